This is an optimization exercise on Yosys and OpenROAD, whose aim is small area, a short achievable clock period and few clock cycles per item, not a production implementation.
At most, simulation tests tie the RTL to the original design; equivalence was not proved.
Order is by start time. A run may have started before the one above it ended, and the first run may already hold edits.
Not every run is shown, and edits may drop behaviour that the tests do not exercise.
The RTL of run 2 was laid out without a check of its function.
No activity file was given, so power comes from the tool's default toggle rates.

==> flow/design.v <==
`timescale 1ns / 1ps
package pcxrle_pkg;
   localparam int BYTE_W = 8;
   localparam int CFG_W  = 13;
   localparam int RUN_W  = 6;
   localparam int RGB_W  = 24;
   localparam logic [BYTE_W-1:0] RUN_MARK   = 8'd191;
   localparam logic [BYTE_W-1:0] COUNT_MASK = 8'd63;
   localparam int PALETTE_ENTRIES_DEF = 256;
   localparam int MAX_DIMENSION_DEF   = 4096;
   localparam logic [CFG_W-1:0] DIM_RESET = 13'd256;
   localparam logic CSR_IMAGE_WIDTH  = 1'b0;
   localparam logic CSR_IMAGE_HEIGHT = 1'b1;
   localparam logic CMD_DATA    = 1'b0;
   localparam logic CMD_PALETTE = 1'b1;
   typedef struct packed {
      logic pal_we;
      logic set_run;
      logic take_run;
      logic load_literal;
      logic emit;
   } ctrl_cmd_type;
   typedef struct packed {
      logic is_palette;
      logic run_pending;
      logic is_header;
      logic run_len_zero;
      logic out_free;
      logic burst_done;
   } ctrl_status_type;
endpackage
`timescale 1ns / 1ps
module pcxrle_ram #(
   parameter int WIDTH = 24,
   parameter int DEPTH = 256
) (
   input  logic                     clock,
   input  logic                     we,
   input  logic [$clog2(DEPTH)-1:0] waddr,
   input  logic [WIDTH-1:0]         wdata,
   input  logic [$clog2(DEPTH)-1:0] raddr,
   output logic [WIDTH-1:0]         rdata
);
   logic [WIDTH-1:0] mem [DEPTH];
   logic [WIDTH-1:0] rdata_ff;
   always_ff @(posedge clock) begin
      if (we) begin
         mem[waddr] <= wdata;
      end
      rdata_ff <= mem[raddr];
   end
   assign rdata = rdata_ff;
endmodule
`timescale 1ns / 1ps
import pcxrle_pkg::*;
module pcxrle_ctrl
(
   input  logic            clock,
   input  logic            reset,
   input  logic            req_valid,
   output logic            req_stall,
   input  pcxrle_pkg::ctrl_status_type status,
   output pcxrle_pkg::ctrl_cmd_type    cmd
);
   typedef enum logic {
      S_IDLE,
      S_EMIT
   } state_type;
   state_type state_ff, state_in;
   logic      stall_ff, stall_in;
   logic      take_beat;
   always_comb begin
      cmd       = '0;
      state_in  = state_ff;
      take_beat = 1'b0;
      case (state_ff)
         S_IDLE: begin
            take_beat        = req_valid;
            cmd.pal_we       = take_beat & status.is_palette;
            cmd.take_run     = take_beat & ~status.is_palette & status.run_pending;
            cmd.set_run      = take_beat & ~status.is_palette & ~status.run_pending
                               & status.is_header;
            cmd.load_literal = take_beat & ~status.is_palette & ~status.run_pending
                               & ~status.is_header;
            if (cmd.load_literal || (cmd.take_run && !status.run_len_zero)) begin
               state_in = S_EMIT;
            end
         end
         S_EMIT: begin
            cmd.emit = status.out_free;
            if (cmd.emit && status.burst_done) begin
               state_in = S_IDLE;
            end
         end
         default: begin
            state_in = S_IDLE;
         end
      endcase
      stall_in = (state_in == S_EMIT);
   end
   always_ff @(posedge clock) begin
      if (reset) begin
         state_ff <= S_IDLE;
         stall_ff <= 1'b0;
      end else begin
         state_ff <= state_in;
         stall_ff <= stall_in;
      end
   end
   assign req_stall = stall_ff;
endmodule
`timescale 1ns / 1ps
import pcxrle_pkg::*;
module pcxrle_dp
#(
   parameter int PALETTE_ENTRIES = PALETTE_ENTRIES_DEF,
   parameter int MAX_DIMENSION   = MAX_DIMENSION_DEF
) (
   input  logic              clock,
   input  logic              reset,
   input  logic              req_cmd,
   input  logic [BYTE_W-1:0] req_data_byte,
   input  logic [BYTE_W-1:0] req_pal_index,
   input  logic [BYTE_W-1:0] req_pal_red,
   input  logic [BYTE_W-1:0] req_pal_green,
   input  logic [BYTE_W-1:0] req_pal_blue,
   output logic              rsp_valid,
   input  logic              rsp_stall,
   output logic [BYTE_W-1:0] rsp_red,
   output logic [BYTE_W-1:0] rsp_green,
   output logic [BYTE_W-1:0] rsp_blue,
   output logic              rsp_last_of_burst,
   output logic              rsp_last_of_image,
   input  logic              csr_write,
   input  logic              csr_index,
   input  logic [CFG_W-1:0]  csr_data,
   input  pcxrle_pkg::ctrl_cmd_type      cmd,
   output pcxrle_pkg::ctrl_status_type   status
);
   localparam int DIM_W = $clog2(MAX_DIMENSION + 1);
   localparam int TOT_W = 2 * DIM_W;
   localparam int AW    = $clog2(PALETTE_ENTRIES);
   localparam logic [31:0]     MAX_DIM_C = 32'(MAX_DIMENSION);
   localparam logic [BYTE_W:0] PAL_LIMIT = (BYTE_W + 1)'(PALETTE_ENTRIES);
   logic [CFG_W-1:0]  width_ff, width_in;
   logic [CFG_W-1:0]  height_ff, height_in;
   logic [TOT_W-1:0]  total_ff, total_in;
   logic              run_pending_ff, run_pending_in;
   logic [RUN_W-1:0]  run_len_ff, run_len_in;
   logic [BYTE_W-1:0] idx_ff, idx_in;
   logic [RUN_W-1:0]  remain_ff, remain_in;
   logic [TOT_W-1:0]  cnt_ff, cnt_in;
   logic              rsp_valid_ff, rsp_valid_in;
   logic [RGB_W-1:0]  rgb_ff, rgb_in;
   logic              lob_ff, lob_in;
   logic              loi_ff, loi_in;
   logic [31:0]       width_ext, height_ext;
   logic [DIM_W-1:0]  dim_w, dim_h;
   logic [TOT_W:0]    cnt_next_full;
   logic              last_img;
   logic              idx_in_range;
   logic              wr_in_range;
   logic [AW-1:0]     ram_raddr;
   logic [RGB_W-1:0]  ram_rdata;
   always_comb begin
      width_ext  = 32'(width_ff);
      height_ext = 32'(height_ff);
      if (width_ff == '0) begin
         dim_w = DIM_W'(1);
      end else if (width_ext > MAX_DIM_C) begin
         dim_w = DIM_W'(MAX_DIMENSION);
      end else begin
         dim_w = DIM_W'(width_ext);
      end
      if (height_ff == '0) begin
         dim_h = DIM_W'(1);
      end else if (height_ext > MAX_DIM_C) begin
         dim_h = DIM_W'(MAX_DIMENSION);
      end else begin
         dim_h = DIM_W'(height_ext);
      end
      total_in = TOT_W'(dim_w) * TOT_W'(dim_h);
   end
   assign wr_in_range  = ({1'b0, req_pal_index} < PAL_LIMIT);
   assign idx_in_range = ({1'b0, idx_ff} < PAL_LIMIT);
   assign ram_raddr    = (cmd.take_run || cmd.load_literal) ? req_data_byte[AW-1:0]
                                                           : idx_ff[AW-1:0];
   pcxrle_ram #(
      .WIDTH (RGB_W),
      .DEPTH (PALETTE_ENTRIES)
   ) u_palette (
      .clock (clock),
      .we    (cmd.pal_we & wr_in_range),
      .waddr (req_pal_index[AW-1:0]),
      .wdata ({req_pal_red, req_pal_green, req_pal_blue}),
      .raddr (ram_raddr),
      .rdata (ram_rdata)
   );
   assign cnt_next_full = {1'b0, cnt_ff} + (TOT_W + 1)'(1);
   assign last_img      = (cnt_next_full >= {1'b0, total_ff});
   always_comb begin
      status.is_palette   = (req_cmd == CMD_PALETTE);
      status.run_pending  = run_pending_ff;
      status.is_header    = (req_data_byte > RUN_MARK);
      status.run_len_zero = (run_len_ff == '0);
      status.out_free     = ~rsp_valid_ff | ~rsp_stall;
      status.burst_done   = last_img | (remain_ff == RUN_W'(1));
   end
   always_comb begin
      width_in       = width_ff;
      height_in      = height_ff;
      run_pending_in = run_pending_ff;
      run_len_in     = run_len_ff;
      idx_in         = idx_ff;
      remain_in      = remain_ff;
      cnt_in         = cnt_ff;
      rsp_valid_in   = rsp_valid_ff & rsp_stall;
      rgb_in         = rgb_ff;
      lob_in         = lob_ff;
      loi_in         = loi_ff;
      if (csr_write) begin
         if (csr_index == CSR_IMAGE_WIDTH) begin
            width_in = csr_data;
         end else begin
            height_in = csr_data;
         end
      end
      if (cmd.set_run) begin
         run_pending_in = 1'b1;
         run_len_in     = RUN_W'(req_data_byte & COUNT_MASK);
      end
      if (cmd.take_run) begin
         run_pending_in = 1'b0;
         run_len_in     = '0;
         idx_in         = req_data_byte;
         remain_in      = run_len_ff;
      end
      if (cmd.load_literal) begin
         idx_in    = req_data_byte;
         remain_in = RUN_W'(1);
      end
      if (cmd.emit) begin
         rsp_valid_in = 1'b1;
         rgb_in       = idx_in_range ? ram_rdata : '0;
         lob_in       = status.burst_done;
         loi_in       = last_img;
         remain_in    = remain_ff - RUN_W'(1);
         cnt_in       = last_img ? '0 : cnt_next_full[TOT_W-1:0];
      end
   end
   always_ff @(posedge clock) begin
      if (reset) begin
         width_ff       <= DIM_RESET;
         height_ff      <= DIM_RESET;
         run_pending_ff <= 1'b0;
         run_len_ff     <= '0;
         cnt_ff         <= '0;
         rsp_valid_ff   <= 1'b0;
      end else begin
         width_ff       <= width_in;
         height_ff      <= height_in;
         run_pending_ff <= run_pending_in;
         run_len_ff     <= run_len_in;
         cnt_ff         <= cnt_in;
         rsp_valid_ff   <= rsp_valid_in;
      end
   end
   always_ff @(posedge clock) begin
      total_ff  <= total_in;
      idx_ff    <= idx_in;
      remain_ff <= remain_in;
      rgb_ff    <= rgb_in;
      lob_ff    <= lob_in;
      loi_ff    <= loi_in;
   end
   assign rsp_valid         = rsp_valid_ff;
   assign rsp_red           = rgb_ff[RGB_W-1 -: BYTE_W];
   assign rsp_green         = rgb_ff[2*BYTE_W-1 -: BYTE_W];
   assign rsp_blue          = rgb_ff[BYTE_W-1:0];
   assign rsp_last_of_burst = lob_ff;
   assign rsp_last_of_image = loi_ff;
endmodule
`timescale 1ns / 1ps
import pcxrle_pkg::*;
module pcx_rle_palette_decoder_core
#(
   parameter int PALETTE_ENTRIES = PALETTE_ENTRIES_DEF,
   parameter int MAX_DIMENSION   = MAX_DIMENSION_DEF
) (
   input  logic              clock,
   input  logic              reset,
   input  logic              req_valid,
   output logic              req_stall,
   input  logic              req_cmd,
   input  logic [BYTE_W-1:0] req_data_byte,
   input  logic [BYTE_W-1:0] req_pal_index,
   input  logic [BYTE_W-1:0] req_pal_red,
   input  logic [BYTE_W-1:0] req_pal_green,
   input  logic [BYTE_W-1:0] req_pal_blue,
   output logic              rsp_valid,
   input  logic              rsp_stall,
   output logic [BYTE_W-1:0] rsp_red,
   output logic [BYTE_W-1:0] rsp_green,
   output logic [BYTE_W-1:0] rsp_blue,
   output logic              rsp_last_of_burst,
   output logic              rsp_last_of_image,
   input  logic              csr_valid,
   output logic              csr_ready,
   input  logic              csr_index,
   input  logic [CFG_W-1:0]  csr_data
);
   pcxrle_pkg::ctrl_cmd_type    dp_cmd;
   pcxrle_pkg::ctrl_status_type dp_status;
   assign csr_ready = 1'b1;
   pcxrle_ctrl u_ctrl (
      .clock     (clock),
      .reset     (reset),
      .req_valid (req_valid),
      .req_stall (req_stall),
      .status    (dp_status),
      .cmd       (dp_cmd)
   );
   pcxrle_dp #(
      .PALETTE_ENTRIES (PALETTE_ENTRIES),
      .MAX_DIMENSION   (MAX_DIMENSION)
   ) u_dp (
      .clock             (clock),
      .reset             (reset),
      .req_cmd           (req_cmd),
      .req_data_byte     (req_data_byte),
      .req_pal_index     (req_pal_index),
      .req_pal_red       (req_pal_red),
      .req_pal_green     (req_pal_green),
      .req_pal_blue      (req_pal_blue),
      .rsp_valid         (rsp_valid),
      .rsp_stall         (rsp_stall),
      .rsp_red           (rsp_red),
      .rsp_green         (rsp_green),
      .rsp_blue          (rsp_blue),
      .rsp_last_of_burst (rsp_last_of_burst),
      .rsp_last_of_image (rsp_last_of_image),
      .csr_write         (csr_valid & csr_ready),
      .csr_index         (csr_index),
      .csr_data          (csr_data),
      .cmd               (dp_cmd),
      .status            (dp_status)
   );
endmodule
==> flow/run.sh <==
#!/bin/bash
# synth_recipe.tcl (not shown) runs the flow's synth.tcl, then flattens the netlist and writes it again
# the make line also repeats each setting of config.mk as NAME=value (left out here)
make -C /OpenROAD-flow-scripts/flow DESIGN_CONFIG=/design/flow/config.mk WORK_HOME=/design/flow/orfs CLKGATE_MAP_FILE= SYNTH_SCRIPT=/design/flow/synth_recipe.tcl finish
==> flow/config.mk <==
export PLATFORM = sky130hd
export DESIGN_NAME = pcx_rle_palette_decoder_core
export DESIGN_NICKNAME = pcx_rle_palette_decoder_core
export VERILOG_FILES = /design/flow/design.v
export SDC_FILE = /design/flow/constraint.sdc
export NUM_CORES = 4
export LEC_CHECK = 0
export CAP_MARGIN = 20
export CORE_MARGIN = 2
export CORE_UTILIZATION = 30
export PLACE_DENSITY = 0.35
export SLEW_MARGIN = 20
export SYNTH_MEMORY_MAX_BITS = 8192
==> flow/constraint.sdc <==
create_clock -name core_clock -period 6.0 [get_ports {clock}]
set_input_delay 1.2000 -clock core_clock [delete_from_list [all_inputs] [get_ports {clock}]]
set_output_delay 1.2000 -clock core_clock [all_outputs]
set_load 0.01 [all_outputs]
==> results.cfg, run 1 <==
[outcome]
outcome = finished clean

[drt]
drc = 0
first_pass_iters = 6
viasPerCell = 4.984
drtIter0Drc = 14200
wl_per_cell_microns = 30.79
wirelength_microns = 922300
ant_nets = 0
dr_total_vias = 149300

[flow_run]
maxCapViolations = 0

[floorplanning]
coreArea_sq_mm = 0.8229
start_util_pct = 30.11
pin_count = 89
die-area_sq_mm = 0.8333
rows = 333
die_x_microns = 912.9
dieHeight_microns = 912.9

[cts]
cts_made_buffers = 735
root_buffer = clkbuf_16
clkSlewWorstSetupHoldPaths_ns = 0.06
ctsLongestPathBuffers = 4
cts.sinks = 6295
cts_tree = built
htree_num_levels = 6
clk_latency_ns = 1.16

[logic_synthesis]
dominantRegCellSynth = edfxtp_1
synth_common_cells = edfxtp_1 (6184), nand2_1 (4069), a21oi_1 (1973)
synth_top_cell_by_area = edfxtp_1
ys_seq_area_share_pct = 75.83
yosysMostFrequentCell = edfxtp_1
async_reset_ff_share_pct = 0
syn-cell-area_sq_mm = 0.2478
ys_seq_elements = 6295
syn_nets = 17610
synthTopCellsByArea = edfxtp_1 (75%), nand2_1 (6.2%), mux2i_1 (4.7%), a21oi_1 (4.0%), or4_1 (1.2%)
synthesis.yosys.warnings = 3
synth.distinct_cells = 60
synthCells = 17330
synth_edf_count = 6184
yosysTopAreaCellShare_pct = 74.94
syn_avg_cell_area_sq_um = 14.30

[placed_design]
place_ws_ns = -0.3319
dp_hpwl_microns = 565300
port_buffers = 87
dp.cells = 28570
gp_congestion = 0.7879

[sta]
tightest_slew_ns = 1.353
setup_slack_ns = 0.3215
setup_viol = 0
max_slew_margin_pct = 9.825
holdWs_ns = 0.3749
fmax_mhz = 176.1
min_period_ns = 5.679
finalMaxSlewViolations = 0
period_share_pct = 94.64
rsz0062_at_grt = false
final_hold_viol_count = 0
skew_ns = 0.08115

[setup_path]
end_kind = register
path_max_fanout = 4
required_ns = 7.07
r2r-end = u_dp.total_ff[24]$_DFF_P_
rr_worst_depth = 25
path_class = register to register
r2r_setup_slack_ns = 0.32
worstReg2RegStart = u_dp.height_ff[1]$_SDFFE_PP0P_
crit_arrival_ns = 6.75
critPathLaunchType = register

[grt]
grt_usage_pct = 21.44
grt_util_met1_pct = 30.83
met3_usage_pct = 2.320
grt_busiest_layer = met2
grt_pass1_wl_microns = 1267000
grt_overflow = 0
grtUsageMet2_pct = 35.62
antenna_found_initial = 84
grt_pass1_vias = 148200
grt_max_degree = 131

[power]
p_leak_nw = 100.5
power.density_mw_per_mm2 = 330.3
vdd_drop_max_uv = 280.5

[final_layout]
fin_nets = 18710
instances_no_fill = 29950
final_util_pct = 35.99
drive_above_1_share_pct = 14.14
layout-area-overhead-vs-synth_pct = 19.52
fillCellCount = 79000

[hold_path]
hold_class = input port to register
min_from = reset
min_delay_path_depth = 2
min_to = u_dp.rsp_valid_ff$_SDFF_PP0_
## kinds of logic after synthesis
group	share of synthesized area (%)
AND/OR/NAND/NOR	9.382
adder cells (fa/ha/maj)	1.482
flip-flops	75.83
XOR/XNOR	0.1767
AO/OA/AOI/OAI	6.345
other	0.001513
multiplexers	4.682
buffers and inverters	2.096
## cells in the final DEF, fill, tap and decap left out, drive strengths merged, types with 12 or more instances in the layout
cell type	instances
diode	45
ha	100
clkdlybuf4s50	62
fa	121
a21oi	1974
xnor2	36
clkinv	317
edfxtp	6184
nand2b	28
o2111a	24
o21ai	428
nand3	30
clkbuf	962
and2	14
o41ai	73
nor3	21
nor2	368
nor4	419
o22ai	384
inv	258
nand2	4070
dfxtp	111
mux2i	1159
or4	384
bufinv	21
and3	12
nor2b	34
xor2	14
buf	1320
## layer usage
layer / part of all wire, % / routed length [microns]
met2: 48 / 438400
met4: 1.8 / 16680
met1: 46 / 427800
met5: 0.0029 / 27
met3: 4.3 / 39420
## stage by stage
stage	instance area [sq um]	power [W]	TNS [ns]
4_1_cts	295800	0.09907	0
5_1_grt	296100	0.1009	0
2_1_floorplan	247800	0.05190	0
3_3_place_gp	273100	0.05619	-3.497
3_5_place_dp	273200	0.05617	-0.9876
6_report	296200	0.09781	0
## layout make-up
type / count / area (sq um) / share of cell area [%]
diodes: 45 / 112.6 / 0.03802
clock inverters: 370 / 3052 / 1.030
well taps: 10890 / 13620 / 4.599
clock buffers: 962 / 19480 / 6.578
flip-flops and latches: 6295 / 187900 / 63.45
inverters: 235 / 882.1 / 0.2978
multi-input cells: 9777 / 56960 / 19.23
repair buffers: 1382 / 14130 / 4.772
## sequential cells by signal (all words and copies together) (netlist names)
| register | count |
|---|---|
| u_dp.run_pending_ff | 1 |
| u_dp.cnt_ff | 26 |
| u_dp.remain_ff | 6 |
| u_ctrl.stall_ff | 1 |
| u_dp.total_ff | 26 |
| u_dp.lob_ff | 1 |
| u_dp.loi_ff | 1 |
| u_dp.rgb_ff | 24 |
| u_dp.rsp_valid_ff | 1 |
| u_dp.width_ff | 13 |
| u_dp.u_palette.rdata_ff | 24 |
| u_dp.run_len_ff | 6 |
| u_dp.idx_ff | 8 |
| u_dp.height_ff | 13 |
| u_dp.u_palette.mem | 6144 |
## what timing repair did
item	4_1_cts	5_1_grt
pin swaps	0	11
hold endpoints to repair	0	0
cloned	0	0
endpoints found under the setup margin	3	7
hold buffers	0	0
gates resized for setup	1	35
setup buffers	0	3
## worst max-delay path by stage
stage	startpoint	endpoint	cells past startpoint
finish	u_dp.height_ff[1]$_SDFFE_PP0P_	u_dp.total_ff[24]$_DFF_P_	25
global route	u_dp.width_ff[11]$_SDFFE_PP0P_	u_dp.total_ff[24]$_DFF_P_	26
CTS	u_dp.width_ff[4]$_SDFFE_PP0P_	u_dp.total_ff[24]$_DFF_P_	25
detailed placement	req_data_byte[7]	u_dp.u_palette.rdata_ff[11]$_DFF_P_	16
global placement	req_data_byte[7]	u_dp.u_palette.rdata_ff[6]$_DFF_P_	16
floorplan	u_dp.height_ff[12]$_SDFFE_PP0P_	u_dp.total_ff[24]$_DFF_P_	23
## worst max-delay path: stages, from the launching register on
cell and delay [ns]:
dfxtp_1 0.36, nor4_2 0.32, a31oi_2 0.18, nor2_4 0.18, buf_4 0.13, buf_4 0.09
buf_4 0.10, nand2_1 0.10, fa_1 0.59, inv_1 0.06, fa_1 0.49, fa_1 0.54
inv_1 0.05, fa_1 0.47, inv_1 0.04, ha_1 0.33, nor3_1 0.07, nor2_1 0.11
o41ai_2 0.09, buf_4 0.16, nand4b_1 0.27, a31oi_4 0.31, a41o_1 0.21, nor2_2 0.06
a31oi_1 0.16, xor2_1 0.16
## where the power goes
part | internal, W | total, W | switching [W] | leakage, nW
registers | 0.0484 | 0.0486 | 0.000206 | 56.5
clock network | 0.0238 | 0.0427 | 0.0189 | 10.9
logic | 0.00184 | 0.00650 | 0.00466 | 33.0
total | 0.0741 | 0.0978 | 0.0237 | 100
Testbench counts, summed over its fixed seeds: cycles 54,554, pixels 37,581.
==> inputs of run 2 (changes only) <==
==> flow/design.v (replaced) <==
`timescale 1ns / 1ps
package pcxrle_pkg;
   localparam int BYTE_W = 8;
   localparam int CFG_W  = 13;
   localparam int RUN_W  = 6;
   localparam int RGB_W  = 24;
   localparam logic [BYTE_W-1:0] RUN_MARK   = 8'd191;
   localparam logic [BYTE_W-1:0] COUNT_MASK = 8'd63;
   localparam int PALETTE_ENTRIES_DEF = 256;
   localparam int MAX_DIMENSION_DEF   = 4096;
   localparam logic [CFG_W-1:0] DIM_RESET = 13'd256;
   localparam logic CSR_IMAGE_WIDTH  = 1'b0;
   localparam logic CSR_IMAGE_HEIGHT = 1'b1;
   localparam logic CMD_DATA    = 1'b0;
   localparam logic CMD_PALETTE = 1'b1;
   typedef struct packed {
      logic pal_we;
      logic set_run;
      logic take_run;
      logic load_literal;
      logic emit;
   } ctrl_cmd_type;
   typedef struct packed {
      logic is_palette;
      logic run_pending;
      logic is_header;
      logic run_len_zero;
      logic out_free;
      logic burst_done;
   } ctrl_status_type;
endpackage
`timescale 1ns / 1ps
module pcxrle_ram #(
   parameter int WIDTH = 24,
   parameter int DEPTH = 256
) (
   input  logic             clock,
   input  logic             we,
   input  logic [15:0]      sel_hi,
   input  logic [15:0]      sel_lo,
   input  logic [WIDTH-1:0] wdata,
   output logic [WIDTH-1:0] rdata
);
   logic [DEPTH-1:0] dec;
   logic [WIDTH-1:0] row  [DEPTH];
   logic [WIDTH-1:0] lvl0 [DEPTH];
   for (genvar i = 0; i < DEPTH; i++) begin : g_row
      assign dec[i] = sel_hi[i / 16] & sel_lo[i % 16];
      always_ff @(posedge clock) begin
         if (we & dec[i]) begin
            row[i] <= wdata;
         end
      end
      assign lvl0[i] = row[i] & {WIDTH{dec[i]}};
   end
   logic [WIDTH-1:0] lvl1 [DEPTH/2];
   logic [WIDTH-1:0] lvl2 [DEPTH/4];
   logic [WIDTH-1:0] lvl3 [DEPTH/8];
   logic [WIDTH-1:0] lvl4 [DEPTH/16];
   logic [WIDTH-1:0] lvl5 [DEPTH/32];
   logic [WIDTH-1:0] lvl6 [DEPTH/64];
   logic [WIDTH-1:0] lvl7 [DEPTH/128];
   for (genvar i = 0; i < DEPTH/2; i++)   begin : g_l1 assign lvl1[i] = lvl0[2*i] | lvl0[2*i+1]; end
   for (genvar i = 0; i < DEPTH/4; i++)   begin : g_l2 assign lvl2[i] = lvl1[2*i] | lvl1[2*i+1]; end
   for (genvar i = 0; i < DEPTH/8; i++)   begin : g_l3 assign lvl3[i] = lvl2[2*i] | lvl2[2*i+1]; end
   for (genvar i = 0; i < DEPTH/16; i++)  begin : g_l4 assign lvl4[i] = lvl3[2*i] | lvl3[2*i+1]; end
   for (genvar i = 0; i < DEPTH/32; i++)  begin : g_l5 assign lvl5[i] = lvl4[2*i] | lvl4[2*i+1]; end
   for (genvar i = 0; i < DEPTH/64; i++)  begin : g_l6 assign lvl6[i] = lvl5[2*i] | lvl5[2*i+1]; end
   for (genvar i = 0; i < DEPTH/128; i++) begin : g_l7 assign lvl7[i] = lvl6[2*i] | lvl6[2*i+1]; end
   assign rdata = lvl7[0] | lvl7[1];
endmodule
`timescale 1ns / 1ps
import pcxrle_pkg::*;
module pcxrle_ctrl #(
   parameter int DEPTH = 3
) (
   input  logic              clock,
   input  logic              reset,
   input  logic              req_valid,
   output logic              req_stall,
   input  logic              req_cmd,
   input  logic [BYTE_W-1:0] req_data_byte,
   input  logic [BYTE_W-1:0] req_pal_index,
   input  logic [BYTE_W-1:0] req_pal_red,
   input  logic [BYTE_W-1:0] req_pal_green,
   input  logic [BYTE_W-1:0] req_pal_blue,
   output logic              pal_we,
   output logic [15:0]       pal_sel_hi,
   output logic [15:0]       pal_sel_lo,
   output logic [RGB_W-1:0]  pal_wdata,
   input  logic [RGB_W-1:0]  pal_rdata,
   output logic              head_valid,
   output logic [RGB_W-1:0]  head_rgb,
   output logic [RUN_W-1:0]  head_n,
   input  logic              pop
);
   localparam int PW = (DEPTH > 1) ? $clog2(DEPTH) : 1;
   localparam int CW = $clog2(DEPTH + 1);
   logic              stall_ff;
   logic              take;
   logic [BYTE_W-1:0] idx;
   logic              v1_ff;
   logic              cmd1_ff;
   logic [15:0]       hi1_ff, lo1_ff;
   logic [RGB_W-1:0]  wd1_ff;
   assign take = req_valid & ~stall_ff;
   assign idx  = (req_cmd == CMD_PALETTE) ? req_pal_index : req_data_byte;
   always_ff @(posedge clock) begin
      if (reset) begin
         v1_ff <= 1'b0;
      end else begin
         v1_ff <= take;
      end
   end
   always_ff @(posedge clock) begin
      cmd1_ff <= req_cmd;
      hi1_ff  <= 16'(1) << idx[7:4];
      lo1_ff  <= 16'(1) << idx[3:0];
      wd1_ff  <= {req_pal_red, req_pal_green, req_pal_blue};
   end
   assign pal_we     = v1_ff & (cmd1_ff == CMD_PALETTE);
   assign pal_sel_hi = hi1_ff;
   assign pal_sel_lo = lo1_ff;
   assign pal_wdata  = wd1_ff;
   logic             is_data;
   logic             is_header;
   logic [3:0]       hi_bin, lo_bin;
   logic [RUN_W-1:0] hdr_count;
   logic             pending_ff;
   logic [RUN_W-1:0] runlen_ff;
   logic             push;
   logic [RUN_W-1:0] push_n;
   always_comb begin
      hi_bin = '0;
      lo_bin = '0;
      for (int i = 0; i < 16; i++) begin
         if (hi1_ff[i]) hi_bin = hi_bin | 4'(i);
         if (lo1_ff[i]) lo_bin = lo_bin | 4'(i);
      end
   end
   assign is_data   = v1_ff & (cmd1_ff == CMD_DATA);
   assign is_header = |hi1_ff[15:12];             
   assign hdr_count = {hi_bin[1:0], lo_bin};      
   assign push      = is_data & (pending_ff ? (runlen_ff != '0) : ~is_header);
   assign push_n    = pending_ff ? runlen_ff : RUN_W'(1);
   always_ff @(posedge clock) begin
      if (reset) begin
         pending_ff <= 1'b0;
         runlen_ff  <= '0;
      end else if (is_data) begin
         pending_ff <= ~pending_ff & is_header;
         if (!pending_ff && is_header) begin
            runlen_ff <= hdr_count;
         end
      end
   end
   logic [RGB_W-1:0] q_rgb [DEPTH];
   logic [RUN_W-1:0] q_n   [DEPTH];
   logic [PW-1:0]    wr_ff, rd_ff;
   logic [CW-1:0]    cnt_ff, cnt_in;
   logic [PW-1:0] wr_inc, rd_inc;
   assign wr_inc = (wr_ff == PW'(DEPTH - 1)) ? '0 : wr_ff + PW'(1);
   assign rd_inc = (rd_ff == PW'(DEPTH - 1)) ? '0 : rd_ff + PW'(1);
   always_ff @(posedge clock) begin
      if (push) begin
         q_rgb[wr_ff] <= pal_rdata;
         q_n[wr_ff]   <= push_n;
      end
   end
   assign cnt_in = cnt_ff + CW'(push) - CW'(pop);
   always_ff @(posedge clock) begin
      if (reset) begin
         wr_ff    <= '0;
         rd_ff    <= '0;
         cnt_ff   <= '0;
         stall_ff <= 1'b0;
      end else begin
         if (push) wr_ff <= wr_inc;
         if (pop)  rd_ff <= rd_inc;
         cnt_ff   <= cnt_in;
         stall_ff <= ((CW+1)'(cnt_in) + (CW+1)'(take & (req_cmd == CMD_DATA)))
                     >= (CW+1)'(DEPTH);
      end
   end
   assign head_valid = (cnt_ff != '0);
   assign head_rgb   = q_rgb[rd_ff];
   assign head_n     = q_n[rd_ff];
   assign req_stall  = stall_ff;
endmodule
`timescale 1ns / 1ps
import pcxrle_pkg::*;
module pcxrle_dp #(
   parameter int MAX_DIMENSION = MAX_DIMENSION_DEF
) (
   input  logic              clock,
   input  logic              reset,
   input  logic              head_valid,
   input  logic [RGB_W-1:0]  head_rgb,
   input  logic [RUN_W-1:0]  head_n,
   output logic              pop,
   output logic              rsp_valid,
   input  logic              rsp_stall,
   output logic [BYTE_W-1:0] rsp_red,
   output logic [BYTE_W-1:0] rsp_green,
   output logic [BYTE_W-1:0] rsp_blue,
   output logic              rsp_last_of_burst,
   output logic              rsp_last_of_image,
   input  logic              csr_write,
   input  logic              csr_index,
   input  logic [CFG_W-1:0]  csr_data
);
   localparam int DIM_W = $clog2(MAX_DIMENSION + 1);    
   localparam int TOT_W = 2 * DIM_W;                     
   localparam int CNT_W = TOT_W - 1;                     
   logic             csr_v_ff;
   logic             csr_i_ff;
   logic [CFG_W-1:0] csr_d_ff;
   logic [CFG_W-1:0] width_ff, height_ff;
   always_ff @(posedge clock) begin
      if (reset) begin
         csr_v_ff <= 1'b0;
      end else begin
         csr_v_ff <= csr_write;
      end
   end
   always_ff @(posedge clock) begin
      csr_i_ff <= csr_index;
      csr_d_ff <= csr_data;
   end
   always_ff @(posedge clock) begin
      if (reset) begin
         width_ff  <= DIM_RESET;
         height_ff <= DIM_RESET;
      end else if (csr_v_ff) begin
         if (csr_i_ff == CSR_IMAGE_WIDTH) begin
            width_ff <= csr_d_ff;
         end else begin
            height_ff <= csr_d_ff;
         end
      end
   end
   logic [DIM_W-1:0] dim_w, dim_h;
   assign dim_w = (width_ff == '0) ? DIM_W'(1)
                : (32'(width_ff) > 32'(MAX_DIMENSION)) ? DIM_W'(MAX_DIMENSION)
                : DIM_W'(width_ff);
   assign dim_h = (height_ff == '0) ? DIM_W'(1)
                : (32'(height_ff) > 32'(MAX_DIMENSION)) ? DIM_W'(MAX_DIMENSION)
                : DIM_W'(height_ff);
   logic             busy_ff;
   logic [3:0]       step_ff;
   logic [TOT_W-1:0] prod_ff;
   logic [DIM_W:0]   psum;
   assign psum = {1'b0, prod_ff[TOT_W-1:DIM_W]} + (prod_ff[0] ? {1'b0, dim_w} : '0);
   always_ff @(posedge clock) begin
      if (reset) begin
         busy_ff <= 1'b0;
         step_ff <= '0;
         prod_ff <= TOT_W'(32'(DIM_RESET) * 32'(DIM_RESET));
      end else if (csr_v_ff) begin
         busy_ff <= 1'b1;
         step_ff <= '0;
      end else if (busy_ff) begin
         if (step_ff == '0) begin
            prod_ff <= {DIM_W'(0), dim_h};
         end else begin
            prod_ff <= {psum, prod_ff[DIM_W-1:1]};
         end
         step_ff <= step_ff + 4'd1;
         if (step_ff == 4'(DIM_W)) begin
            busy_ff <= 1'b0;
         end
      end
   end
   logic             o_valid_ff;
   logic [RGB_W-1:0] o_rgb_ff;
   logic             o_lob_ff, o_loi_ff;
   logic [RUN_W-1:0] rem_ff;         
   logic [CNT_W-1:0] cnt1_ff;        
   logic             o_free, ready, rep, emit, last;
   logic [RUN_W-1:0] n_cur;
   assign o_free = ~o_valid_ff | ~rsp_stall;
   assign ready  = ~busy_ff & ~csr_v_ff;
   assign rep    = (rem_ff != '0);
   assign emit   = o_free & ready & (rep | head_valid);
   assign pop    = o_free & ready & ~rep & head_valid;
   assign n_cur  = rep ? rem_ff : head_n;
   assign last   = ({1'b0, cnt1_ff} >= prod_ff);
   always_ff @(posedge clock) begin
      if (reset) begin
         o_valid_ff <= 1'b0;
         rem_ff     <= '0;
         cnt1_ff    <= CNT_W'(1);
      end else begin
         if (emit) begin
            o_valid_ff <= 1'b1;
            rem_ff     <= last ? '0 : n_cur - RUN_W'(1);
            cnt1_ff    <= last ? CNT_W'(1) : cnt1_ff + CNT_W'(1);
         end else if (o_free) begin
            o_valid_ff <= 1'b0;
         end
      end
   end
   always_ff @(posedge clock) begin
      if (emit) begin
         if (!rep) begin
            o_rgb_ff <= head_rgb;
         end
         o_lob_ff <= last | (n_cur == RUN_W'(1));
         o_loi_ff <= last;
      end
   end
   assign rsp_valid         = o_valid_ff;
   assign rsp_red           = o_rgb_ff[RGB_W-1 -: BYTE_W];
   assign rsp_green         = o_rgb_ff[2*BYTE_W-1 -: BYTE_W];
   assign rsp_blue          = o_rgb_ff[BYTE_W-1:0];
   assign rsp_last_of_burst = o_lob_ff;
   assign rsp_last_of_image = o_loi_ff;
endmodule
`timescale 1ns / 1ps
import pcxrle_pkg::*;
module pcx_rle_palette_decoder_core
#(
   parameter int PALETTE_ENTRIES = PALETTE_ENTRIES_DEF,
   parameter int MAX_DIMENSION   = MAX_DIMENSION_DEF
) (
   input  logic              clock,
   input  logic              reset,
   input  logic              req_valid,
   output logic              req_stall,
   input  logic              req_cmd,
   input  logic [BYTE_W-1:0] req_data_byte,
   input  logic [BYTE_W-1:0] req_pal_index,
   input  logic [BYTE_W-1:0] req_pal_red,
   input  logic [BYTE_W-1:0] req_pal_green,
   input  logic [BYTE_W-1:0] req_pal_blue,
   output logic              rsp_valid,
   input  logic              rsp_stall,
   output logic [BYTE_W-1:0] rsp_red,
   output logic [BYTE_W-1:0] rsp_green,
   output logic [BYTE_W-1:0] rsp_blue,
   output logic              rsp_last_of_burst,
   output logic              rsp_last_of_image,
   input  logic              csr_valid,
   output logic              csr_ready,
   input  logic              csr_index,
   input  logic [CFG_W-1:0]  csr_data
);
   logic              pal_we;
   logic [15:0]       pal_sel_hi, pal_sel_lo;
   logic [RGB_W-1:0]  pal_wdata, pal_rdata;
   logic              head_valid;
   logic [RGB_W-1:0]  head_rgb;
   logic [RUN_W-1:0]  head_n;
   logic              pop;
   assign csr_ready = 1'b1;
   pcxrle_ctrl #(
      .DEPTH (4)
   ) u_ctrl (
      .clock         (clock),
      .reset         (reset),
      .req_valid     (req_valid),
      .req_stall     (req_stall),
      .req_cmd       (req_cmd),
      .req_data_byte (req_data_byte),
      .req_pal_index (req_pal_index),
      .req_pal_red   (req_pal_red),
      .req_pal_green (req_pal_green),
      .req_pal_blue  (req_pal_blue),
      .pal_we        (pal_we),
      .pal_sel_hi    (pal_sel_hi),
      .pal_sel_lo    (pal_sel_lo),
      .pal_wdata     (pal_wdata),
      .pal_rdata     (pal_rdata),
      .head_valid    (head_valid),
      .head_rgb      (head_rgb),
      .head_n        (head_n),
      .pop           (pop)
   );
   pcxrle_ram #(
      .WIDTH (RGB_W),
      .DEPTH (PALETTE_ENTRIES)
   ) u_palette (
      .clock  (clock),
      .we     (pal_we),
      .sel_hi (pal_sel_hi),
      .sel_lo (pal_sel_lo),
      .wdata  (pal_wdata),
      .rdata  (pal_rdata)
   );
   pcxrle_dp #(
      .MAX_DIMENSION (MAX_DIMENSION)
   ) u_dp (
      .clock             (clock),
      .reset             (reset),
      .head_valid        (head_valid),
      .head_rgb          (head_rgb),
      .head_n            (head_n),
      .pop               (pop),
      .rsp_valid         (rsp_valid),
      .rsp_stall         (rsp_stall),
      .rsp_red           (rsp_red),
      .rsp_green         (rsp_green),
      .rsp_blue          (rsp_blue),
      .rsp_last_of_burst (rsp_last_of_burst),
      .rsp_last_of_image (rsp_last_of_image),
      .csr_write         (csr_valid & csr_ready),
      .csr_index         (csr_index),
      .csr_data          (csr_data)
   );
endmodule
--- a/flow/config.mk
+++ b/flow/config.mk
@@ -7,7 +7,8 @@
 export LEC_CHECK = 0
 export CAP_MARGIN = 20
 export CORE_MARGIN = 2
-export CORE_UTILIZATION = 30
-export PLACE_DENSITY = 0.35
+export CORE_UTILIZATION = 55
+export PLACE_DENSITY = 0.65
+export SETUP_SLACK_MARGIN = 3.4
 export SLEW_MARGIN = 20
 export SYNTH_MEMORY_MAX_BITS = 8192
==> results.cfg, run 2 <==
[placed_design]
dp_hpwl_microns = 1145000
port_buffers = 87
place_ws_ns = -0.02338
dp.cells = 19240
gp_congestion = 1.323

[grt]
grt_usage_pct = 91.77
grt_pass1_vias = 215200
grt_max_degree = 144
grt_pass1_wl_microns = 2591000
grt_overflow = 3969

[floorplanning]
dieHeight_microns = 659.8
pin_count = 89
start_util_pct = 55.28
die_x_microns = 659.8
rows = 240

[logic_synthesis]
yosysTopAreaCellShare_pct = 79.85
synthTopCellsByArea = edfxtp_1 (80%), a22oi_1 (4.5%), a22o_1 (2.4%), a221oi_1 (1.8%), dfxtp_1 (1.5%)
synthesis.yosys.warnings = 12
dominantRegCellSynth = edfxtp_1
synth.distinct_cells = 75
async_reset_ff_share_pct = 0
syn-cell-area_sq_mm = 0.2366
synth_top_cell_by_area = edfxtp_1
ys_seq_area_share_pct = 81.36
synthCells = 13050
yosysMostFrequentCell = edfxtp_1
syn_avg_cell_area_sq_um = 18.12
syn_nets = 13170
ys_seq_elements = 6469
synth_common_cells = edfxtp_1 (6290), a22oi_1 (1428), clkbuf_1 (730)
synth_edf_count = 6290

[cts]
root_buffer = clkbuf_16
ctsLongestPathBuffers = 4
cts.sinks = 6469
cts_made_buffers = 649
htree_num_levels = 6

[outcome]
stop_stage = global routing (5_1_grt)
outcome = did not finish
error_line = [ERROR GRT-0116] Global routing finished with congestion. Check the congestion regions in the DRC Viewer.
==> run 2: through the flow <==
step,instance area (sq um),power [W]
CTS,282900,0.09449
global placement,256600,0.05523
floorplan,239600,0.05263
detailed placement,257600,0.05532
==> run 2: cells by family after synthesis <==
logic type      synth area share, %
fa+ha+maj                    0.2867
compound gates                11.41
mux                          0.3025
xor+xnor                     0.1370
flops                         81.36
other cells                0.001585
buf+inv                       1.711
simple gates                  4.793
==> run 2: how the worst min path moves through the flow <==
stage	slack, ns	endpoint
global placement	0.46	u_ctrl.v1_ff$_SDFF_PP0_
detailed placement	0.44	u_ctrl.v1_ff$_SDFF_PP0_
CTS	0.46	u_ctrl.v1_ff$_SDFF_PP0_
floorplan	0.42	u_dp.width_ff[10]$_SDFFE_PP0P_
==> run 2: routing by layer <==
layer | track usage [%] | overflow
met1 | 92.03 | 717
met2 | 96.39 | 1384
met3 | 89.24 | 758
met4 | 87.81 | 1002
met5 | 80.25 | 108
==> run 2: power groups by stage <==
stage	Sequential (W)	Combinational, W	Clock (W)
3_5_place_dp	0.0511	0.00420	0
4_1_cts	0.0501	0.00455	0.0399
3_3_place_gp	0.0511	0.00412	0
2_1_floorplan	0.0512	0.00144	0
==> run 2: repair_timing <==
action                      CTS
pin swaps                   111
setup buffers               180
setup endpoints to repair  6574
gates cloned                  7
hold buffers                  0
gates resized for setup     526
==> inputs of run 3 (changes only) <==
--- a/flow/design.v
+++ b/flow/design.v
@@ -32,12 +32,12 @@
 `timescale 1ns / 1ps
 module pcxrle_ram #(
    parameter int WIDTH = 24,
-   parameter int DEPTH = 256
+   parameter int DEPTH = 256,
+   parameter int GROUPS = 8
 ) (
    input  logic             clock,
    input  logic             we,
-   input  logic [15:0]      sel_hi,
-   input  logic [15:0]      sel_lo,
+   input  logic [DEPTH-1:0] sel,
    input  logic [WIDTH-1:0] wdata,
    output logic [WIDTH-1:0] rdata
 );
@@ -45,7 +45,7 @@
    logic [WIDTH-1:0] row  [DEPTH];
    logic [WIDTH-1:0] lvl0 [DEPTH];
    for (genvar i = 0; i < DEPTH; i++) begin : g_row
-      assign dec[i] = sel_hi[i / 16] & sel_lo[i % 16];
+      assign dec[i] = sel[i];
       always_ff @(posedge clock) begin
          if (we & dec[i]) begin
             row[i] <= wdata;
@@ -53,21 +53,28 @@
       end
       assign lvl0[i] = row[i] & {WIDTH{dec[i]}};
    end
-   logic [WIDTH-1:0] lvl1 [DEPTH/2];
-   logic [WIDTH-1:0] lvl2 [DEPTH/4];
-   logic [WIDTH-1:0] lvl3 [DEPTH/8];
-   logic [WIDTH-1:0] lvl4 [DEPTH/16];
-   logic [WIDTH-1:0] lvl5 [DEPTH/32];
-   logic [WIDTH-1:0] lvl6 [DEPTH/64];
-   logic [WIDTH-1:0] lvl7 [DEPTH/128];
-   for (genvar i = 0; i < DEPTH/2; i++)   begin : g_l1 assign lvl1[i] = lvl0[2*i] | lvl0[2*i+1]; end
-   for (genvar i = 0; i < DEPTH/4; i++)   begin : g_l2 assign lvl2[i] = lvl1[2*i] | lvl1[2*i+1]; end
-   for (genvar i = 0; i < DEPTH/8; i++)   begin : g_l3 assign lvl3[i] = lvl2[2*i] | lvl2[2*i+1]; end
-   for (genvar i = 0; i < DEPTH/16; i++)  begin : g_l4 assign lvl4[i] = lvl3[2*i] | lvl3[2*i+1]; end
-   for (genvar i = 0; i < DEPTH/32; i++)  begin : g_l5 assign lvl5[i] = lvl4[2*i] | lvl4[2*i+1]; end
-   for (genvar i = 0; i < DEPTH/64; i++)  begin : g_l6 assign lvl6[i] = lvl5[2*i] | lvl5[2*i+1]; end
-   for (genvar i = 0; i < DEPTH/128; i++) begin : g_l7 assign lvl7[i] = lvl6[2*i] | lvl6[2*i+1]; end
-   assign rdata = lvl7[0] | lvl7[1];
+   localparam int GSZ = DEPTH / GROUPS;
+   logic [WIDTH-1:0] grp    [GROUPS];
+   logic [WIDTH-1:0] grp_ff [GROUPS];
+   always_comb begin
+      for (int g = 0; g < GROUPS; g++) begin
+         grp[g] = '0;
+         for (int k = 0; k < GSZ; k++) begin
+            grp[g] = grp[g] | lvl0[g*GSZ + k];
+         end
+      end
+   end
+   always_ff @(posedge clock) begin
+      for (int g = 0; g < GROUPS; g++) begin
+         grp_ff[g] <= grp[g];
+      end
+   end
+   always_comb begin
+      rdata = '0;
+      for (int g = 0; g < GROUPS; g++) begin
+         rdata = rdata | grp_ff[g];
+      end
+   end
 endmodule
 `timescale 1ns / 1ps
 import pcxrle_pkg::*;
@@ -85,8 +92,7 @@
    input  logic [BYTE_W-1:0] req_pal_green,
    input  logic [BYTE_W-1:0] req_pal_blue,
    output logic              pal_we,
-   output logic [15:0]       pal_sel_hi,
-   output logic [15:0]       pal_sel_lo,
+   output logic [255:0]      pal_sel,
    output logic [RGB_W-1:0]  pal_wdata,
    input  logic [RGB_W-1:0]  pal_rdata,
    output logic              head_valid,
@@ -101,9 +107,14 @@
    logic [BYTE_W-1:0] idx;
    logic              v1_ff;
    logic              cmd1_ff;
-   logic [15:0]       hi1_ff, lo1_ff;
+   logic [255:0]      sel1_ff;
+   logic [15:0]       hi_oh, lo_oh;
    logic [RGB_W-1:0]  wd1_ff;
+   logic              hdr1_ff;
+   logic [RUN_W-1:0]  cnt1_ff;
    assign take = req_valid & ~stall_ff;
+   assign hi_oh = 16'(1) << idx[7:4];
+   assign lo_oh = 16'(1) << idx[3:0];
    assign idx  = (req_cmd == CMD_PALETTE) ? req_pal_index : req_data_byte;
    always_ff @(posedge clock) begin
       if (reset) begin
@@ -114,33 +125,26 @@
    end
    always_ff @(posedge clock) begin
       cmd1_ff <= req_cmd;
-      hi1_ff  <= 16'(1) << idx[7:4];
-      lo1_ff  <= 16'(1) << idx[3:0];
+      for (int i = 0; i < 256; i++) begin
+         sel1_ff[i] <= hi_oh[i / 16] & lo_oh[i % 16];
+      end
       wd1_ff  <= {req_pal_red, req_pal_green, req_pal_blue};
+      hdr1_ff <= (req_data_byte > RUN_MARK);
+      cnt1_ff <= RUN_W'(req_data_byte & COUNT_MASK);
    end
    assign pal_we     = v1_ff & (cmd1_ff == CMD_PALETTE);
-   assign pal_sel_hi = hi1_ff;
-   assign pal_sel_lo = lo1_ff;
+   assign pal_sel    = sel1_ff;
    assign pal_wdata  = wd1_ff;
    logic             is_data;
    logic             is_header;
-   logic [3:0]       hi_bin, lo_bin;
    logic [RUN_W-1:0] hdr_count;
    logic             pending_ff;
    logic [RUN_W-1:0] runlen_ff;
    logic             push;
    logic [RUN_W-1:0] push_n;
-   always_comb begin
-      hi_bin = '0;
-      lo_bin = '0;
-      for (int i = 0; i < 16; i++) begin
-         if (hi1_ff[i]) hi_bin = hi_bin | 4'(i);
-         if (lo1_ff[i]) lo_bin = lo_bin | 4'(i);
-      end
-   end
    assign is_data   = v1_ff & (cmd1_ff == CMD_DATA);
-   assign is_header = |hi1_ff[15:12];             
-   assign hdr_count = {hi_bin[1:0], lo_bin};      
+   assign is_header = hdr1_ff;                   
+   assign hdr_count = cnt1_ff;                   
    assign push      = is_data & (pending_ff ? (runlen_ff != '0) : ~is_header);
    assign push_n    = pending_ff ? runlen_ff : RUN_W'(1);
    always_ff @(posedge clock) begin
@@ -161,13 +165,49 @@
    logic [PW-1:0] wr_inc, rd_inc;
    assign wr_inc = (wr_ff == PW'(DEPTH - 1)) ? '0 : wr_ff + PW'(1);
    assign rd_inc = (rd_ff == PW'(DEPTH - 1)) ? '0 : rd_ff + PW'(1);
+   logic             push3_ff;
+   logic [RUN_W-1:0] n3_ff;
+   always_ff @(posedge clock) begin
+      if (reset) begin
+         push3_ff <= 1'b0;
+      end else begin
+         push3_ff <= push;
+      end
+   end
    always_ff @(posedge clock) begin
-      if (push) begin
+      n3_ff <= push_n;
+   end
+   always_ff @(posedge clock) begin
+      if (push3_ff) begin
          q_rgb[wr_ff] <= pal_rdata;
-         q_n[wr_ff]   <= push_n;
+         q_n[wr_ff]   <= n3_ff;
+      end
+   end
+   assign cnt_in = cnt_ff + CW'(push3_ff) - CW'(pop);
+   logic [CW:0] base;
+   logic        ge_hi, ge_mid, ge_lo, stall_in;
+   assign base   = (CW+1)'(cnt_ff) + (CW+1)'(push3_ff) + (CW+1)'(push);
+   assign ge_hi  = (base >= (CW+1)'(DEPTH + 1));
+   assign ge_mid = (base >= (CW+1)'(DEPTH));
+   assign ge_lo  = (base >= (CW+1)'(DEPTH - 1));
+   always_comb begin
+      case ({pop, take_push})
+         2'b10:   stall_in = ge_hi;
+         2'b01:   stall_in = ge_lo;
+         default: stall_in = ge_mid;
+      endcase
+   end
+   logic pend_in_ff;
+   logic take_data, take_push;
+   assign take_data = take & (req_cmd == CMD_DATA);
+   assign take_push = take_data & (pend_in_ff | (req_data_byte <= RUN_MARK));
+   always_ff @(posedge clock) begin
+      if (reset) begin
+         pend_in_ff <= 1'b0;
+      end else if (take_data) begin
+         pend_in_ff <= ~pend_in_ff & (req_data_byte > RUN_MARK);
       end
    end
-   assign cnt_in = cnt_ff + CW'(push) - CW'(pop);
    always_ff @(posedge clock) begin
       if (reset) begin
          wr_ff    <= '0;
@@ -175,11 +215,10 @@
          cnt_ff   <= '0;
          stall_ff <= 1'b0;
       end else begin
-         if (push) wr_ff <= wr_inc;
+         if (push3_ff) wr_ff <= wr_inc;
          if (pop)  rd_ff <= rd_inc;
          cnt_ff   <= cnt_in;
-         stall_ff <= ((CW+1)'(cnt_in) + (CW+1)'(take & (req_cmd == CMD_DATA)))
-                     >= (CW+1)'(DEPTH);
+         stall_ff <= stall_in;
       end
    end
    assign head_valid = (cnt_ff != '0);
@@ -215,7 +254,7 @@
    logic             csr_v_ff;
    logic             csr_i_ff;
    logic [CFG_W-1:0] csr_d_ff;
-   logic [CFG_W-1:0] width_ff, height_ff;
+   logic [DIM_W-1:0] dim_w, dim_h;
    always_ff @(posedge clock) begin
       if (reset) begin
          csr_v_ff <= 1'b0;
@@ -227,25 +266,22 @@
       csr_i_ff <= csr_index;
       csr_d_ff <= csr_data;
    end
+   logic [DIM_W-1:0] csr_dim;
+   assign csr_dim = (csr_d_ff == '0) ? DIM_W'(1)
+                  : (32'(csr_d_ff) > 32'(MAX_DIMENSION)) ? DIM_W'(MAX_DIMENSION)
+                  : DIM_W'(csr_d_ff);
    always_ff @(posedge clock) begin
       if (reset) begin
-         width_ff  <= DIM_RESET;
-         height_ff <= DIM_RESET;
+         dim_w <= DIM_W'(DIM_RESET);
+         dim_h <= DIM_W'(DIM_RESET);
       end else if (csr_v_ff) begin
          if (csr_i_ff == CSR_IMAGE_WIDTH) begin
-            width_ff <= csr_d_ff;
+            dim_w <= csr_dim;
          end else begin
-            height_ff <= csr_d_ff;
+            dim_h <= csr_dim;
          end
       end
    end
-   logic [DIM_W-1:0] dim_w, dim_h;
-   assign dim_w = (width_ff == '0) ? DIM_W'(1)
-                : (32'(width_ff) > 32'(MAX_DIMENSION)) ? DIM_W'(MAX_DIMENSION)
-                : DIM_W'(width_ff);
-   assign dim_h = (height_ff == '0) ? DIM_W'(1)
-                : (32'(height_ff) > 32'(MAX_DIMENSION)) ? DIM_W'(MAX_DIMENSION)
-                : DIM_W'(height_ff);
    logic             busy_ff;
    logic [3:0]       step_ff;
    logic [TOT_W-1:0] prod_ff;
@@ -272,41 +308,53 @@
       end
    end
    logic             o_valid_ff;
+   logic [RGB_W-1:0] cur_rgb_ff;     
+   logic             cur_lob_ff, cur_loi_ff;
    logic [RGB_W-1:0] o_rgb_ff;
    logic             o_lob_ff, o_loi_ff;
    logic [RUN_W-1:0] rem_ff;         
    logic [CNT_W-1:0] cnt1_ff;        
    logic             o_free, ready, rep, emit, last;
+   logic             nxt_lob;
+   logic [RGB_W-1:0] nxt_rgb;
    logic [RUN_W-1:0] n_cur;
-   assign o_free = ~o_valid_ff | ~rsp_stall;
-   assign ready  = ~busy_ff & ~csr_v_ff;
-   assign rep    = (rem_ff != '0);
-   assign emit   = o_free & ready & (rep | head_valid);
-   assign pop    = o_free & ready & ~rep & head_valid;
-   assign n_cur  = rep ? rem_ff : head_n;
-   assign last   = ({1'b0, cnt1_ff} >= prod_ff);
+   assign o_free  = ~o_valid_ff | ~rsp_stall;
+   assign ready   = ~busy_ff & ~csr_v_ff;
+   assign rep     = (rem_ff != '0);
+   assign emit    = o_free & ready & (rep | head_valid);
+   assign pop     = o_free & ready & ~rep & head_valid;
+   assign n_cur   = rep ? rem_ff : head_n;
+   assign last    = ({1'b0, cnt1_ff} >= prod_ff);
+   assign nxt_lob = last | (n_cur == RUN_W'(1));
+   assign nxt_rgb = rep ? cur_rgb_ff : head_rgb;
    always_ff @(posedge clock) begin
       if (reset) begin
-         o_valid_ff <= 1'b0;
          rem_ff     <= '0;
          cnt1_ff    <= CNT_W'(1);
-      end else begin
-         if (emit) begin
-            o_valid_ff <= 1'b1;
-            rem_ff     <= last ? '0 : n_cur - RUN_W'(1);
-            cnt1_ff    <= last ? CNT_W'(1) : cnt1_ff + CNT_W'(1);
-         end else if (o_free) begin
-            o_valid_ff <= 1'b0;
-         end
+      end else if (emit) begin
+         rem_ff     <= last ? '0 : n_cur - RUN_W'(1);
+         cnt1_ff    <= last ? CNT_W'(1) : cnt1_ff + CNT_W'(1);
       end
    end
    always_ff @(posedge clock) begin
+      o_valid_ff <= ~reset & (emit | (o_valid_ff & rsp_stall));
+   end
+   always_ff @(posedge clock) begin
       if (emit) begin
-         if (!rep) begin
-            o_rgb_ff <= head_rgb;
-         end
-         o_lob_ff <= last | (n_cur == RUN_W'(1));
+         cur_rgb_ff <= nxt_rgb;
+         cur_lob_ff <= nxt_lob;
+         cur_loi_ff <= last;
+      end
+   end
+   always_ff @(posedge clock) begin
+      if (emit) begin
+         o_rgb_ff <= nxt_rgb;
+         o_lob_ff <= nxt_lob;
          o_loi_ff <= last;
+      end else begin
+         o_rgb_ff <= cur_rgb_ff & {RGB_W{o_valid_ff}};
+         o_lob_ff <= cur_lob_ff & o_valid_ff;
+         o_loi_ff <= cur_loi_ff & o_valid_ff;
       end
    end
    assign rsp_valid         = o_valid_ff;
@@ -346,7 +394,7 @@
    input  logic [CFG_W-1:0]  csr_data
 );
    logic              pal_we;
-   logic [15:0]       pal_sel_hi, pal_sel_lo;
+   logic [PALETTE_ENTRIES-1:0] pal_sel;
    logic [RGB_W-1:0]  pal_wdata, pal_rdata;
    logic              head_valid;
    logic [RGB_W-1:0]  head_rgb;
@@ -354,7 +402,7 @@
    logic              pop;
    assign csr_ready = 1'b1;
    pcxrle_ctrl #(
-      .DEPTH (4)
+      .DEPTH (5)
    ) u_ctrl (
       .clock         (clock),
       .reset         (reset),
@@ -367,8 +415,7 @@
       .req_pal_green (req_pal_green),
       .req_pal_blue  (req_pal_blue),
       .pal_we        (pal_we),
-      .pal_sel_hi    (pal_sel_hi),
-      .pal_sel_lo    (pal_sel_lo),
+      .pal_sel       (pal_sel),
       .pal_wdata     (pal_wdata),
       .pal_rdata     (pal_rdata),
       .head_valid    (head_valid),
@@ -382,8 +429,7 @@
    ) u_palette (
       .clock  (clock),
       .we     (pal_we),
-      .sel_hi (pal_sel_hi),
-      .sel_lo (pal_sel_lo),
+      .sel    (pal_sel),
       .wdata  (pal_wdata),
       .rdata  (pal_rdata)
    );
--- a/flow/config.mk
+++ b/flow/config.mk
@@ -5,10 +5,13 @@
 export SDC_FILE = /design/flow/constraint.sdc
 export NUM_CORES = 4
 export LEC_CHECK = 0
+export ABC_CLOCK_PERIOD_IN_PS = 2000
 export CAP_MARGIN = 20
 export CORE_MARGIN = 2
-export CORE_UTILIZATION = 55
-export PLACE_DENSITY = 0.65
-export SETUP_SLACK_MARGIN = 3.4
+export CORE_UTILIZATION = 45
+export CTS_CLUSTER_DIAMETER = 100
+export CTS_CLUSTER_SIZE = 25
+export PLACE_DENSITY = 0.55
+export SETUP_SLACK_MARGIN = 2.8
 export SLEW_MARGIN = 20
 export SYNTH_MEMORY_MAX_BITS = 8192
==> results.cfg, run 3 <==
[sta]
min_period_ns = 3.199
period_share_pct = 53.31
fin_tns_setup_ns = 0
max_slew_margin_pct = 9.204
setup_viol = 0
rsz0062_at_grt = false
skew_ns = 0.08835
final_hold_viol_count = 0
tightest_slew_ns = 1.362
finalMaxSlewViolations = 0
fmax_mhz = 312.6

[power]
clkPwrFrac_pct = 30.9
pwr-share-seq_pct = 64.9
power_switching_w = 0.01800
sw_frac_of_total_pct = 21.79
vdd_drop_max_uv = 248.3
internal-power_w = 0.06461
p_leak_nw = 83.33
power.density_mw_per_mm2 = 310.9
p_comb_share_pct = 4.2

[cts]
post_cts_buffers = 0
clk_latency_ns = 1.06
htree_num_levels = 5
root_buffer = clkbuf_16
cts_tree = built
cts.sinks = 6959
clkSlewWorstSetupHoldPaths_ns = 0.10
cts_made_buffers = 319
ctsLongestPathBuffers = 4

[grt]
grt_overflow = 0
grt_pass1_vias = 132200
antenna_found_initial = 99
grt_max_degree = 162
grt_pass1_wl_microns = 1137000
grt_usage_pct = 29.86

[floorplanning]
start_util_pct = 45.18
die_x_microns = 740.9
rows = 270
die-area_sq_mm = 0.5490
coreArea_sq_mm = 0.5409
pin_count = 89
dieHeight_microns = 740.9

[final_layout]
instances_no_fill = 20960
final_common_cell = edfxtp_1
final_cell_mix = edfxtp_1 (6320), a22oi_1 (2311), dfxtp_1 (583)
layout-area-overhead-vs-synth_pct = 8.737
drive_above_1_share_pct = 8.266
fin_nets = 13540
regMostFlops = u_palette.row
largest_register_ffs = 6144
top_regs = u_palette.row (6144), u_ctrl.sel1_ff (256), u_palette.grp_ff (192)

[drt]
wl_per_cell_microns = 40.39
dr_total_vias = 140800
ant_nets = 0
wirelength_microns = 846400
viasPerCell = 6.719
drc = 0
drtIter0Drc = 24020
first_pass_iters = 8

[outcome]
outcome = finished clean

[logic_synthesis]
syn_nets = 13430
yosysMostFrequentCell = edfxtp_1
syn-cell-area_sq_mm = 0.2444
ys_seq_elements = 6959
synth_common_cells = edfxtp_1 (6320), a22oi_1 (2311), clkbuf_1 (873)
synth_top_cell_by_area = edfxtp_1
syn_avg_cell_area_sq_um = 18.35
synthTopCellsByArea = edfxtp_1 (78%), a22oi_1 (7.1%), dfxtp_1 (5.2%), a22o_1 (1.4%), a221oi_1 (1.4%)
async_reset_ff_share_pct = 0
synth_edf_count = 6320
ys_seq_area_share_pct = 82.90
synthCells = 13320
yosysTopAreaCellShare_pct = 77.66
synth.distinct_cells = 61
synthesis.yosys.warnings = 7
dominantRegCellSynth = edfxtp_1

[placed_design]
gp_congestion = 0.8993
dp.cells = 20310
dp_hpwl_microns = 494100
port_buffers = 87

[setup_path]
path_class = register to register
crit_arrival_ns = 3.87
r2r_setup_slack_ns = 2.80
end_kind = register
critPathLaunchType = register
required_ns = 6.68
path_max_fanout = 16

[flow_run]
maxCapViolations = 0

[hold_path]
hold_class = register to register
-- run 3: path summary, 6_finish.rpt --
kind,to,start,cells after the start
hold / removal,u_dp.o_loi_ff$_DFF_P_,u_dp.cur_loi_ff$_DFFE_PP_,2
hold reg to reg,u_dp.o_loi_ff$_DFF_P_,u_dp.cur_loi_ff$_DFFE_PP_,2
setup / recovery,u_palette.row[126][5]$_DFFE_PP_,u_ctrl.sel1_ff[126]$_DFF_P_,3
setup reg to reg,u_palette.row[126][5]$_DFFE_PP_,u_ctrl.sel1_ff[126]$_DFF_P_,3
-- run 3: kinds of logic after synthesis --
family,Yosys count,share of synthesized area (%)
compound gates,3290,10.42
flops,6959,82.90
xor+xnor,36,0.1290
buf+inv,961,1.489
mux,67,0.4291
other cells,1,0.001535
fa+ha+maj,57,0.3011
simple gates,1945,4.340
-- run 3: metrics by stage --
stage	power [W]	worst slack (ns)	util (%)	hold slack, ns	cell area (sq um)
floorplan	0.05632	2.959	-	0.4274	244400
detailed placement	0.05814	1.609	47.36	0.4501	256100
global placement	0.05804	1.514	47.35	0.4467	256100
finish	0.08261	2.801	49.13	0.4395	265700
CTS	0.08267	2.801	49.07	0.4482	265400
global route	0.08448	2.825	49.11	0.4795	265600
-- run 3: power groups by stage --
stage	logic (W)	clock network (W)	registers, W
2_1_floorplan	0.00147	0	0.0549
3_3_place_gp	0.00331	0	0.0547
3_5_place_dp	0.00340	0	0.0547
4_1_cts	0.00339	0.0256	0.0536
5_1_grt	0.00366	0.0271	0.0537
6_report	0.00345	0.0255	0.0536
-- run 3: timing repair --
item | CTS | global route
setup endpoints to repair | 150 | 87
hold buffers | 0 | 0
resized for setup | 33 | 5
endpoints found under the hold margin | 0 | 0
-- run 3: layer usage --
metal  GRT usage, %  vias to the layer above  routed length [microns]
met4          13.39                       32                    45010
met3          5.317                     1513                    95870
li1               -                    55160                        -
met1          41.34                    74210                   318300
met2          46.56                     9902                   387000
met5              0                        -                      209
-- run 3: critical path, stage by stage (launching register included) --
cell     delay [ns]
dfxtp_1        1.12
buf_4          0.47
and3_1         0.69
buf_4          0.51
-- run 3: area by class of cell --
class | instances | area, sq um
fill | 44150 | 275100
sequential | 6959 | 202700
multi-input combinational | 5396 | 38490
tap | 7208 | 9019
clock buffer | 522 | 8945
timing repair buffer | 695 | 5789
clock inverter | 25 | 332.8
antenna | 103 | 257.7
inverter | 50 | 187.7
Testbench counts for the RTL of run 3, summed over its fixed seeds: cycles 39,874, pixels 37,581.
==> inputs of run 4 (changes only) <==
--- a/flow/design.v
+++ b/flow/design.v
@@ -36,7 +36,7 @@
    parameter int GROUPS = 8
 ) (
    input  logic             clock,
-   input  logic             we,
+   input  logic [15:0]      we,
    input  logic [DEPTH-1:0] sel,
    input  logic [WIDTH-1:0] wdata,
    output logic [WIDTH-1:0] rdata
@@ -47,7 +47,7 @@
    for (genvar i = 0; i < DEPTH; i++) begin : g_row
       assign dec[i] = sel[i];
       always_ff @(posedge clock) begin
-         if (we & dec[i]) begin
+         if (we[i % 16] & dec[i]) begin
             row[i] <= wdata;
          end
       end
@@ -91,7 +91,7 @@
    input  logic [BYTE_W-1:0] req_pal_red,
    input  logic [BYTE_W-1:0] req_pal_green,
    input  logic [BYTE_W-1:0] req_pal_blue,
-   output logic              pal_we,
+   output logic [15:0]       pal_we,
    output logic [255:0]      pal_sel,
    output logic [RGB_W-1:0]  pal_wdata,
    input  logic [RGB_W-1:0]  pal_rdata,
@@ -108,6 +108,7 @@
    logic              v1_ff;
    logic              cmd1_ff;
    logic [255:0]      sel1_ff;
+   logic [15:0]       we1_ff;
    logic [15:0]       hi_oh, lo_oh;
    logic [RGB_W-1:0]  wd1_ff;
    logic              hdr1_ff;
@@ -118,9 +119,11 @@
    assign idx  = (req_cmd == CMD_PALETTE) ? req_pal_index : req_data_byte;
    always_ff @(posedge clock) begin
       if (reset) begin
-         v1_ff <= 1'b0;
+         v1_ff  <= 1'b0;
+         we1_ff <= '0;
       end else begin
-         v1_ff <= take;
+         v1_ff  <= take;
+         we1_ff <= lo_oh & {16{take & (req_cmd == CMD_PALETTE)}};
       end
    end
    always_ff @(posedge clock) begin
@@ -132,7 +135,7 @@
       hdr1_ff <= (req_data_byte > RUN_MARK);
       cnt1_ff <= RUN_W'(req_data_byte & COUNT_MASK);
    end
-   assign pal_we     = v1_ff & (cmd1_ff == CMD_PALETTE);
+   assign pal_we     = we1_ff;
    assign pal_sel    = sel1_ff;
    assign pal_wdata  = wd1_ff;
    logic             is_data;
@@ -183,7 +186,10 @@
          q_n[wr_ff]   <= n3_ff;
       end
    end
-   assign cnt_in = cnt_ff + CW'(push3_ff) - CW'(pop);
+   logic [CW-1:0] cnt_p0, cnt_m1;
+   assign cnt_p0 = cnt_ff + CW'(push3_ff);
+   assign cnt_m1 = cnt_ff + CW'(push3_ff) - CW'(1);
+   assign cnt_in = pop ? cnt_m1 : cnt_p0;
    logic [CW:0] base;
    logic        ge_hi, ge_mid, ge_lo, stall_in;
    assign base   = (CW+1)'(cnt_ff) + (CW+1)'(push3_ff) + (CW+1)'(push);
@@ -286,6 +292,8 @@
    logic [3:0]       step_ff;
    logic [TOT_W-1:0] prod_ff;
    logic [DIM_W:0]   psum;
+   logic             prod_is1;
+   assign prod_is1 = (prod_ff == TOT_W'(1));
    assign psum = {1'b0, prod_ff[TOT_W-1:DIM_W]} + (prod_ff[0] ? {1'b0, dim_w} : '0);
    always_ff @(posedge clock) begin
       if (reset) begin
@@ -298,11 +306,11 @@
       end else if (busy_ff) begin
          if (step_ff == '0) begin
             prod_ff <= {DIM_W'(0), dim_h};
-         end else begin
+         end else if (step_ff <= 4'(DIM_W)) begin
             prod_ff <= {psum, prod_ff[DIM_W-1:1]};
          end
          step_ff <= step_ff + 4'd1;
-         if (step_ff == 4'(DIM_W)) begin
+         if (step_ff == 4'(DIM_W + 1)) begin
             busy_ff <= 1'b0;
          end
       end
@@ -313,35 +321,48 @@
    logic [RGB_W-1:0] o_rgb_ff;
    logic             o_lob_ff, o_loi_ff;
    logic [RUN_W-1:0] rem_ff;         
-   logic [CNT_W-1:0] cnt1_ff;        
+   logic             rep_ff;         
+   logic [CNT_W-1:0] cnt2_ff;        
+   logic             last_ff;        
+   logic             cmp_ge, cmp_eq;
    logic             o_free, ready, rep, emit, last;
    logic             nxt_lob;
    logic [RGB_W-1:0] nxt_rgb;
    logic [RUN_W-1:0] n_cur;
    assign o_free  = ~o_valid_ff | ~rsp_stall;
    assign ready   = ~busy_ff & ~csr_v_ff;
-   assign rep     = (rem_ff != '0);
+   assign rep     = rep_ff;
    assign emit    = o_free & ready & (rep | head_valid);
    assign pop     = o_free & ready & ~rep & head_valid;
    assign n_cur   = rep ? rem_ff : head_n;
-   assign last    = ({1'b0, cnt1_ff} >= prod_ff);
+   assign last    = last_ff;
+   assign cmp_ge  = ({1'b0, cnt2_ff} >= prod_ff);
+   assign cmp_eq  = ({1'b0, cnt2_ff} == prod_ff);
    assign nxt_lob = last | (n_cur == RUN_W'(1));
    assign nxt_rgb = rep ? cur_rgb_ff : head_rgb;
    always_ff @(posedge clock) begin
       if (reset) begin
          rem_ff     <= '0;
-         cnt1_ff    <= CNT_W'(1);
+         rep_ff     <= 1'b0;
+         cnt2_ff    <= CNT_W'(2);
+         last_ff    <= 1'b0;
       end else if (emit) begin
          rem_ff     <= last ? '0 : n_cur - RUN_W'(1);
-         cnt1_ff    <= last ? CNT_W'(1) : cnt1_ff + CNT_W'(1);
+         rep_ff     <= ~last & (n_cur != RUN_W'(1));
+         cnt2_ff    <= last ? CNT_W'(2) : cnt2_ff + CNT_W'(1);
+         last_ff    <= last ? prod_is1 : cmp_ge;
+      end else if (busy_ff) begin
+         last_ff    <= cmp_ge & ~cmp_eq;
       end
    end
    always_ff @(posedge clock) begin
       o_valid_ff <= ~reset & (emit | (o_valid_ff & rsp_stall));
    end
    always_ff @(posedge clock) begin
+      if (emit && !rep) begin
+         cur_rgb_ff <= head_rgb;
+      end
       if (emit) begin
-         cur_rgb_ff <= nxt_rgb;
          cur_lob_ff <= nxt_lob;
          cur_loi_ff <= last;
       end
@@ -352,9 +373,9 @@
          o_lob_ff <= nxt_lob;
          o_loi_ff <= last;
       end else begin
-         o_rgb_ff <= cur_rgb_ff & {RGB_W{o_valid_ff}};
-         o_lob_ff <= cur_lob_ff & o_valid_ff;
-         o_loi_ff <= cur_loi_ff & o_valid_ff;
+         o_rgb_ff <= cur_rgb_ff;
+         o_lob_ff <= cur_lob_ff;
+         o_loi_ff <= cur_loi_ff;
       end
    end
    assign rsp_valid         = o_valid_ff;
@@ -393,7 +414,7 @@
    input  logic              csr_index,
    input  logic [CFG_W-1:0]  csr_data
 );
-   logic              pal_we;
+   logic [15:0]       pal_we;
    logic [PALETTE_ENTRIES-1:0] pal_sel;
    logic [RGB_W-1:0]  pal_wdata, pal_rdata;
    logic              head_valid;
==> flow/flow/run.sh (new file) <==
#!/bin/bash
set -euo pipefail
export BUFFER_PORTS_ARGS="-buffer_cell sky130_fd_sc_hd__buf_4"
bash standard.sh > standard_flow.log 2>&1
==> flow/standard.sh (new file) <==
#!/bin/bash
# synth_recipe.tcl (not shown) runs the flow's synth.tcl, then flattens the netlist and writes it again
# the make line also repeats each setting of config.mk as NAME=value (left out here)
make -C /OpenROAD-flow-scripts/flow DESIGN_CONFIG=/design/flow/config.mk WORK_HOME=/design/flow/orfs CLKGATE_MAP_FILE= SYNTH_SCRIPT=/design/flow/synth_recipe.tcl "${@:-finish}"
--- a/flow/config.mk
+++ b/flow/config.mk
@@ -12,6 +12,6 @@
 export CTS_CLUSTER_DIAMETER = 100
 export CTS_CLUSTER_SIZE = 25
 export PLACE_DENSITY = 0.55
-export SETUP_SLACK_MARGIN = 2.8
+export SETUP_SLACK_MARGIN = 3.2
 export SLEW_MARGIN = 20
 export SYNTH_MEMORY_MAX_BITS = 8192
removed: flow/run.sh
==> results.cfg, run 4 <==
[sta]
min_period_ns = 2.944
fmax_mhz = 339.7
holdWs_ns = 0.2661
setup_slack_ns = 3.056
fin_tns_setup_ns = 0
setup_viol = 0
tightest_slew_ns = 1.290
skew_ns = 0.08425
max_slew_margin_pct = 14.00
final_hold_viol_count = 0
period_share_pct = 49.06
finalMaxSlewViolations = 0
rsz0062_at_grt = true

[setup_path]
crit_top_cell = buf_4
crit_arrival_ns = 3.63
path_max_fanout = 16
cp_slowest_stage_delay_ns = 0.80
crit_slowest_cell = dfxtp_2
path_cells = buf_4 -> and2_1 -> buf_4
worstReg2RegStart = u_ctrl.we1_ff[14]$_SDFF_PP0_
path_class = register to register
critPathLaunchType = register
end_kind = register
cp-startpoint = u_ctrl.we1_ff[14]$_SDFF_PP0_
required_ns = 6.68

[logic_synthesis]
dominantRegCellSynth = edfxtp_1
yosysTopAreaCellShare_pct = 77.62
yosysMostFrequentCell = edfxtp_1
syn_nets = 13420
syn-cell-area_sq_mm = 0.2445
syn_avg_cell_area_sq_um = 18.39
synth_top_cell_by_area = edfxtp_1
synth_common_cells = edfxtp_1 (6320), a22oi_1 (2308), clkbuf_1 (815)
synthTopCellsByArea = edfxtp_1 (78%), a22oi_1 (7.1%), dfxtp_1 (5.4%), a22o_1 (1.4%), a221oi_1 (1.4%)
synthCells = 13300
synthesis.yosys.warnings = 7
async_reset_ff_share_pct = 0
synth.distinct_cells = 65
ys_seq_elements = 6975
ys_seq_area_share_pct = 82.98
synth_edf_count = 6320

[cts]
htree_num_levels = 5
clk_latency_ns = 1.07
ctsLongestPathBuffers = 4
cts_hold_buf = 0
clkSlewWorstSetupHoldPaths_ns = 0.10
root_buffer = clkbuf_16
cts_tree = built
cts.sinks = 6975
cts_made_buffers = 322

[grt]
grt_usage_pct = 31.33
grt_pass1_wl_microns = 1176000
grt_max_degree = 185
grt_overflow = 0
antenna_found_initial = 92
grt_pass1_vias = 133400

[flow_run]
maxCapViolations = 0

[final_layout]
largest_register_ffs = 6144
layout-area-overhead-vs-synth_pct = 8.898
final_common_cell = edfxtp_1
drive_above_1_share_pct = 9.392
final_cell_mix = edfxtp_1 (6320), a22oi_1 (2308), buf_4 (680)
final_util_pct = 49.23
multiInputGateArea_sq_mm = 0.03852
regMostFlops = u_palette.row
fillCellCount = 44020
instances_no_fill = 21000
fin_nets = 13590
top_regs = u_palette.row (6144), u_ctrl.sel1_ff (256), u_palette.grp_ff (192)
seq_area_sq_mm = 0.2031

[placed_design]
gp_congestion = 0.8914
dp.cells = 20350
dp_hpwl_microns = 487100
place_ws_ns = 1.954
port_buffers = 87

[floorplanning]
start_util_pct = 45.21
dieHeight_microns = 741.1
rows = 270
die-area_sq_mm = 0.5492
coreArea_sq_mm = 0.5409
die_x_microns = 741.1
pin_count = 89

[hold_path]
min_from = csr_data[11]
hold_class = input port to register

[power]
sw_frac_of_total_pct = 21.66
p_comb_share_pct = 3.5
power_switching_w = 0.01791
internal-power_w = 0.06476
power.density_mw_per_mm2 = 310.5
clkPwrFrac_pct = 31.2
vdd_drop_max_uv = 250.0
pwr-share-seq_pct = 65.2
p_leak_nw = 82.73

[drt]
ant_nets = 0
drtIter0Drc = 25540
first_pass_iters = 6
drc = 0
wl_per_cell_microns = 42.23
dr_total_vias = 142500
wirelength_microns = 886900
viasPerCell = 6.787

[outcome]
outcome = finished clean
run 4: changes by cell type in the layout (fill, tap and decap cells not counted), moves of 28 or more:
cell,change
clkbuf_1,+28
nand2_1,+49
diode_2,-35
buf_4,+104
clkdlybuf4s50_1,-60
and2_1,+247
and3_1,-265
run 4: cell type report:
| class | instances | share of cell area, % |
|---|---|---|
| Timing Repair Buffer | 715 | 2.141 |
| Clock buffer | 552 | 3.430 |
| Clock inverter | 27 | 0.1574 |
| Antenna cell | 68 | 0.06391 |
| Multi-Input combinational cell | 5402 | 14.47 |
| Inverter | 54 | 0.07895 |
| Tap cell | 7208 | 3.387 |
| Sequential cell | 6975 | 76.28 |
run 4: cells by family (layout without fill, tap and decap cells):
| kind of cell | Yosys count | count (layout) | share of synthesized area, % |
|---|---|---|---|
| AOI/OAI and AO/OA | 3255 | 3255 | 10.32 |
| xor gates and xnor gates | 36 | 36 | 0.1290 |
| adders and majority gates | 57 | 57 | 0.2978 |
| buffers and inverters | 921 | 1348 | 1.425 |
| DFF | 6975 | 6975 | 82.98 |
| muxes | 74 | 74 | 0.4677 |
| other | 1 | 69 | 0.001534 |
| and+or+nand+nor | 1979 | 1979 | 4.379 |
run 4: power groups by stage:
stage	clock network [W]	logic [W]	registers [W]
after detailed placement	0	0.00277	0.0550
after global placement	0	0.00275	0.0550
final	0.0258	0.00292	0.0539
after CTS	0.0260	0.00285	0.0539
after global routing	0.0275	0.00306	0.0540
after floorplan	0	0.00107	0.0549
run 4: repair_timing:
item	CTS	global route
endpoints found under the setup margin	105	30
gates cloned	0	0
setup buffers	1	0
resized for setup	57	6
run 4: worst paths after layout:
check | to | slack (ns) | cells after the start
setup / recovery | u_palette.row[222][10]$_DFFE_PP_ | 3.06 | 3
hold / removal | u_dp.csr_d_ff[11]$_DFF_P_ | 0.27 | 1
hold reg to reg | u_dp.dim_w[6]$_SDFFE_PP0P_ | 0.46 | 2
setup reg to reg | u_palette.row[222][10]$_DFFE_PP_ | 3.06 | 3
run 4: stage by stage:
| stage | instance area [sq um] | total power, W |
|---|---|---|
| floorplan | 244600 | 0.05595 |
| global placement | 256300 | 0.05775 |
| detailed placement | 256300 | 0.05779 |
| CTS | 266000 | 0.08279 |
| global route | 266100 | 0.08450 |
| finish | 266300 | 0.08266 |
run 4: critical path, delay by kind of cell (launching register included):
| kind | cells | cell delay [ns] |
|---|---|---|
| flops | 1 | 0.80 |
| simple gates | 1 | 0.78 |
| buf+inv | 2 | 0.94 |
run 4: layer usage:
layer | vias to the layer above | GRT usage [%] | share of wire, %
li1 | 54980 | - | -
met1 | 75270 | 42.57 | 37
met2 | 10530 | 48.73 | 46
met3 | 1720 | 6.868 | 12
met4 | 32 | 14.11 | 5.3
met5 | - | 0 | 0.024
Testbench counts for the RTL of run 4, summed over its fixed seeds: cycles 39,874, pixels 37,581.
==> inputs of run 5 (changes only) <==
--- a/flow/design.v
+++ b/flow/design.v
@@ -317,7 +317,7 @@
    end
    logic             o_valid_ff;
    logic [RGB_W-1:0] cur_rgb_ff;     
-   logic             cur_lob_ff, cur_loi_ff;
+   logic             hold_lob, hold_loi;
    logic [RGB_W-1:0] o_rgb_ff;
    logic             o_lob_ff, o_loi_ff;
    logic [RUN_W-1:0] rem_ff;         
@@ -362,11 +362,9 @@
       if (emit && !rep) begin
          cur_rgb_ff <= head_rgb;
       end
-      if (emit) begin
-         cur_lob_ff <= nxt_lob;
-         cur_loi_ff <= last;
-      end
    end
+   assign hold_lob = ~rep_ff;
+   assign hold_loi = (cnt2_ff == CNT_W'(2));
    always_ff @(posedge clock) begin
       if (emit) begin
          o_rgb_ff <= nxt_rgb;
@@ -374,8 +372,8 @@
          o_loi_ff <= last;
       end else begin
          o_rgb_ff <= cur_rgb_ff;
-         o_lob_ff <= cur_lob_ff;
-         o_loi_ff <= cur_loi_ff;
+         o_lob_ff <= hold_lob;
+         o_loi_ff <= hold_loi;
       end
    end
    assign rsp_valid         = o_valid_ff;
==> results.cfg, run 5 <==
[floorplanning]
pin_count = 89
die-area_sq_mm = 0.5493
die_x_microns = 741.2
start_util_pct = 45.21
coreArea_sq_mm = 0.5409
rows = 270
dieHeight_microns = 741.2

[final_layout]
final_common_cell = edfxtp_1
top_regs = u_palette.row (6144), u_ctrl.sel1_ff (256), u_palette.grp_ff (192)
layout-area-overhead-vs-synth_pct = 8.931
seq_area_sq_mm = 0.2031
final_area_sq_mm = 0.2664
drive_above_1_share_pct = 9.482
fin_nets = 13570
fillCellCount = 44030
regMostFlops = u_palette.row
largest_register_ffs = 6144
multiInputGateArea_sq_mm = 0.03862
final_cell_mix = edfxtp_1 (6318), a22oi_1 (2303), buf_4 (637)

[drt]
drc = 0
wirelength_microns = 895400
first_pass_iters = 9
wl_per_cell_microns = 42.69
viasPerCell = 6.878
ant_nets = 0
dr_total_vias = 144300
drtIter0Drc = 25750

[cts]
cts_hold_buf = 0
cts_made_buffers = 324
cts.sinks = 6975
root_buffer = clkbuf_16
ctsLongestPathBuffers = 4
htree_num_levels = 5
clkSlewWorstSetupHoldPaths_ns = 0.10
cts_tree = built
clk_latency_ns = 1.05

[logic_synthesis]
muxShareOfSynthArea_pct = 0.4508
async_reset_ff_share_pct = 0
synth.distinct_cells = 62
synth-xor-area-share_pct = 0.1397
syn_avg_cell_area_sq_um = 18.37
synthTopCellsByArea = edfxtp_1 (78%), a22oi_1 (7.1%), dfxtp_1 (5.4%), a22o_1 (1.4%), a221oi_1 (1.4%)
syn_nets = 13430
synth_common_cells = edfxtp_1 (6318), a22oi_1 (2303), clkbuf_1 (839)
synth_comb_area_leader = compound AO/OA/AOI/OAI gates
yosysMostFrequentCell = edfxtp_1
synth_fa_ha_area_share_pct = 0.3029
synth_compound_area_share_pct = 10.29
synthCells = 13310
yosys.area_share.simple_pct = 4.426
synth_top_cell_by_area = edfxtp_1
ys_seq_area_share_pct = 82.96
syn-cell-area_sq_mm = 0.2445
synth_edf_count = 6318
synthesis.yosys.warnings = 7
yosysTopAreaCellShare_pct = 77.59
ys_seq_elements = 6975
dominantRegCellSynth = edfxtp_1

[sta]
period_share_pct = 48.54
skew_ns = 0.07303
final_hold_viol_count = 0
max_slew_margin_pct = 14.12
tightest_slew_ns = 1.288
setup_viol = 0
fin_tns_setup_ns = 0
min_period_ns = 2.912
fmax_mhz = 343.4
rsz0062_at_grt = true
finalMaxSlewViolations = 0

[grt]
grt_overflow = 0
grt_pass1_wl_microns = 1188000
grt_max_degree = 200
grt_usage_pct = 31.55
grt_pass1_vias = 135900
antenna_found_initial = 49

[setup_path]
critPathLaunchType = register
cp-startpoint = u_ctrl.we1_ff[10]$_SDFF_PP0_
required_ns = 6.67
rr_worst_depth = 2
r2r-end = u_palette.row[202][19]$_DFFE_PP_
crit_arrival_ns = 3.58
end_kind = register
path_max_fanout = 17
path_class = register to register
cp-endpoint = u_palette.row[202][19]$_DFFE_PP_
r2r_setup_slack_ns = 3.09
worstReg2RegStart = u_ctrl.we1_ff[10]$_SDFF_PP0_

[placed_design]
gp_congestion = 0.8526
post_dp_cell_area_sq_mm = 0.2562
port_buffers = 87
dp_hpwl_microns = 475000

[hold_path]
min_delay_path_depth = 1
hold_class = input port to register

[flow_run]
maxCapViolations = 0

[outcome]
outcome = finished clean

[power]
vdd_drop_max_uv = 272.3
p_leak_nw = 82.72
power.density_mw_per_mm2 = 311.1
[run 5: kinds of logic (layout without fill, tap and decap cells)]
logic type,count (synthesis),in the layout
DFF,6975,6975
muxes,72,72
and+or+nand+nor,1996,1996
buffers and inverters,919,1321
xor gates and xnor gates,39,39
other,1,57
adders and majority gates,58,58
AOI/OAI and AO/OA,3248,3248
[run 5: final cells by class]
class / instances / area share (%)
Sequential cell: 6975 / 76.24
Multi-Input combinational cell: 5414 / 14.50
Tap cell: 7208 / 3.386
Inverter: 51 / 0.07328
Clock inverter: 33 / 0.2095
Timing Repair Buffer: 688 / 2.098
Clock buffer: 549 / 3.448
Antenna cell: 56 / 0.05261
[run 5: stage by stage]
stage / setup WS (ns) / hold slack, ns / total power, W / utilization [%] / cells
floorplan: 2.006 / 0.4151 / 0.05597 / - / 13310
global placement: 2.473 / 0.4404 / 0.05764 / 47.36 / 20330
detailed placement: 2.457 / 0.4278 / 0.05769 / 47.37 / 20330
CTS: 3.072 / 0.1927 / 0.08293 / 49.20 / 20920
global route: 3.121 / 0.2261 / 0.08472 / 49.23 / 20920
finish: 3.088 / 0.2645 / 0.08288 / 49.25 / 20970
[run 5: worst max-delay path, cell delays in order, from the launching register on]
cell and delay, ns:
dfxtp_2 1.18, and2_1 0.74, buf_4 0.59
[run 5: how the worst min path moves through the flow]
| stage | end | start |
|---|---|---|
| 5_1_grt | u_dp.csr_d_ff[0]$_DFF_P_ | csr_data[0] |
| 3_3_place_gp | u_dp.rem_ff[4]$_SDFFE_PP0P_ | u_dp.rem_ff[4]$_SDFFE_PP0P_ |
| 2_1_floorplan | u_dp.o_rgb_ff[15]$_DFF_P_ | u_dp.cur_rgb_ff[15]$_DFFE_PP_ |
| 3_5_place_dp | u_dp.o_rgb_ff[15]$_DFF_P_ | u_dp.cur_rgb_ff[15]$_DFFE_PP_ |
| 6_report | u_dp.csr_d_ff[10]$_DFF_P_ | csr_data[10] |
| 4_1_cts | u_dp.csr_d_ff[0]$_DFF_P_ | csr_data[0] |
[run 5: what timing repair did]
action	in CTS	in global routing
gates resized for setup	69	6
setup endpoints to repair	49	34
setup buffers	0	0
pin swaps	0	0
[run 5: power by group]
group | internal (W) | total [W] | switching [W]
Clock | 0.0108 | 0.0261 | 0.0153
Combinational | 0.000814 | 0.00280 | 0.00199
Sequential | 0.0533 | 0.0540 | 0.000663
[run 5: layer usage]
layer / track usage (%) / share of wire, % / up-vias
li1: - / - / 55000
met2: 50.17 / 46 / 10970
met4: 13.12 / 4.9 / 12
met3: 6.682 / 12 / 1782
met1: 42.47 / 37 / 76510
met5: 0 / 0.0085 / -
Testbench counts for the RTL of run 5, summed over its fixed seeds: cycles 39,874, pixels 37,581.

==> what the ideal ports hide <==
No port has a modelled driver above. Below, the same layouts with a new extraction and two added sets of constraints.
Step 1, drivers: a clkbuf_16 drives clock and a buf_2 each remaining input, both assumed.
Step 2 moves the port delays by t, midway between the first and last clock arrival at a register: inputs arrive t later, outputs are due t later. That takes back most of the time a late clock gives input paths.
a / b / c = no drivers / after step 1 / after step 2; a / b = the first two.
run | shift t [ns] | setup WS [ns] | worst register clock-pin slew, ns
run 1 | 1.264 | 0.321 / 0.321 / -0.250 | 0.07 / 0.07
run 3 | 1.148 | 2.801 / 2.761 / 2.100 | 0.11 / 0.11
run 4 | 1.166 | 3.056 / 2.987 / 2.246 | 0.11 / 0.11
run 5 | 1.149 | 3.088 / 3.024 / 2.200 | 0.11 / 0.11
Met with ideal ports but missed after step 2: setup timing in run 1. The setup slack of run 5, which loses most, moves by -0.064 ns with the drivers and by -0.888 ns with both steps.
